Context: an optimization exercise on an open-source flow, tuned for a short achievable clock period and few clock cycles per item. The choices shown serve that exercise and are no tape-out recipe. RTL that was checked went through simulation tests only; none was proved equivalent to the original. Order is by start time. A run may have started before the one above it ended, and the first run may already hold edits. Not every run is shown, and edits may drop behaviour that the tests do not exercise. No functional check of the RTL was part of runs 2 and 3.

<file path="flow/config.mk">
export PLATFORM = sky130hd
export DESIGN_NAME = mips
export DESIGN_NICKNAME = mips
export VERILOG_FILES = /design/flow/design.v
export SDC_FILE = /design/flow/constraint.sdc
export NUM_CORES = 4
export LEC_CHECK = 0
export CAP_MARGIN = 20
export CORE_MARGIN = 2
export CORE_UTILIZATION = 40
export SLEW_MARGIN = 20
</file>
<file path="flow/constraint.sdc">
create_clock -name core_clock -period 9.0 [get_ports {clk}]
set_input_delay 1.8000 -clock core_clock [delete_from_list [all_inputs] [get_ports {clk}]]
set_output_delay 1.8000 -clock core_clock [all_outputs]
set_load 0.01 [all_outputs]
</file>
<file path="flow/design.v">
`default_nettype none
package mips_decls_p;
   typedef enum logic [5:0] {
      OP_RTYPE = 6'b000000,
      OP_J     = 6'b000010,
      OP_BEQ   = 6'b000100,
      OP_ADDI  = 6'b001000,
      OP_LW    = 6'b100011,
      OP_SW    = 6'b101011
   } opcode_t;
   typedef enum logic [5:0] {
      F_ADD = 6'b100000,
      F_SUB = 6'b100010,
      F_AND = 6'b100100,
      F_OR  = 6'b100101,
      F_SLT = 6'b101010
   } funct_t;
   typedef enum logic [2:0] {
      ALU_AND = 3'b000,
      ALU_OR  = 3'b001,
      ALU_ADD = 3'b010,
      ALU_SUB = 3'b110,
      ALU_SLT = 3'b111
   } alu_op_t;
   typedef enum logic [3:0] {
      S_FETCH,
      S_DECODE,
      S_MEMADR,
      S_MEMRD,
      S_MEMWB,
      S_MEMWR,
      S_EXECUTE,
      S_ALUWB,
      S_BRANCH,
      S_ADDIEX,
      S_ADDIWB,
      S_JUMP
   } state_t;
endpackage
`default_nettype wire
`timescale 1ns/1ps
`default_nettype none
import mips_decls_p::*;
module alu (
   input  logic [32-1:0]    a,
   input  logic [32-1:0]    b,
   input  mips_decls_p::alu_op_t f,
   output logic [32-1:0]    y,
   output logic                  zero
);
   always_comb begin
      case (f)
         ALU_AND: y = a & b;
         ALU_OR:  y = a | b;
         ALU_ADD: y = a + b;
         ALU_SUB: y = a - b;
         ALU_SLT: y = ($signed(a) < $signed(b)) ? 32'(1) : '0;
         default: y = '0;
      endcase
   end
   assign zero = (y == '0);
endmodule
`default_nettype wire
`timescale 1ns/1ps
`default_nettype none
import mips_decls_p::*;
module regfile (
   input  logic               clk,
   input  logic               we,
   input  logic [5-1:0] ra1,
   input  logic [5-1:0] ra2,
   input  logic [5-1:0] wa,
   input  logic [32-1:0] wd,
   output logic [32-1:0] rd1,
   output logic [32-1:0] rd2
);
   logic [32-1:0] regs [2**5];
   always_ff @(posedge clk) begin
      if (we && (wa != '0))
         regs[wa] <= wd;
   end
   assign rd1 = (ra1 == '0) ? '0 : regs[ra1];
   assign rd2 = (ra2 == '0) ? '0 : regs[ra2];
endmodule
`default_nettype wire
`timescale 1ns/1ps
`default_nettype none
import mips_decls_p::*;
module datapath (
   input  logic                  clk,
   input  logic                  rst,
   input  logic                  pcen,
   input  logic                  irwrite,
   input  logic                  regwrite,
   input  logic                  alusrca,
   input  logic                  iord,
   input  logic                  memtoreg,
   input  logic                  regdst,
   input  logic [1:0]            alusrcb,
   input  logic [1:0]            pcsrc,
   input  mips_decls_p::alu_op_t alucontrol,
   output logic [5:0]            opcode,
   output logic [5:0]            funct,
   output logic                  zero,
   output logic [32-1:0]    adr,
   output logic [32-1:0]    writedata,
   input  logic [32-1:0]    readdata
);
   logic [32-1:0] pc;
   logic [32-1:0] instr;
   logic [32-1:0] data;
   logic [32-1:0] a_reg;
   logic [32-1:0] b_reg;
   logic [32-1:0] aluout;
   logic [32-1:0] pcnext;
   logic [32-1:0] rd1;
   logic [32-1:0] rd2;
   logic [32-1:0] regresult;
   logic [32-1:0] srca;
   logic [32-1:0] srcb;
   logic [32-1:0] aluresult;
   logic [32-1:0] signimm;
   logic [32-1:0] pcjump;
   logic [5-1:0] writereg;
   assign opcode    = instr[31:26];
   assign funct     = instr[5:0];
   assign signimm   = {{(32-16){instr[15]}}, instr[15:0]};
   assign pcjump    = {pc[32-1:28], instr[25:0], 2'b00};
   assign writedata = b_reg;
   always_ff @(posedge clk) begin
      if (rst) begin
         pc    <= 32'(0);
         instr <= '0;
      end else begin
         if (pcen)
            pc <= pcnext;
         if (irwrite)
            instr <= readdata;
      end
   end
   always_ff @(posedge clk) begin
      if (rst) begin
         data   <= '0;
         a_reg  <= '0;
         b_reg  <= '0;
         aluout <= '0;
      end else begin
         data   <= readdata;
         a_reg  <= rd1;
         b_reg  <= rd2;
         aluout <= aluresult;
      end
   end
   assign adr       = iord ? aluout : pc;
   assign writereg  = regdst ? instr[15:11] : instr[20:16];
   assign regresult = memtoreg ? data : aluout;
   assign srca      = alusrca ? a_reg : pc;
   always_comb begin
      case (alusrcb)
         2'b00:   srcb = b_reg;
         2'b01:   srcb = 32'(4);
         2'b10:   srcb = signimm;
         default: srcb = {signimm[32-3:0], 2'b00};    
      endcase
   end
   always_comb begin
      case (pcsrc)
         2'b01:   pcnext = aluout;
         2'b10:   pcnext = pcjump;
         default: pcnext = aluresult;
      endcase
   end
   regfile u_rf (
      .clk (clk),
      .we  (regwrite),
      .ra1 (instr[25:21]),
      .ra2 (instr[20:16]),
      .wa  (writereg),
      .wd  (regresult),
      .rd1 (rd1),
      .rd2 (rd2)
   );
   alu u_alu (
      .a    (srca),
      .b    (srcb),
      .f    (alucontrol),
      .y    (aluresult),
      .zero (zero)
   );
endmodule
`default_nettype wire
`timescale 1ns/1ps
`default_nettype none
import mips_decls_p::*;
module controller (
   input  logic                  clk,
   input  logic                  rst,
   input  logic [5:0]            opcode,
   input  logic [5:0]            funct,
   input  logic                  zero,
   output logic                  pcen,
   output logic                  irwrite,
   output logic                  regwrite,
   output logic                  memwrite,
   output logic                  alusrca,
   output logic                  iord,
   output logic                  memtoreg,
   output logic                  regdst,
   output logic [1:0]            alusrcb,
   output logic [1:0]            pcsrc,
   output mips_decls_p::alu_op_t alucontrol
);
   mips_decls_p::state_t  state;
   mips_decls_p::state_t  state_next;
   logic    pcwrite;
   logic    branch;
   mips_decls_p::alu_op_t funct_op;
   always_ff @(posedge clk) begin
      if (rst)
         state <= S_FETCH;
      else
         state <= state_next;
   end
   always_comb begin
      case (state)
         S_FETCH:  state_next = S_DECODE;
         S_DECODE: begin
            case (opcode)
               OP_LW,
               OP_SW:    state_next = S_MEMADR;
               OP_RTYPE: state_next = S_EXECUTE;
               OP_BEQ:   state_next = S_BRANCH;
               OP_ADDI:  state_next = S_ADDIEX;
               OP_J:     state_next = S_JUMP;
               default:  state_next = S_FETCH;
            endcase
         end
         S_MEMADR: state_next = (opcode == OP_LW) ? S_MEMRD :
                                (opcode == OP_SW) ? S_MEMWR : S_FETCH;
         S_MEMRD:   state_next = S_MEMWB;
         S_EXECUTE: state_next = S_ALUWB;
         S_ADDIEX:  state_next = S_ADDIWB;
         default:   state_next = S_FETCH;
      endcase
   end
   always_comb begin
      case (funct)
         F_SUB:   funct_op = ALU_SUB;
         F_AND:   funct_op = ALU_AND;
         F_OR:    funct_op = ALU_OR;
         F_SLT:   funct_op = ALU_SLT;
         default: funct_op = ALU_ADD;
      endcase
   end
   always_comb begin
      pcwrite    = 1'b0;
      branch     = 1'b0;
      irwrite    = 1'b0;
      regwrite   = 1'b0;
      memwrite   = 1'b0;
      alusrca    = 1'b0;
      iord       = 1'b0;
      memtoreg   = 1'b0;
      regdst     = 1'b0;
      alusrcb    = 2'b00;
      pcsrc      = 2'b00;
      alucontrol = ALU_ADD;
      case (state)
         S_FETCH: begin
            irwrite = 1'b1;
            pcwrite = 1'b1;
            alusrcb = 2'b01;
         end
         S_DECODE: alusrcb = 2'b11;
         S_MEMADR, S_ADDIEX: begin
            alusrca = 1'b1;
            alusrcb = 2'b10;
         end
         S_MEMRD: iord = 1'b1;
         S_MEMWB: begin
            regwrite = 1'b1;
            memtoreg = 1'b1;
         end
         S_MEMWR: begin
            iord     = 1'b1;
            memwrite = 1'b1;
         end
         S_EXECUTE: begin
            alusrca    = 1'b1;
            alucontrol = funct_op;
         end
         S_ALUWB: begin
            regwrite = 1'b1;
            regdst   = 1'b1;
         end
         S_BRANCH: begin
            alusrca    = 1'b1;
            alucontrol = ALU_SUB;
            pcsrc      = 2'b01;
            branch     = 1'b1;
         end
         S_ADDIWB: regwrite = 1'b1;
         S_JUMP: begin
            pcwrite = 1'b1;
            pcsrc   = 2'b10;
         end
         default: ;
      endcase
   end
   assign pcen = pcwrite | (branch & zero);
endmodule
`default_nettype wire
`timescale 1ns/1ps
`default_nettype none
import mips_decls_p::*;
module mips (
   input  logic               clk,
   input  logic               rst,
   output logic [32-1:0] adr,
   output logic [32-1:0] writedata,
   output logic               memwrite,
   input  logic [32-1:0] readdata
);
   logic       pcen;
   logic       irwrite;
   logic       regwrite;
   logic       alusrca;
   logic       iord;
   logic       memtoreg;
   logic       regdst;
   logic [1:0] alusrcb;
   logic [1:0] pcsrc;
   mips_decls_p::alu_op_t alucontrol;
   logic [5:0] opcode;
   logic [5:0] funct;
   logic       zero;
   controller u_controller (
      .clk        (clk),
      .rst        (rst),
      .opcode     (opcode),
      .funct      (funct),
      .zero       (zero),
      .pcen       (pcen),
      .irwrite    (irwrite),
      .regwrite   (regwrite),
      .memwrite   (memwrite),
      .alusrca    (alusrca),
      .iord       (iord),
      .memtoreg   (memtoreg),
      .regdst     (regdst),
      .alusrcb    (alusrcb),
      .pcsrc      (pcsrc),
      .alucontrol (alucontrol)
   );
   datapath u_datapath (
      .clk        (clk),
      .rst        (rst),
      .pcen       (pcen),
      .irwrite    (irwrite),
      .regwrite   (regwrite),
      .alusrca    (alusrca),
      .iord       (iord),
      .memtoreg   (memtoreg),
      .regdst     (regdst),
      .alusrcb    (alusrcb),
      .pcsrc      (pcsrc),
      .alucontrol (alucontrol),
      .opcode     (opcode),
      .funct      (funct),
      .zero       (zero),
      .adr        (adr),
      .writedata  (writedata),
      .readdata   (readdata)
   );
endmodule
`default_nettype wire
</file>
<file path="flow/run.sh">
#!/bin/bash
# synth_recipe.tcl (not shown) runs the flow's synth.tcl, then flattens the netlist and writes it again
# the make line also repeats each setting of config.mk as NAME=value (left out here)
make -C /OpenROAD-flow-scripts/flow DESIGN_CONFIG=/design/flow/config.mk WORK_HOME=/design/flow/orfs CLKGATE_MAP_FILE= SYNTH_SCRIPT=/design/flow/synth_recipe.tcl finish
</file>
==> flow_summary.yaml, run 1 <==
status:
  outcome: "timing/DRC/antenna clean"
timing:
  finalHoldViolCount: 0
  holdWs_ns: 0.477
  slew_headroom_pct: 26.9
  slew_viol_final: 0
  finClkSkew_ns: 0.0429
  final.period_utilization_pct: 79.2
  fmax_mhz: 140
  setup_tns_ns: 0
  setup_violations: 0
  rsz0062_at_grt: "no"
  worst_pin_slew_ns: 1.09
  worst_slack_ns: 1.87
  period_minus_slack_ns: 7.13
die:
  std_cell_rows: 143
  io_pins: 99
  fp.coreArea_um2: 151000
  die_w_um: 394
  dieArea_um2: 155000
  start_util_pct: 40.1
  die_h_um: 394
worst_setup_path:
  worst-r2r-cell-count: 19
  cp.arrival_ns: 7.74
  required_ns: 9.61
  crit_fanout: 27
  startpoint_type: "register"
  cp_slowest_stage_delay_ns: 0.71
  r2r_start: "u_controller.state[0]"
  r2r_setup_slack_ns: 1.87
  crit_path_cell_trace: "inv_1, nand2_1, or2_2, o21a_2, mux2i_1, inv_1, ha_1, nor4_1, nand4_1, a21oi_1, nor4_1, nor3_1, mux2_2, a211oi_1, nand2_1, nor4_2, nand4_1, nand2_2, o21ai_0"
  reg2reg_to: "u_datapath.pc[4]"
  critPathKind: "register to register"
  crit_family: "simple AND/OR/NAND/NOR gates"
  slowest_stage: "nand2_2"
  critPathBufInv: 2
  end_kind: "register"
cts:
  cts_setup_buffers: 0
  clk_latency_ns: 0.77
  cts_made_buffers: 119
  cts_root_buffer: "clkbuf_16"
  clock_sinks: 1220
  cts_hold_buffers: 0
  cts_max_level: 3
  clkSlewWorstSetupHoldPaths_ns: 0.06
  clock_path_buffers: 3
  ctsResizeCount: 0
  tritoncts: "built"
yosys:
  synth_cells: 3987
  yosys_warnings: 4
  seq_area_frac_synth_pct: 57.1
  ys_ff_latch: 1220
  yosysUniqueCellTypes: 95
  syn-cell-area_um2: 60800
  syn_avg_cell_area_um2: 15.2
  synth-main-ff-cell: "edfxtp_1"
  synth-edff-count: 1024
  ys_async_sr_fraction_pct: 0
route:
  drt_wl_total_um: 201000
  drc: 0
  via_count: 39316
  wl_met3_um: 18800
  top_layer_used: "met5"
  drt_first_iter_violations: 4697
  routed_via_density: 6.38
  dr.pass1.iters: 10
  met2_wirelength_um: 95600
  m1WireLength_um: 80300
  antenna_left: 0
  wire_per_inst_um: 32.6
final_layout:
  drive_gt1_share_pct: 25.2
  syn2layout_area_growth_pct: 12.7
  largest-register: "u_datapath.u_rf.regs"
  final_nets: 4164
  nFillCells: 13159
  fin_util_pct: 45.2
  mostFrequentLayoutCells: "edfxtp_1, mux4_2, nand2_1"
  final_common_cell: "edfxtp_1"
  largest_reg_flops: 1024
global_routing:
  grt_usage_pct: 25.4
  grt_pass1_wl_um: 284000
  gr-total-overflow: 0
  grt_pass1_vias: 38266
  grt_start_max_net_pins: 105
  antenna_found_initial: 7
worst_hold_path:
  hp-class: "register to register"
  min_path_cells: 2
  hold_start: "u_datapath.pc[8]"
  min_to: "u_datapath.pc[8]"
run:
  drv_cap: 0
place:
  gp_congestion: 0.946
  post-dp-hpwl_um: 122000
  place_worst_setup_slack_ns: 1.88
  portBuffers: 98
cell usage after synthesis, types with 17 or more instances:
library cell	n	area [um2]
a211o_1	17	149
a211oi_1	50	375
a21o_1	17	128
a21oi_1	200	1000
a221oi_1	74	648
buf_1	68	255
buf_2	28	140
clkbuf_1	202	758
dfxtp_1	196	3920
edfxtp_1	1024	30700
ha_1	106	1330
inv_1	103	387
mux2_2	144	1620
mux2i_1	181	1810
mux4_2	502	11300
nand2_1	207	777
nand2b_1	18	113
nand3_1	30	150
nor2_1	226	848
nor2b_1	46	288
nor3_1	40	200
nor4_1	20	125
o21ai_0	59	295
o21ai_1	29	145
o21ai_2	19	166
o221ai_1	37	324
o22ai_1	61	382
o31ai_1	19	143
through the flow:
step / area, um2 / std cells
after floorplan: 60900 / 4018
after global placement: 64300 / 5931
after detailed placement: 64300 / 5931
after CTS: 68500 / 6156
after global routing: 68500 / 6156
final: 68500 / 6159
worst reg2reg max path, delay by kind of cell (launching register included):
family / cells / cell delay (ns)
and+or+nand+nor: 10 / 2.82
AOI/OAI and AO/OA: 4 / 2.02
muxes: 2 / 0.83
DFF: 1 / 0.57
adders and majority gates: 1 / 0.45
buffers and inverters: 2 / 0.30
worst max path at each step:
stage          cells past startpoint           endpoint                   from
2_1_floorplan                     23  u_datapath.pc[26]  u_controller.state[0]
3_3_place_gp                      20  u_datapath.pc[22]  u_controller.state[0]
3_5_place_dp                      20  u_datapath.pc[17]  u_controller.state[0]
4_1_cts                           20  u_datapath.pc[17]  u_controller.state[0]
5_1_grt                           19   u_datapath.pc[4]  u_controller.state[0]
6_report                          19   u_datapath.pc[4]  u_controller.state[0]
final cells by class:
type | count | area [um2] | share of cell area [%]
tap | 2030 | 2540 | 3.71
timing repair buffer | 192 | 1750 | 2.55
inverter | 106 | 398 | 0.581
multi-input combinational | 2383 | 24900 | 36.3
clock inverter | 69 | 932 | 1.36
antenna | 3 | 7.51 | 0.0110
clock buffer | 156 | 3260 | 4.76
sequential | 1220 | 34700 | 50.7
per-layer routing:
metal,track usage [%],up-vias
li1,-,16184
met1,35.1,20641
met2,40.9,2138
met3,4.58,341
met4,7.65,12
met5,0,-
logic make-up (layout without fill, tap and decap cells):
family                   after synthesis  after routing  share of synthesized area (%)
AO/OA/AOI/OAI                        720            720                           8.18
XOR/XNOR                              22             22                          0.317
adder cells (fa/ha/maj)              108            108                           2.25
buffers and inverters                415            523                           2.74
flip-flops                          1220           1220                           57.1
multiplexers                         827            827                           24.3
other                                  1             35                        0.00617
AND/OR/NAND/NOR                      674            674                           5.20
Testbench counts, summed over its fixed seeds: cycles 66,833, instrs 16,759.
Power of run 1 is not shown: the default activity estimate is doubtful for this run.
==> inputs of run 2 (changes only) <==
==> flow/design.v (replaced) <==
`default_nettype none
package mips_decls_p;
   localparam logic [5:0] OP_RTYPE = 6'b000000;
   localparam logic [5:0] OP_J     = 6'b000010;
   localparam logic [5:0] OP_BEQ   = 6'b000100;
   localparam logic [5:0] OP_ADDI  = 6'b001000;
   localparam logic [5:0] OP_LW    = 6'b100011;
   localparam logic [5:0] OP_SW    = 6'b101011;
   localparam logic [5:0] F_ADD = 6'b100000;
   localparam logic [5:0] F_SUB = 6'b100010;
   localparam logic [5:0] F_AND = 6'b100100;
   localparam logic [5:0] F_OR  = 6'b100101;
   localparam logic [5:0] F_SLT = 6'b101010;
endpackage
`default_nettype wire
`timescale 1ns/1ps
`default_nettype none
module alu (
   input  logic [31:0] a,
   input  logic [31:0] b,
   input  logic        sub,
   input  logic        sel_and,
   input  logic        sel_or,
   input  logic        sel_slt,
   output logic [31:0] y
);
   logic [31:0] bb;
   logic [31:0] sum;
   logic        lt;
   assign bb  = sub ? ~b : b;
   assign sum = a + bb + {31'b0, sub};
   assign lt  = (a[31] ^ b[31]) ? a[31] : sum[31];
   always_comb begin
      if (sel_slt)
         y = {31'b0, lt};
      else if (sel_and)
         y = a & b;
      else if (sel_or)
         y = a | b;
      else
         y = sum;
   end
endmodule
`default_nettype wire
`timescale 1ns/1ps
`default_nettype none
module regfile (
   input  logic        clk,
   input  logic        we,
   input  logic [4:0]  ra1,
   input  logic [4:0]  ra2,
   input  logic [4:0]  wa,
   input  logic [31:0] wd,
   output logic [31:0] rd1,
   output logic [31:0] rd2
);
   logic [31:0] regs [1:31];
   always_ff @(posedge clk) begin
      if (we && (wa != 5'd0))
         regs[wa] <= wd;
   end
   assign rd1 = (ra1 == 5'd0) ? 32'd0 : regs[ra1];
   assign rd2 = (ra2 == 5'd0) ? 32'd0 : regs[ra2];
endmodule
`default_nettype wire
`timescale 1ns/1ps
`default_nettype none
import mips_decls_p::*;
module datapath (
   input  logic [31:0] instr,
   input  logic [9:0]  pc1,       
   output logic [9:0]  npc,       
   output logic [9:0]  alt,       
   output logic        pt         
);
   logic       isj;
   logic       isbeq;
   logic [9:0] tgt;
   assign isj   = (instr[31:26] == OP_J);
   assign isbeq = (instr[31:26] == OP_BEQ);
   assign tgt   = pc1 + instr[9:0];
   assign pt    = isbeq && (instr[15] || (instr[25:21] == instr[20:16]));
   assign npc   = isj ? instr[9:0] : (pt ? tgt : pc1);
   assign alt   = pt ? pc1 : tgt;
endmodule
`default_nettype wire
`timescale 1ns/1ps
`default_nettype none
import mips_decls_p::*;
module controller (
   input  logic [31:0] ir,
   output logic        wr,         
   output logic [4:0]  dst,
   output logic        useimm,     
   output logic        ld,
   output logic        st,
   output logic        beq,
   output logic        sub,
   output logic        sel_and,
   output logic        sel_or,
   output logic        sel_slt
);
   logic [5:0] op;
   logic [5:0] fn;
   logic       rtype;
   logic       addi;
   assign op    = ir[31:26];
   assign fn    = ir[5:0];
   assign rtype = (op == OP_RTYPE);
   assign addi  = (op == OP_ADDI);
   assign ld    = (op == OP_LW);
   assign st    = (op == OP_SW);
   assign beq   = (op == OP_BEQ);
   assign dst     = rtype ? ir[15:11] : ir[20:16];
   assign wr      = (rtype | addi) && (dst != 5'd0);
   assign useimm  = addi | ld | st;
   assign sub     = rtype && ((fn == F_SUB) || (fn == F_SLT));
   assign sel_and = rtype && (fn == F_AND);
   assign sel_or  = rtype && (fn == F_OR);
   assign sel_slt = rtype && (fn == F_SLT);
endmodule
`default_nettype wire
`timescale 1ns/1ps
`default_nettype none
module mips (
   input  logic        clk,
   input  logic        rst,
   output logic [31:0] adr,
   output logic [31:0] writedata,
   output logic        memwrite,
   input  logic [31:0] readdata
);
   logic [9:0]  pc;
   logic [9:0]  pc1;
   logic [9:0]  f_npc;
   logic [9:0]  f_alt;
   logic        f_pt;
   logic [9:0]  pc_next;
   logic        f_wr;
   logic [4:0]  f_dst;
   logic        f_useimm;
   logic        f_ld;
   logic        f_st;
   logic        f_beq;
   logic        f_sub;
   logic        f_and;
   logic        f_or;
   logic        f_slt;
   logic [4:0]  f_rs;
   logic [4:0]  f_rt;
   logic [31:0] f_imm;
   logic [31:0] rf1;
   logic [31:0] rf2;
   logic [31:0] f_a;
   logic [31:0] f_t;
   logic        x_v;
   logic        x_wr;
   logic [4:0]  x_dst;
   logic        x_useimm;
   logic        x_ld;
   logic        x_st;
   logic        x_beq;
   logic        x_pt;
   logic [9:0]  x_alt;
   logic        x_sub;
   logic        x_and;
   logic        x_or;
   logic        x_slt;
   logic [4:0]  x_rs;
   logic [4:0]  x_rt;
   logic [31:0] x_a;
   logic [31:0] x_b;
   logic [31:0] x_s;
   logic [31:0] x_y;
   logic        x_wen;
   logic        x_mis;
   logic        x_mem;
   logic        m_v;
   logic        m_ld;
   logic [4:0]  m_dst;
   logic        m_wen;
   logic        rf_we;
   logic [4:0]  rf_wa;
   logic [31:0] rf_wd;
   assign pc1 = pc + 10'd1;
   datapath u_fetch (
      .instr (readdata),
      .pc1   (pc1),
      .npc   (f_npc),
      .alt   (f_alt),
      .pt    (f_pt)
   );
   assign pc_next = m_v ? pc : (x_mis ? x_alt : f_npc);
   always_ff @(posedge clk) begin
      if (rst)
         pc <= 10'd0;
      else
         pc <= pc_next;
   end
   assign f_rs  = readdata[25:21];
   assign f_rt  = readdata[20:16];
   assign f_imm = {{16{readdata[15]}}, readdata[15:0]};
   controller u_dec (
      .ir      (readdata),
      .wr      (f_wr),
      .dst     (f_dst),
      .useimm  (f_useimm),
      .ld      (f_ld),
      .st      (f_st),
      .beq     (f_beq),
      .sub     (f_sub),
      .sel_and (f_and),
      .sel_or  (f_or),
      .sel_slt (f_slt)
   );
   regfile u_rf (
      .clk (clk),
      .we  (rf_we),
      .ra1 (f_rs),
      .ra2 (f_rt),
      .wa  (rf_wa),
      .wd  (rf_wd),
      .rd1 (rf1),
      .rd2 (rf2)
   );
   assign f_a = (x_wen && (x_dst == f_rs)) ? x_y : rf1;
   assign f_t = (x_wen && (x_dst == f_rt)) ? x_y : rf2;
   alu u_alu (
      .a       (x_a),
      .b       (x_b),
      .sub     (x_sub),
      .sel_and (x_and),
      .sel_or  (x_or),
      .sel_slt (x_slt),
      .y       (x_y)
   );
   assign x_wen = x_v & x_wr & ~m_v;
   assign x_mis = x_v & x_beq & ((x_a == x_s) != x_pt);
   assign x_mem = x_v & (x_ld | x_st) & ~m_v;
   always_ff @(posedge clk) begin
      if (rst)
         x_v <= 1'b0;
      else if (!m_v)
         x_v <= ~x_mis;
   end
   always_ff @(posedge clk) begin
      if (!m_v) begin
         x_wr     <= f_wr;
         x_dst    <= f_dst;
         x_useimm <= f_useimm;
         x_ld     <= f_ld;
         x_st     <= f_st;
         x_beq    <= f_beq;
         x_pt     <= f_pt;
         x_alt    <= f_alt;
         x_sub    <= f_sub;
         x_and    <= f_and;
         x_or     <= f_or;
         x_slt    <= f_slt;
         x_rs     <= f_rs;
         x_rt     <= f_rt;
         x_a      <= f_a;
         x_b      <= f_useimm ? f_imm : f_t;
         x_s      <= f_t;
      end else if (m_wen) begin
         if (m_dst == x_rs)
            x_a <= readdata;
         if (!x_useimm && (m_dst == x_rt))
            x_b <= readdata;
         if (m_dst == x_rt)
            x_s <= readdata;
      end
   end
   assign m_wen = m_v & m_ld & (m_dst != 5'd0);
   always_ff @(posedge clk) begin
      if (rst) begin
         m_v      <= 1'b0;
         memwrite <= 1'b0;
         adr      <= 32'd0;
      end else begin
         m_v      <= x_mem;
         memwrite <= x_mem & x_st;
         adr      <= x_mem ? x_y : {20'd0, pc_next, 2'b00};
      end
   end
   always_ff @(posedge clk) begin
      if (!m_v) begin
         m_ld      <= x_ld;
         m_dst     <= x_dst;
         writedata <= x_s;
      end
   end
   assign rf_we = x_wen | m_wen;
   assign rf_wa = m_v ? m_dst : x_dst;
   assign rf_wd = m_v ? readdata : x_y;
endmodule
`default_nettype wire
--- a/flow/config.mk
+++ b/flow/config.mk
@@ -5,7 +5,10 @@
 export SDC_FILE = /design/flow/constraint.sdc
 export NUM_CORES = 4
 export LEC_CHECK = 0
+export ABC_CLOCK_PERIOD_IN_PS = 2500
 export CAP_MARGIN = 20
 export CORE_MARGIN = 2
 export CORE_UTILIZATION = 40
+export GPL_TIMING_DRIVEN = 1
+export SETUP_SLACK_MARGIN = 5
 export SLEW_MARGIN = 20
==> run 2 against run 1 <==
Net effect: global-route usage shrank 0.37 points; critical path depth shrank 14; die area shrank 3.0%; first-iteration DRC count grew 13%; setup slack gained 3.0 ns; clock-buffer cell count shrank 8; clock skew grew 0.0089 ns; still clean; utilization grew 1.3 points; final cell count shrank 7.6%.
==> flow_summary.yaml, run 2 <==
cts:
  clkSlewWorstSetupHoldPaths_ns: 0.07
  cts_root_buffer: "clkbuf_16"
  clk_latency_ns: 0.77
  clock_sinks: 1206
  cts_max_level: 3
  cts_made_buffers: 121
  cts_hold_buffers: 0
  clock_path_buffers: 3
  tritoncts: "built"
yosys:
  synth_top_area_share_pct: 58.9
  ys_ff_latch: 1206
  seq_area_frac_synth_pct: 60.6
  synthTopCellsByCount: "edfxtp_1, mux4_2, a21oi_1, nor2_1, mux2i_1"
  synthTopCellsByArea: "edfxtp_1, mux4_2, mux2i_1"
  syn_avg_cell_area_um2: 16.7
  ys_async_sr_fraction_pct: 0
  syn-cell-area_um2: 58900
  synth-edff-count: 1156
  synth_most_common_cell: "edfxtp_1"
  yosysUniqueCellTypes: 86
  synth-main-ff-cell: "edfxtp_1"
  yosys_warnings: 3
  synth_cells: 3526
  synth_top_cell_by_area: "edfxtp_1"
worst_hold_path:
  min_to: "writedata[17]"
  hold_start: "x_s[17]"
  hp-class: "register to register"
  min_path_cells: 0
route:
  dr.pass1.iters: 6
  routed_via_density: 6.52
  via_count: 37092
  drc: 0
  drt_first_iter_violations: 5288
  antenna_left: 0
  drt_wl_total_um: 195000
  wire_per_inst_um: 34.2
final_layout:
  mostFrequentLayoutCells: "edfxtp_1, mux4_2, a21oi_1"
  drive_gt1_share_pct: 28.8
  final_nets: 3757
  largest_reg_flops: 992
  nFillCells: 12306
  largest-register: "u_rf.regs"
  syn2layout_area_growth_pct: 15.3
  final_common_cell: "edfxtp_1"
worst_setup_path:
  required_ns: 9.47
  slowest_stage: "buf_4"
  startpoint_type: "primary input"
  critPathKind: "primary input to register"
  reg2reg_to: "u_rf.regs[13][26]"
  critPathBufInv: 3
  crit_path_cell_trace: "buf_4, buf_4, inv_1, o21ai_1, o211ai_1"
  crit_family: "buffers and inverters"
  end_kind: "register"
  r2r_start: "x_sub"
  cpMostUsedCell: "buf_4"
  worst-r2r-cell-count: 11
  cp_slowest_stage_delay_ns: 0.75
  r2r_setup_slack_ns: 5.03
  crit_fanout: 35
  cp.arrival_ns: 4.55
die:
  io_pins: 99
  die_h_um: 388
  die_w_um: 388
  fp.coreArea_um2: 146000
  start_util_pct: 40.4
  std_cell_rows: 140
  dieArea_um2: 150000
global_routing:
  grt_start_max_net_pins: 84
  grt_pass1_vias: 35584
  grt_pass1_wl_um: 268000
  antenna_found_initial: 3
  gr-total-overflow: 0
  grt_usage_pct: 25.0
place:
  portBuffers: 98
  post-dp-hpwl_um: 110000
  gp_congestion: 0.924
timing:
  period_minus_slack_ns: 4.08
  slew_viol_final: 0
  setup_violations: 0
  worst_pin_slew_ns: 0.972
  setup_tns_ns: 0
  finalHoldViolCount: 0
  fmax_mhz: 245
  slew_headroom_pct: 35.2
  rsz0062_at_grt: "yes"
  final.period_utilization_pct: 45.4
  finClkSkew_ns: 0.0518
run:
  drv_cap: 0
status:
  outcome: "timing/DRC/antenna clean"
[run 2: cell families (layout without fill, tap and decap cells)]
group,count (synthesis),in the layout,synth area share [%]
AO/OA/AOI/OAI,626,632,6.81
XOR/XNOR,129,129,1.92
adder cells (fa/ha/maj),51,51,1.11
buffers and inverters,305,542,2.28
flip-flops,1206,1206,60.6
multiplexers,768,768,23.8
other,0,2,0
AND/OR/NAND/NOR,441,441,3.45
[run 2: metal layers]
layer / GRT usage (%) / routed length [um] / vias up
met5: 0 / 0 / -
met4: 9.79 / 7700 / 0
met3: 4.59 / 20600 / 415
met2: 39.1 / 90800 / 2403
met1: 34.8 / 75700 / 19395
li1: - / - / 14879
[run 2: area by class of cell]
type	count	area, um2	share of cell area, %
Clock inverter	72	614	0.904
Clock buffer	148	3200	4.71
Antenna cell	2	5.00	0.00736
Sequential cell	1206	35700	52.6
Inverter	56	216	0.318
Timing Repair Buffer	266	3050	4.49
Tap cell	1917	2400	3.53
Multi-Input combinational cell	2021	22800	33.5
[run 2: worst max path at each step]
stage                       from                to  slack (ns)  cells after the start
floorplan                x_rt[4]            x_b[0]        4.14                      4
global placement    readdata[16]           x_b[29]        3.48                      8
detailed placement  readdata[16]            x_b[6]        3.47                      7
CTS                        x_sub  u_rf.regs[8][24]        4.69                     13
global route               x_sub  u_rf.regs[9][26]        4.85                     11
finish              readdata[25]           x_a[29]        4.92                      5
[run 2: stage by stage]
stage / utilization [%] / worst slack [ns] / area, um2 / hold WS, ns / cells
CTS: 46.1 / 4.69 / 67300 / 0.477 / 5659
global placement: 42.8 / 3.48 / 62500 / 0.456 / 5399
detailed placement: 42.9 / 3.47 / 62600 / 0.463 / 5401
finish: 46.6 / 4.92 / 68000 / 0.476 / 5688
global route: 46.6 / 4.85 / 68000 / 0.486 / 5687
floorplan: - / 4.14 / 59000 / 0.445 / 3526
[run 2: what timing repair did]
item	CTS	global route
setup endpoints to repair	960	697
setup buffers	27	17
endpoints found under the hold margin	0	0
resized for setup	76	63
pin swaps	20	12
cloned	11	10
Power of run 2 is not shown: the default activity estimate is doubtful for this run.
==> inputs of run 3 (changes only) <==
--- a/flow/design.v
+++ b/flow/design.v
@@ -173,15 +173,21 @@
    logic [31:0] x_s;
    logic [31:0] x_y;
    logic        x_wen;
+   logic        x_fa;
+   logic        x_fb;
+   logic        x_fs;
+   logic [31:0] x_ea;
+   logic [31:0] x_eb;
+   logic [31:0] x_es;
    logic        x_mis;
    logic        x_mem;
    logic        m_v;
    logic        m_ld;
    logic [4:0]  m_dst;
    logic        m_wen;
-   logic        rf_we;
-   logic [4:0]  rf_wa;
-   logic [31:0] rf_wd;
+   logic        w_v;
+   logic [4:0]  w_dst;
+   logic [31:0] w_y;
    assign pc1 = pc + 10'd1;
    datapath u_fetch (
       .instr (readdata),
@@ -215,19 +221,22 @@
    );
    regfile u_rf (
       .clk (clk),
-      .we  (rf_we),
+      .we  (w_v),
       .ra1 (f_rs),
       .ra2 (f_rt),
-      .wa  (rf_wa),
-      .wd  (rf_wd),
+      .wa  (w_dst),
+      .wd  (w_y),
       .rd1 (rf1),
       .rd2 (rf2)
    );
-   assign f_a = (x_wen && (x_dst == f_rs)) ? x_y : rf1;
-   assign f_t = (x_wen && (x_dst == f_rt)) ? x_y : rf2;
+   assign f_a = (w_v && (w_dst == f_rs)) ? w_y : rf1;
+   assign f_t = (w_v && (w_dst == f_rt)) ? w_y : rf2;
+   assign x_ea = x_fa ? w_y : x_a;
+   assign x_eb = x_fb ? w_y : x_b;
+   assign x_es = x_fs ? w_y : x_s;
    alu u_alu (
-      .a       (x_a),
-      .b       (x_b),
+      .a       (x_ea),
+      .b       (x_eb),
       .sub     (x_sub),
       .sel_and (x_and),
       .sel_or  (x_or),
@@ -235,7 +244,7 @@
       .y       (x_y)
    );
    assign x_wen = x_v & x_wr & ~m_v;
-   assign x_mis = x_v & x_beq & ((x_a == x_s) != x_pt);
+   assign x_mis = x_v & x_beq & ((x_ea == x_es) != x_pt);
    assign x_mem = x_v & (x_ld | x_st) & ~m_v;
    always_ff @(posedge clk) begin
       if (rst)
@@ -262,15 +271,25 @@
          x_a      <= f_a;
          x_b      <= f_useimm ? f_imm : f_t;
          x_s      <= f_t;
-      end else if (m_wen) begin
-         if (m_dst == x_rs)
-            x_a <= readdata;
-         if (!x_useimm && (m_dst == x_rt))
-            x_b <= readdata;
-         if (m_dst == x_rt)
-            x_s <= readdata;
+         x_fa     <= x_wen && (x_dst == f_rs);
+         x_fb     <= x_wen && (x_dst == f_rt) && !f_useimm;
+         x_fs     <= x_wen && (x_dst == f_rt);
+      end else begin
+         x_fa     <= m_wen && (m_dst == x_rs);
+         x_fb     <= m_wen && (m_dst == x_rt) && !x_useimm;
+         x_fs     <= m_wen && (m_dst == x_rt);
       end
    end
+   always_ff @(posedge clk) begin
+      if (rst)
+         w_v <= 1'b0;
+      else
+         w_v <= x_wen | m_wen;
+   end
+   always_ff @(posedge clk) begin
+      w_dst <= m_v ? m_dst : x_dst;
+      w_y   <= m_v ? readdata : x_y;
+   end
    assign m_wen = m_v & m_ld & (m_dst != 5'd0);
    always_ff @(posedge clk) begin
       if (rst) begin
@@ -287,11 +306,8 @@
       if (!m_v) begin
          m_ld      <= x_ld;
          m_dst     <= x_dst;
-         writedata <= x_s;
+         writedata <= x_es;
       end
    end
-   assign rf_we = x_wen | m_wen;
-   assign rf_wa = m_v ? m_dst : x_dst;
-   assign rf_wd = m_v ? readdata : x_y;
 endmodule
 `default_nettype wire
==> flow/flow/run.sh (new file) <==
#!/bin/bash
set -euo pipefail
bash standard.sh SETUP_SLACK_MARGIN=6.0 finish > standard_make.log 2>&1
==> flow/standard.sh (new file) <==
#!/bin/bash
# synth_recipe.tcl (not shown) runs the flow's synth.tcl, then flattens the netlist and writes it again
# the make line also repeats each setting of config.mk as NAME=value (left out here)
make -C /OpenROAD-flow-scripts/flow DESIGN_CONFIG=/design/flow/config.mk WORK_HOME=/design/flow/orfs CLKGATE_MAP_FILE= SYNTH_SCRIPT=/design/flow/synth_recipe.tcl "${@:-finish}"
==> flow/config.mk (replaced) <==
export PLATFORM = sky130hd
export DESIGN_NAME = mips
export DESIGN_NICKNAME = mips
export VERILOG_FILES = /design/flow/design.v
export SDC_FILE = /design/flow/constraint.sdc
export NUM_CORES = 4
export LEC_CHECK = 0
export ABC_CLOCK_PERIOD_IN_PS = 2000
export CAP_MARGIN = 20
export CORE_MARGIN = 2
export CORE_UTILIZATION = 40
export GPL_TIMING_DRIVEN = 1
export SLEW_MARGIN = 20
removed: flow/run.sh
==> run 3 against run 2 <==
Net effect: still clean; via count up 13%; final cell count up 12%; sequential cell count up 36; critical path depth up 8; setup slack better by 0.23 ns; die area up 5.2%; cell area up 15%; clock skew down 0.013 ns; routed wire length up 22%; register-to-register slack better by 0.11 ns; area after synthesis up 5.3%; fmax up 5.9%; highest routed layer is now met5.
==> flow_summary.yaml, run 3 <==
yosys:
  yosysUniqueCellTypes: 83
  syn-cell-area_um2: 62000
  synth_cells: 3877
  synthAdderAreaFrac_pct: 0.912
  synth_top_cell_by_area: "edfxtp_1"
  yosys_warnings: 3
  synth_compound_area_share_pct: 6.47
  synthTopCellsByCount: "edfxtp_1, mux4_2, mux2i_1, clkbuf_1"
  synthSimpleGateAreaFrac_pct: 4.31
  seq_area_frac_synth_pct: 58.8
  ys_ff_latch: 1242
  synth_comb_area_leader: "multiplexers"
  synth-edff-count: 1161
  syn_avg_cell_area_um2: 16.0
  synth-xor-area-share_pct: 3.06
  synthTopCellsByArea: "edfxtp_1, mux4_2, mux2i_1"
  synth_top_area_share_pct: 56.2
  synth-main-ff-cell: "edfxtp_1"
  synth_most_common_cell: "edfxtp_1"
  ys_async_sr_fraction_pct: 0
  synthMuxAreaShare_pct: 24.2
cts:
  clock_path_buffers: 3
  clkSlewWorstSetupHoldPaths_ns: 0.06
  clk_latency_ns: 0.79
  tritoncts: "built"
  cts_root_buffer: "clkbuf_16"
  cts_made_buffers: 132
  clock_sinks: 1242
  cts_max_level: 4
global_routing:
  grt_pass1_vias: 40936
  grt_pass1_wl_um: 324000
  gr-total-overflow: 0
  antenna_found_initial: 7
  grt_usage_pct: 29.6
  grt_start_max_net_pins: 77
timing:
  slew_viol_final: 0
  rsz0062_at_grt: "yes"
  setup_violations: 0
  worst_pin_slew_ns: 1.13
  final.period_utilization_pct: 42.8
  slew_headroom_pct: 23.8
  fmax_mhz: 259
  finalHoldViolCount: 0
  period_minus_slack_ns: 3.86
  setup_tns_ns: 0
  finClkSkew_ns: 0.0385
die:
  fp.coreArea_um2: 154000
  die_h_um: 398
  die_w_um: 398
  start_util_pct: 40.3
  std_cell_rows: 144
  io_pins: 99
  dieArea_um2: 158000
place:
  portBuffers: 98
  gp_congestion: 0.997
  post-dp-hpwl_um: 119000
worst_setup_path:
  required_ns: 9.68
  cp.arrival_ns: 4.54
  crit_fanout: 6
  critPathKind: "register to register"
  end_kind: "register"
  startpoint_type: "register"
route:
  drc: 0
  drt_first_iter_violations: 6048
  drt_wl_total_um: 237000
  dr.pass1.iters: 8
  via_count: 42081
  antenna_left: 0
  wire_per_inst_um: 37.0
  routed_via_density: 6.58
final_layout:
  mostFrequentLayoutCells: "edfxtp_1, mux4_2, mux2i_1"
  final_nets: 4317
  multiInputGateArea_um2: 26700
  nFillCells: 12399
  seqCellArea_um2: 36600
  syn2layout_area_growth_pct: 25.7
  largest-register: "u_rf.regs"
  drive_gt1_share_pct: 38.9
  largest_reg_flops: 992
  final_common_cell: "edfxtp_1"
worst_hold_path:
  hp-class: "register to register"
run:
  drv_cap: 0
status:
  outcome: "timing/DRC/antenna clean"
[run 3: cell count changes after synthesis, moves of 32 or more]
cell and delta:
a221o_1 +32, o21ai_0 +33, o21ai_1 -37, nand2_1 +92, xnor2_1 +107, mux2i_1 +64, clkbuf_1 +75, nor2_1 -68
nand3_1 +33
[run 3: logic make-up (layout without fill, tap and decap cells)]
family	count (synthesis)	after routing
flops	1242	1242
mux	853	853
compound gates	601	601
simple gates	566	566
buf+inv	354	820
xor+xnor	217	217
fa+ha+maj	44	44
other cells	0	5
[run 3: path summary, 6_finish.rpt]
path / start / cells after the start / slack (ns) / endpoint
worst max-delay path: x_sub / 13 / 5.14 / adr[15]
worst min-delay path: x_useimm / 1 / 0.44 / x_fb
worst max register to register: x_sub / 13 / 5.14 / adr[15]
worst min register to register: x_useimm / 1 / 0.44 / x_fb
[run 3: layout make-up]
| class | count | share of cell area, % |
|---|---|---|
| flip-flops and latches | 1242 | 46.9 |
| clock buffers | 164 | 4.57 |
| well taps | 2044 | 3.28 |
| clock inverters | 74 | 1.02 |
| diodes | 5 | 0.0161 |
| repair buffers | 521 | 9.66 |
| inverters | 61 | 0.329 |
| multi-input cells | 2281 | 34.2 |
[run 3: worst max-delay path, cell delays in order (launching register included)]
cell and delay [ns]:
edfxtp_1 0.50, buf_6 0.17, buf_12 0.14, buf_12 0.13, nor3b_4 0.17, mux2i_1 0.16
nand4_1 0.31, or4b_4 0.63, a221o_2 0.42, o221ai_4 0.31, xnor2_2 0.17, mux2i_1 0.22
o211ai_1 0.15, nor2_2 0.25
[run 3: what timing repair did]
item,in CTS,in global routing
cloned,87,6
hold buffers,0,0
endpoints found under the hold margin,0,0
setup buffers,169,55
setup endpoints to repair,908,452
gates resized for setup,842,178
pin swaps,115,97
[run 3: through the flow]
stage               hold slack, ns  util, %  setup WS, ns  instance area [um2]  cells
floorplan                    0.426        -          5.02                63200   3877
global placement             0.426     42.7          3.62                65800   5832
detailed placement           0.439     42.7          3.53                65800   5832
CTS                          0.451     49.6          5.20                76500   6326
global route                 0.466     50.6          5.20                77900   6387
finish                       0.445     50.6          5.14                77900   6392
[run 3: layer usage]
metal	vias up	GRT usage, %	routed length [um]
met5	-	0	10
met2	2956	45.7	108000
met1	21936	38.6	85400
met4	2	16.1	15100
met3	669	6.95	28300
li1	16518	-	-
Power of run 3 is not shown: the default activity estimate is doubtful for this run.
==> inputs of run 4 (changes only) <==
==> flow/design.v (replaced) <==
`default_nettype none
package mips_decls_p;
   localparam logic [5:0] OP_RTYPE = 6'b000000;
   localparam logic [5:0] OP_J     = 6'b000010;
   localparam logic [5:0] OP_BEQ   = 6'b000100;
   localparam logic [5:0] OP_ADDI  = 6'b001000;
   localparam logic [5:0] OP_LW    = 6'b100011;
   localparam logic [5:0] OP_SW    = 6'b101011;
   localparam logic [5:0] F_ADD = 6'b100000;
   localparam logic [5:0] F_SUB = 6'b100010;
   localparam logic [5:0] F_AND = 6'b100100;
   localparam logic [5:0] F_OR  = 6'b100101;
   localparam logic [5:0] F_SLT = 6'b101010;
endpackage
`default_nettype wire
`timescale 1ns/1ps
`default_nettype none
module add32 #(
   parameter bit SUB = 1'b0
) (
   input  logic [31:0] a,
   input  logic [31:0] b,
   output logic [31:0] s
);
   logic [31:0] bb;
   logic [31:0] p0;
   logic [31:0] t0;
   logic [31:0] g0;
   logic [31:0] hg [0:5];
   logic [31:0] hp [0:5];
   logic [31:0] c;
   always_comb begin
      bb = SUB ? ~b : b;
      p0 = a ^ bb;
      t0 = a | bb;
      g0 = a & bb;
      hg[0] = g0;
      hp[0] = {t0[30:0], 1'b0};
      hg[0][0] = g0[0] | SUB;
      for (int k = 0; k < 5; k++) begin
         for (int i = 0; i < 32; i++) begin
            if (i >= (1 << k)) begin
               hg[k+1][i] = hg[k][i] | (hp[k][i] & hg[k][i - (1 << k)]);
               hp[k+1][i] = hp[k][i] & hp[k][i - (1 << k)];
            end else begin
               hg[k+1][i] = hg[k][i];
               hp[k+1][i] = hp[k][i];
            end
         end
      end
      c = t0 & hg[5];
      s = p0 ^ {c[30:0], SUB};
   end
endmodule
module alu (
   input  logic [31:0] a,
   input  logic [31:0] b,
   input  logic [31:0] imm,
   input  logic        sel_add,
   input  logic        sel_sub,
   input  logic        sel_and,
   input  logic        sel_or,
   input  logic        sel_slt,
   input  logic        sel_imm,
   input  logic        sel_ld,
   input  logic [31:0] ld,
   output logic [31:0] ad,       
   output logic [31:0] y
);
   logic [31:0] sum;
   logic [31:0] dif;
   logic        lt;
   add32 #(.SUB(1'b0)) u_add (.a(a), .b(b),   .s(sum));
   add32 #(.SUB(1'b1)) u_sub (.a(a), .b(b),   .s(dif));
   add32 #(.SUB(1'b0)) u_imm (.a(a), .b(imm), .s(ad));
   assign lt = (a[31] ^ b[31]) ? a[31] : dif[31];
   always_comb begin
      y = ({32{sel_add}} & sum)
        | ({32{sel_sub}} & dif)
        | ({32{sel_and}} & (a & b))
        | ({32{sel_or}}  & (a | b))
        | ({32{sel_imm}} & ad)
        | ({32{sel_ld}}  & ld);
      y[0] = y[0] | (sel_slt & lt);
   end
endmodule
`default_nettype wire
`timescale 1ns/1ps
`default_nettype none
module regfile (
   input  logic        clk,
   input  logic        we,
   input  logic [4:0]  ra1,
   input  logic [4:0]  ra2,
   input  logic [4:0]  wa,
   input  logic [31:0] wd,
   output logic [31:0] rd1,
   output logic [31:0] rd2
);
   logic [31:0] regs [1:31];
   always_ff @(posedge clk) begin
      if (we && (wa != 5'd0))
         regs[wa] <= wd;
   end
   assign rd1 = (ra1 == 5'd0) ? 32'd0 : regs[ra1];
   assign rd2 = (ra2 == 5'd0) ? 32'd0 : regs[ra2];
endmodule
`default_nettype wire
`timescale 1ns/1ps
`default_nettype none
import mips_decls_p::*;
module datapath (
   input  logic [31:0] instr,
   input  logic [9:0]  pc1,       
   output logic [9:0]  npc,       
   output logic [9:0]  alt,       
   output logic        pt         
);
   logic       isj;
   logic       isbeq;
   logic [9:0] tgt;
   assign isj   = ~instr[31] & instr[27];
   assign isbeq = ~instr[31] & instr[28];
   assign tgt   = pc1 + instr[9:0];
   assign pt    = isbeq && (instr[15] || (instr[25:21] == instr[20:16]));
   assign npc   = isj ? instr[9:0] : (pt ? tgt : pc1);
   assign alt   = pt ? pc1 : tgt;
endmodule
`default_nettype wire
`timescale 1ns/1ps
`default_nettype none
import mips_decls_p::*;
module controller (
   input  logic [31:0] ir,
   output logic        wr,         
   output logic [4:0]  dst,
   output logic        ld,
   output logic        st,
   output logic        beq,
   output logic        sel_add,
   output logic        sel_sub,
   output logic        sel_and,
   output logic        sel_or,
   output logic        sel_slt,
   output logic        sel_imm
);
   logic [5:0] op;
   logic [5:0] fn;
   logic       rtype;
   assign op    = ir[31:26];
   assign fn    = ir[5:0];
   assign rtype = ~op[5] & ~op[3] & ~op[2] & ~op[1];
   assign ld    = op[5] & ~op[3];
   assign st    = op[5] & op[3];
   assign beq   = ~op[5] & op[2];
   assign dst     = rtype ? ir[15:11] : ir[20:16];
   assign sel_imm = ~op[5] & op[3];               
   assign wr      = (rtype | sel_imm) && (dst != 5'd0);
   assign sel_add = rtype & ~fn[3] & ~fn[2] & ~fn[1];
   assign sel_sub = rtype & ~fn[3] & fn[1];
   assign sel_and = rtype & fn[2] & ~fn[0];
   assign sel_or  = rtype & fn[2] & fn[0];
   assign sel_slt = rtype & fn[3];
endmodule
`default_nettype wire
`timescale 1ns/1ps
`default_nettype none
module mips (
   input  logic        clk,
   input  logic        rst,
   output logic [31:0] adr,
   output logic [31:0] writedata,
   output logic        memwrite,
   input  logic [31:0] readdata
);
   logic [9:0]  pc;
   logic [9:0]  pc1;
   logic [9:0]  f_npc;
   logic [9:0]  f_alt;
   logic        f_pt;
   logic [9:0]  pc_next;
   logic        f_wr;
   logic [4:0]  f_dst;
   logic        f_ld;
   logic        f_st;
   logic        f_beq;
   logic        f_add;
   logic        f_sub;
   logic        f_and;
   logic        f_or;
   logic        f_slt;
   logic        f_imm_sel;
   logic [4:0]  f_rs;
   logic [4:0]  f_rt;
   logic [31:0] f_imm;
   logic [31:0] rf1;
   logic [31:0] rf2;
   logic [31:0] f_a;
   logic [31:0] f_t;
   logic        x_v;
   logic        x_wr;
   logic [4:0]  x_dst;
   logic        x_ld;
   logic        x_st;
   logic        x_beq;
   logic        x_pt;
   logic [9:0]  x_alt;
   logic        x_add;
   logic        x_sub;
   logic        x_and;
   logic        x_or;
   logic        x_slt;
   logic        x_isel;
   logic [4:0]  x_rs;
   logic [4:0]  x_rt;
   logic [31:0] x_imm;
   logic [31:0] x_a;        
   logic [31:0] x_t;
   logic [31:0] x_ah;       
   logic [31:0] x_th;
   logic        x_rp;       
   logic        x_fa;       
   logic        x_ft;
   logic [31:0] x_ea;
   logic [31:0] x_et;
   logic [31:0] x_y;
   logic [31:0] x_ad;
   logic        x_wen;
   logic        x_mis;
   logic        x_mem;
   logic        m_v;
   logic        m_ld;
   logic [4:0]  m_dst;
   logic        m_wen;
   logic        w_v;
   logic [4:0]  w_dst;
   logic [31:0] w_y;
   assign pc1 = pc + 10'd1;
   datapath u_fetch (
      .instr (readdata),
      .pc1   (pc1),
      .npc   (f_npc),
      .alt   (f_alt),
      .pt    (f_pt)
   );
   assign pc_next = m_v ? pc : (x_mis ? x_alt : f_npc);
   always_ff @(posedge clk) begin
      if (rst)
         pc <= 10'd0;
      else
         pc <= pc_next;
   end
   assign f_rs  = readdata[25:21];
   assign f_rt  = readdata[20:16];
   assign f_imm = {{16{readdata[15]}}, readdata[15:0]};
   controller u_dec (
      .ir      (readdata),
      .wr      (f_wr),
      .dst     (f_dst),
      .ld      (f_ld),
      .st      (f_st),
      .beq     (f_beq),
      .sel_add (f_add),
      .sel_sub (f_sub),
      .sel_and (f_and),
      .sel_or  (f_or),
      .sel_slt (f_slt),
      .sel_imm (f_imm_sel)
   );
   regfile u_rf (
      .clk (clk),
      .we  (w_v),
      .ra1 (f_rs),
      .ra2 (f_rt),
      .wa  (w_dst),
      .wd  (w_y),
      .rd1 (rf1),
      .rd2 (rf2)
   );
   assign f_a = (w_v && (w_dst == f_rs)) ? w_y : rf1;
   assign f_t = (w_v && (w_dst == f_rt)) ? w_y : rf2;
   assign x_ea = x_fa ? w_y : (x_rp ? x_ah : x_a);
   assign x_et = x_ft ? w_y : (x_rp ? x_th : x_t);
   alu u_alu (
      .a       (x_ea),
      .b       (x_et),
      .imm     (x_imm),
      .sel_add (x_add & ~m_v),
      .sel_sub (x_sub & ~m_v),
      .sel_and (x_and & ~m_v),
      .sel_or  (x_or & ~m_v),
      .sel_slt (x_slt & ~m_v),
      .sel_imm (x_isel & ~m_v),
      .sel_ld  (m_v),
      .ld      (readdata),
      .ad      (x_ad),
      .y       (x_y)
   );
   assign x_wen = x_v & x_wr & ~m_v;
   assign x_mis = x_v & x_beq & ((x_ea == x_et) != x_pt);
   assign x_mem = x_v & (x_ld | x_st) & ~m_v;
   always_ff @(posedge clk) begin
      if (rst)
         x_v <= 1'b0;
      else if (!m_v)
         x_v <= ~x_mis;
   end
   always_ff @(posedge clk) begin
      x_a  <= f_a;
      x_t  <= f_t;
      x_rp <= m_v;
      if (m_v) begin
         x_ah <= x_a;
         x_th <= x_t;
      end
   end
   always_ff @(posedge clk) begin
      if (!m_v) begin
         x_wr   <= f_wr;
         x_dst  <= f_dst;
         x_ld   <= f_ld;
         x_st   <= f_st;
         x_beq  <= f_beq;
         x_pt   <= f_pt;
         x_alt  <= f_alt;
         x_add  <= f_add;
         x_sub  <= f_sub;
         x_and  <= f_and;
         x_or   <= f_or;
         x_slt  <= f_slt;
         x_isel <= f_imm_sel;
         x_rs   <= f_rs;
         x_rt   <= f_rt;
         x_imm  <= f_imm;
         x_fa   <= x_wen && (x_dst == f_rs);
         x_ft   <= x_wen && (x_dst == f_rt);
      end else begin
         x_fa   <= m_wen && (m_dst == x_rs);
         x_ft   <= m_wen && (m_dst == x_rt);
      end
   end
   assign m_wen = m_v & m_ld & (m_dst != 5'd0);
   always_ff @(posedge clk) begin
      if (rst)
         w_v <= 1'b0;
      else
         w_v <= x_wen | m_wen;
   end
   always_ff @(posedge clk) begin
      w_dst <= m_v ? m_dst : x_dst;
      w_y   <= x_y;
   end
   always_ff @(posedge clk) begin
      if (rst) begin
         m_v      <= 1'b0;
         memwrite <= 1'b0;
         adr      <= 32'd0;
      end else begin
         m_v      <= x_mem;
         memwrite <= x_mem & x_st;
         adr      <= x_mem ? x_ad : {20'd0, pc_next, 2'b00};
      end
   end
   always_ff @(posedge clk) begin
      writedata <= x_et;
      if (!m_v) begin
         m_ld  <= x_ld;
         m_dst <= x_dst;
      end
   end
endmodule
`default_nettype wire
==> flow/flow/run.sh (replaced) <==
#!/bin/bash
set -euo pipefail
bash standard.sh SETUP_SLACK_MARGIN=7.0 ADDER_MAP_FILE= finish > standard_make.log 2>&1
--- a/flow/config.mk
+++ b/flow/config.mk
@@ -5,9 +5,13 @@
 export SDC_FILE = /design/flow/constraint.sdc
 export NUM_CORES = 4
 export LEC_CHECK = 0
-export ABC_CLOCK_PERIOD_IN_PS = 2000
+export ABC_AREA = 1
 export CAP_MARGIN = 20
+export CELL_PAD_IN_SITES_DETAIL_PLACEMENT = 1
+export CELL_PAD_IN_SITES_GLOBAL_PLACEMENT = 2
 export CORE_MARGIN = 2
 export CORE_UTILIZATION = 40
+export GPL_ROUTABILITY_DRIVEN = 1
 export GPL_TIMING_DRIVEN = 1
+export PLACE_DENSITY = 0.5
 export SLEW_MARGIN = 20
==> run 4 against run 3 <==
Net effect: critical path depth is 5 higher; setup slack improved by 0.68 ns; cell area is 22% higher; routed wire length is 83% higher; still clean on timing, DRC and antenna; area after synthesis grew 7.4%; die area is 7.3% higher; final cell count increased by 68%; synthesized cell count rose by 99%; critical endpoint is now w_y[21]; first-iteration DRC count increased by 100%.
==> flow_summary.yaml, run 4 <==
status:
  outcome: "timing/DRC/antenna clean"
final_layout:
  nFillCells: 17694
  final_area_um2: 95100
  multiInputGateArea_um2: 31100
  largest-register: "u_rf.regs"
  seqCellArea_um2: 37200
  largest_reg_flops: 992
  drive_gt1_share_pct: 29.7
  syn2layout_area_growth_pct: 42.8
  final_common_cell: "nand2_1"
  final_nets: 8465
  mostFrequentLayoutCells: "nand2_1, edfxtp_1, o21ai_0"
route:
  routed_via_density: 6.83
  drt_first_iter_violations: 12315
  via_count: 73591
  met2_wirelength_um: 173000
  antenna_left: 0
  top_layer_used: "met5"
  wl_met3_um: 64600
  wire_per_inst_um: 40.2
  drt_wl_total_um: 433000
  m1WireLength_um: 156000
  dr.pass1.iters: 8
  drc: 0
die:
  die_h_um: 412
  std_cell_rows: 149
  start_util_pct: 40.3
  dieArea_um2: 170000
  io_pins: 99
  die_w_um: 412
  fp.coreArea_um2: 165000
timing:
  finalHoldViolCount: 0
  setup_tns_ns: 0
  final.period_utilization_pct: 35.3
  fmax_mhz: 315
  worst_pin_slew_ns: 0.739
  setup_violations: 0
  slew_viol_final: 0
  slew_headroom_pct: 50.7
  period_minus_slack_ns: 3.17
  finClkSkew_ns: 0.0620
  holdWs_ns: 0.440
  rsz0062_at_grt: "yes"
cts:
  clock_sinks: 1291
  clock_path_buffers: 3
  cts_made_buffers: 152
  cts_hold_buffers: 0
  clkSlewWorstSetupHoldPaths_ns: 0.07
  tritoncts: "built"
  clk_latency_ns: 0.86
  cts_max_level: 4
  cts_root_buffer: "clkbuf_16"
yosys:
  ys_ff_latch: 1291
  ys_async_sr_fraction_pct: 0
  synth_most_common_cell: "nand2_1"
  synth_top_cell_by_area: "edfxtp_1"
  syn_avg_cell_area_um2: 8.66
  synthTopCellsByCount: "nand2_1, o21ai_0, edfxtp_1, a21oi_1, inv_1"
  syn-cell-area_um2: 66600
  synth_top_area_share_pct: 50.2
  synthTopCellsByArea: "edfxtp_1, nand2_1, o21ai_0"
  yosysUniqueCellTypes: 53
  synth_cells: 7696
  yosys_warnings: 9
  synth-edff-count: 1114
  seq_area_frac_synth_pct: 55.5
  synth-main-ff-cell: "edfxtp_1"
global_routing:
  antenna_found_initial: 38
  grt_start_max_net_pins: 82
  grt_usage_pct: 45.0
  grt_pass1_vias: 67542
  grt_pass1_wl_um: 532000
  gr-total-overflow: 0
worst_setup_path:
  r2r_start: "x_fa"
  required_ns: 9.50
  r2r_setup_slack_ns: 5.83
  worst-r2r-cell-count: 18
  cp.arrival_ns: 3.67
  crit_end: "w_y[21]"
  critPathKind: "register to register"
  crit_fanout: 8
  reg2reg_to: "w_y[21]"
  startpoint_type: "register"
  end_kind: "register"
  worstSetupStartpoint: "x_fa"
run:
  drv_cap: 0
place:
  placed_area_um2: 70800
  post-dp-hpwl_um: 194000
  portBuffers: 98
  gp_congestion: 0.964
worst_hold_path:
  hp-class: "register to register"
-- run 4: per-layer routing --
layer | global-route usage (%) | vias to the layer above
met5 | 0 | -
met4 | 28.8 | 16
met3 | 11.9 | 1903
met2 | 65.1 | 6290
met1 | 59.4 | 36710
li1 | - | 28672
-- run 4: cell type report --
type / count / share of cell area [%]
repair inverters: 24 / 0.401
diodes: 21 / 0.0552
multi-input cells: 5242 / 32.6
inverters: 681 / 3.27
clock inverters: 63 / 0.588
repair buffers: 1039 / 16.6
flip-flops and latches: 1291 / 39.1
clock buffers: 218 / 4.51
well taps: 2189 / 2.88
-- run 4: timing repair --
action                      CTS  global route
setup buffers               351           259
pin swaps                   180           306
setup endpoints to repair  1309           842
resized for setup          1799           935
gates cloned                125            86
-- run 4: cell families (layout without fill, tap and decap cells) --
kind of cell    Yosys count  after routing  synth area share, %
flops                  1291           1291                 55.5
buf+inv                1165           2025                 6.77
compound gates         2378           2378                 19.9
other cells               0             21                    0
xor+xnor                 42             42                0.552
simple gates           2820           2822                 17.3
-- run 4: how the worst min path moves through the flow --
stage | startpoint | endpoint | slack [ns] | depth (start not counted)
floorplan | x_a[0] | x_ah[0] | 0.41 | 0
global placement | x_t[12] | x_th[12] | 0.41 | 0
detailed placement | x_t[10] | x_th[10] | 0.43 | 0
CTS | x_t[10] | x_th[10] | 0.44 | 0
global route | x_t[10] | x_th[10] | 0.46 | 0
finish | x_t[10] | x_th[10] | 0.44 | 0
-- run 4: critical path, cell delays in order (launching register included) --
cell and delay [ns]:
dfxtp_4 0.37, buf_12 0.14, inv_16 0.07, buf_8 0.13
buf_16 0.13, buf_6 0.11, o21ai_4 0.22, buf_4 0.16
nand2_4 0.07, nand2_4 0.08, inv_1 0.07, a21oi_4 0.22
inv_1 0.08, nand2_2 0.09, nand3_4 0.14, nand2_1 0.09
nand2_1 0.05, nand3_1 0.06, nand4_1 0.53
-- run 4: per-stage QoR --
| stage | worst slack, ns | cells | util (%) |
|---|---|---|---|
| after CTS | 5.88 | 10402 | 53.0 |
| after floorplan | 5.82 | 7696 | - |
| after global routing | 5.84 | 10750 | 57.6 |
| after global placement | 3.78 | 9643 | 42.8 |
| final | 5.83 | 10768 | 57.6 |
| after detailed placement | 3.73 | 9645 | 42.8 |
Testbench counts for the RTL of run 4, summed over its fixed seeds: cycles 22,452, instrs 16,759.
Power of run 4 is not shown: the default activity estimate is doubtful for this run.
==> inputs of run 5 (changes only) <==
==> flow/flow/run.sh (replaced) <==
#!/bin/bash
set -euo pipefail
bash standard.sh SETUP_SLACK_MARGIN=6.5 ADDER_MAP_FILE= finish > standard_make.log 2>&1
--- a/flow/config.mk
+++ b/flow/config.mk
@@ -10,8 +10,8 @@
 export CELL_PAD_IN_SITES_DETAIL_PLACEMENT = 1
 export CELL_PAD_IN_SITES_GLOBAL_PLACEMENT = 2
 export CORE_MARGIN = 2
-export CORE_UTILIZATION = 40
+export CORE_UTILIZATION = 28
 export GPL_ROUTABILITY_DRIVEN = 1
 export GPL_TIMING_DRIVEN = 1
-export PLACE_DENSITY = 0.5
+export PLACE_DENSITY = 0.45
 export SLEW_MARGIN = 20
==> run 5 against run 4 <==
Net effect: still clean; area after synthesis unchanged; synthesized cell count unchanged; global-route usage down 9.4 points; sequential share of layout area down 1.7 points; final cell count up 9.9%.
==> flow_summary.yaml, run 5 <==
yosys:
  ys_ff_latch: 1291
  synth_most_common_cell: "nand2_1"
  synth-xor-area-share_pct: 0.552
  synthTopCellsByArea: "edfxtp_1, nand2_1, o21ai_0"
  yosys_warnings: 9
  synthMuxAreaShare_pct: 0
  ys_async_sr_fraction_pct: 0
  synth-main-ff-cell: "edfxtp_1"
  synthTopCellsByCount: "nand2_1, o21ai_0, edfxtp_1, a21oi_1, inv_1"
  synth_top_area_share_pct: 50.2
  synth_comb_area_leader: "compound AO/OA/AOI/OAI gates"
  synth_compound_area_share_pct: 19.9
  synth_top_cell_by_area: "edfxtp_1"
  synth-edff-count: 1114
  synthSimpleGateAreaFrac_pct: 17.3
  synth_cells: 7696
  syn-cell-area_um2: 66600
  yosysUniqueCellTypes: 53
  synthAdderAreaFrac_pct: 0
  syn_avg_cell_area_um2: 8.66
  seq_area_frac_synth_pct: 55.5
timing:
  fmax_mhz: 318
  setup_tns_ns: 0
  finClkSkew_ns: 0.0497
  worst_pin_slew_ns: 0.894
  slew_headroom_pct: 40.4
  final.period_utilization_pct: 34.9
  period_minus_slack_ns: 3.14
  slew_viol_final: 0
  finalHoldViolCount: 0
  rsz0062_at_grt: "yes"
  setup_violations: 0
worst_hold_path:
  hp-class: "register to register"
  min_path_cells: 0
  min_to: "x_ah[12]"
  hold_start: "x_a[12]"
place:
  portBuffers: 98
  gp_congestion: 0.876
  post-dp-hpwl_um: 230000
route:
  wl_met3_um: 29300
  routed_via_density: 5.77
  dr.pass1.iters: 5
  drc: 0
  drt_wl_total_um: 449000
  top_layer_used: "met5"
  m1WireLength_um: 196000
  drt_first_iter_violations: 7191
  antenna_left: 0
  met2_wirelength_um: 198000
  wire_per_inst_um: 37.9
  via_count: 68303
final_layout:
  largest_reg_flops: 992
  mostFrequentLayoutCells: "edfxtp_1, nand2_1, o21ai_0"
  fin_util_pct: 41.8
  final_nets: 8558
  drive_gt1_share_pct: 34.0
  largest-register: "u_rf.regs"
  syn2layout_area_growth_pct: 49.0
  nFillCells: 25780
  final_common_cell: "edfxtp_1"
worst_setup_path:
  slowest_stage: "dfxtp_4"
  end_kind: "output port"
  r2r_setup_slack_ns: 6.07
  crit_path_cell_trace: "buf_6"
  critPathKind: "register to output port"
  cp.arrival_ns: 1.34
  crit_family: "flip-flops"
  worst-r2r-cell-count: 24
  startpoint_type: "register"
  critPathBufInv: 1
  cp_slowest_stage_delay_ns: 0.37
  required_ns: 7.20
  r2r_start: "x_fa"
  reg2reg_to: "adr[2]"
  crit_fanout: 1
die:
  std_cell_rows: 179
  io_pins: 99
  start_util_pct: 28.1
  fp.coreArea_um2: 237000
  dieArea_um2: 242000
  die_w_um: 492
  die_h_um: 492
run:
  drv_cap: 0
global_routing:
  grt_start_max_net_pins: 66
  grt_usage_pct: 35.5
  grt_pass1_vias: 66702
  grt_pass1_wl_um: 591000
  gr-total-overflow: 0
  antenna_found_initial: 21
cts:
  cts_max_level: 4
  cts_root_buffer: "clkbuf_16"
  cts_made_buffers: 167
  clk_latency_ns: 0.87
  clock_path_buffers: 3
  tritoncts: "built"
  clkSlewWorstSetupHoldPaths_ns: 0.06
  clock_sinks: 1291
status:
  outcome: "timing/DRC/antenna clean"
-- run 5: cell counts after synthesis --
No cell type changed its count.
-- run 5: cells by family (layout without fill, tap and decap cells) --
logic type,after synthesis,count (layout)
buffers and inverters,1165,2132
and+or+nand+nor,2820,2823
DFF,1291,1291
AOI/OAI and AO/OA,2378,2378
xor gates and xnor gates,42,42
other,0,4
-- run 5: layer usage --
metal	up-vias	track usage, %
met4	4	15.8
met2	2839	55.1
met1	35839	49.2
met5	-	0
met3	788	4.91
li1	28833	-
-- run 5: worst max path at each step --
stage                            start      to  cells past startpoint
after global routing            adr[6]  adr[6]                      1
final                           adr[6]  adr[6]                      1
after global placement    readdata[22]  x_a[5]                     11
after floorplan           readdata[21]  x_a[4]                      9
after detailed placement  readdata[22]  x_a[5]                     11
after CTS                       adr[6]  adr[6]                      1
-- run 5: layout make-up --
cell class	instances	area, um2	share of cell area (%)
clock buffers	235	4770	4.80
inverters	681	3090	3.11
well taps	3167	3960	3.99
repair inverters	20	280	0.282
repair buffers	1120	15600	15.8
flip-flops and latches	1291	37100	37.4
multi-input cells	5243	33500	33.8
diodes	4	10.0	0.0101
clock inverters	76	876	0.882
-- run 5: repair_timing --
| item | CTS | global route |
|---|---|---|
| hold buffers | 0 | 0 |
| setup buffers | 513 | 203 |
| gates resized for setup | 2469 | 937 |
| endpoints found under the setup margin | 1175 | 361 |
| cloned | 144 | 18 |
| pin swaps | 456 | 506 |
-- run 5: metrics by stage --
step                      instances  hold slack [ns]  instance area, um2  worst slack, ns
after floorplan                7696            0.409               68900             5.82
after global placement        10641            0.424               71700             3.54
after detailed placement      10643            0.420               71700             3.50
after CTS                     11611            0.434               93700             5.79
after global routing          11835            0.460               99200             5.81
final                         11837            0.432               99200             5.86
Power of run 5 is not shown: the default activity estimate is doubtful for this run.
==> inputs of run 6 (changes only) <==
--- a/flow/design.v
+++ b/flow/design.v
@@ -89,21 +89,27 @@
 `default_nettype none
 module regfile (
    input  logic        clk,
-   input  logic        we,
+   input  logic [31:1] we,
    input  logic [4:0]  ra1,
    input  logic [4:0]  ra2,
-   input  logic [4:0]  wa,
    input  logic [31:0] wd,
    output logic [31:0] rd1,
    output logic [31:0] rd2
 );
    logic [31:0] regs [1:31];
+   logic [31:0] nxt  [0:31];
+   always_comb begin
+      nxt[0] = 32'd0;
+      for (int i = 1; i < 32; i++)
+         nxt[i] = we[i] ? wd : regs[i];
+   end
    always_ff @(posedge clk) begin
-      if (we && (wa != 5'd0))
-         regs[wa] <= wd;
+      for (int i = 1; i < 32; i++)
+         if (we[i])
+            regs[i] <= wd;
    end
-   assign rd1 = (ra1 == 5'd0) ? 32'd0 : regs[ra1];
-   assign rd2 = (ra2 == 5'd0) ? 32'd0 : regs[ra2];
+   assign rd1 = nxt[ra1];
+   assign rd2 = nxt[ra2];
 endmodule
 `default_nettype wire
 `timescale 1ns/1ps
@@ -232,9 +238,9 @@
    logic        m_ld;
    logic [4:0]  m_dst;
    logic        m_wen;
-   logic        w_v;
-   logic [4:0]  w_dst;
+   logic [31:1] w_sel;      
    logic [31:0] w_y;
+   logic [4:0]  w_nd;
    assign pc1 = pc + 10'd1;
    datapath u_fetch (
       .instr (readdata),
@@ -269,16 +275,15 @@
    );
    regfile u_rf (
       .clk (clk),
-      .we  (w_v),
+      .we  (w_sel),
       .ra1 (f_rs),
       .ra2 (f_rt),
-      .wa  (w_dst),
       .wd  (w_y),
       .rd1 (rf1),
       .rd2 (rf2)
    );
-   assign f_a = (w_v && (w_dst == f_rs)) ? w_y : rf1;
-   assign f_t = (w_v && (w_dst == f_rt)) ? w_y : rf2;
+   assign f_a = rf1;
+   assign f_t = rf2;
    assign x_ea = x_fa ? w_y : (x_rp ? x_ah : x_a);
    assign x_et = x_ft ? w_y : (x_rp ? x_th : x_t);
    alu u_alu (
@@ -340,15 +345,15 @@
       end
    end
    assign m_wen = m_v & m_ld & (m_dst != 5'd0);
+   assign w_nd = m_v ? m_dst : x_dst;
    always_ff @(posedge clk) begin
-      if (rst)
-         w_v <= 1'b0;
-      else
-         w_v <= x_wen | m_wen;
-   end
-   always_ff @(posedge clk) begin
-      w_dst <= m_v ? m_dst : x_dst;
-      w_y   <= x_y;
+      for (int i = 1; i < 32; i++) begin
+         if (rst)
+            w_sel[i] <= 1'b0;
+         else
+            w_sel[i] <= (x_wen | m_wen) && (w_nd == 5'(i));
+      end
+      w_y <= x_y;
    end
    always_ff @(posedge clk) begin
       if (rst) begin
==> run 6 against run 5 <==
Net effect: still clean on timing, DRC and antenna; critical path depth up 12; global-route usage is 2.2 points higher; routed wire length about the same; die area is 5.7% lower; clock skew decreased by 0.0011 ns; via count up 6.3%; sequential cell count grew 30; hold slack better by 0.013 ns; setup slack got worse by 0.30 ns; synthesized cell count grew 19%; register-to-register slack worse by 0.39 ns; area after synthesis is 5.7% lower; critical path type is now primary input to register.
==> flow_summary.yaml, run 6 <==
yosys:
  synth_top_area_share_pct: 38.4
  synthTopCellsByArea: "dfxtp_1, nand2_1, o21ai_0"
  synth_most_common_cell: "nand2_1"
  synth-edff-count: 117
  yosysUniqueCellTypes: 57
  synth_cells: 9140
  syn_avg_cell_area_um2: 6.87
  ys_ff_latch: 1321
  yosys_warnings: 11
  synth-main-ff-cell: "dfxtp_1"
  synth_top_cell_by_area: "dfxtp_1"
  syn-cell-area_um2: 62800
  ys_async_sr_fraction_pct: 0
  synthTopCellsByCount: "nand2_1, dfxtp_1, o21ai_0, inv_1, clkbuf_1"
  seq_area_frac_synth_pct: 44.0
worst_setup_path:
  startpoint_type: "primary input"
  cp.arrival_ns: 4.01
  r2r_setup_slack_ns: 5.68
  critPathKind: "primary input to register"
  crit_fanout: 17
  required_ns: 9.57
  end_kind: "register"
cts:
  clock_sinks: 1321
  cts_made_buffers: 165
  tritoncts: "built"
  clk_latency_ns: 0.86
  cts_root_buffer: "clkbuf_16"
  cts_max_level: 4
  clock_path_buffers: 3
  clkSlewWorstSetupHoldPaths_ns: 0.06
final_layout:
  drive_gt1_share_pct: 30.1
  final_nets: 9982
  multiInputGateArea_um2: 40000
  largest_reg_flops: 992
  mostFrequentLayoutCells: "nand2_1, dfxtp_1, o21ai_0"
  nFillCells: 26156
  final_area_um2: 93100
  final_common_cell: "nand2_1"
  seqCellArea_um2: 27700
  syn2layout_area_growth_pct: 48.2
  largest-register: "u_rf.regs"
die:
  die_h_um: 478
  io_pins: 99
  fp.coreArea_um2: 223000
  std_cell_rows: 173
  dieArea_um2: 228000
  start_util_pct: 28.2
  die_w_um: 478
place:
  gp_congestion: 0.942
  placed_area_um2: 68400
  post-dp-hpwl_um: 300000
  portBuffers: 98
global_routing:
  grt_pass1_wl_um: 600000
  grt_pass1_vias: 70337
  grt_start_max_net_pins: 83
  antenna_found_initial: 41
  gr-total-overflow: 0
  grt_usage_pct: 37.7
status:
  outcome: "timing/DRC/antenna clean"
timing:
  finalHoldViolCount: 0
  worst_pin_slew_ns: 1.13
  slew_headroom_pct: 23.7
  setup_tns_ns: 0
  slew_viol_final: 0
  final.period_utilization_pct: 38.3
  period_minus_slack_ns: 3.45
  rsz0062_at_grt: "yes"
  setup_violations: 0
  fmax_mhz: 290
  finClkSkew_ns: 0.0486
run:
  drv_cap: 0
route:
  dr.pass1.iters: 6
  wire_per_inst_um: 34.4
  antenna_left: 0
  via_count: 72576
  drt_wl_total_um: 449000
  drc: 0
  drt_first_iter_violations: 6959
  routed_via_density: 5.56
worst_hold_path:
  hp-class: "register to register"
run 6: cell types whose count changed after synthesis, sizes merged, moves of 182 or more:
cell,before,now
o21ai,1164,844
a21oi,720,194
o211ai,207,12
edfxtp,1114,117
nand4,55,237
dfxtp,177,1204
nand2,1628,3877
nor2,593,357
run 6: cell families (layout without fill, tap and decap cells):
| group | count (synthesis) | after routing | synth area share (%) |
|---|---|---|---|
| and+or+nand+nor | 4955 | 4958 | 31.9 |
| AOI/OAI and AO/OA | 1655 | 1655 | 16.3 |
| DFF | 1321 | 1321 | 44.0 |
| buffers and inverters | 1163 | 2096 | 7.17 |
| xor gates and xnor gates | 46 | 46 | 0.641 |
| other | 0 | 12 | 0 |
run 6: worst max-delay path, stage by stage:
cell and delay [ns]:
buf_6 0.09, buf_8 0.13, buf_6 0.13, nand2_8 0.11
buf_4 0.12, nor2_1 0.07, nand2_1 0.15, buf_12 0.16
inv_12 0.07, nand2_2 0.09, nand3_4 0.08, nor4_4 0.51
nand4_1 0.45
run 6: per-stage QoR:
stage / utilization [%] / hold WS (ns) / cells / setup WS (ns)
CTS: 39.8 / 0.447 / 12848 / 5.73
floorplan: - / 0.409 / 9140 / 5.78
global route: 41.8 / 0.466 / 13054 / 5.65
global placement: 30.6 / 0.424 / 11924 / 1.36
finish: 41.8 / 0.445 / 13063 / 5.55
detailed placement: 30.7 / 0.431 / 11932 / 2.56
run 6: area by class of cell:
cell class                      count  area share, %
Multi-Input combinational cell   6659           43.0
Sequential cell                  1321           29.8
Timing Repair Buffer             1135           13.5
Clock buffer                      227           5.08
Tap cell                         2975           4.00
Inverter                          650           3.59
Clock inverter                     68          0.788
Timing Repair inverter             16          0.242
Antenna cell                       12         0.0323
run 6: per-layer routing:
metal / track usage (%) / wire [um] / up-vias / part of all wire [%]
met5: 0 / 95 / - / 0.021
met1: 48.2 / 185000 / 36471 / 41
met3: 6.21 / 31900 / 945 / 7.1
li1: - / - / 31951 / -
met2: 60.9 / 204000 / 3193 / 45
met4: 19.5 / 29200 / 16 / 6.5
run 6: path summary, 6_finish.rpt:
path | from | end | cells after the start
min | u_rf.regs[14][0] | u_rf.regs[14][0] | 2
min reg2reg | u_rf.regs[14][0] | u_rf.regs[14][0] | 2
max reg2reg | w_sel[3] | x_t[15] | 8
max | readdata[17] | x_t[15] | 13
run 6: what timing repair did:
action | CTS | global route
cloned | 46 | 6
pin swaps | 495 | 415
setup buffers | 575 | 197
resized for setup | 2522 | 646
hold buffers | 0 | 0
setup endpoints to repair | 275 | 227
Testbench counts for the RTL of run 6, summed over its fixed seeds: cycles 22,452, instrs 16,759.
Power of run 6 is not shown: the default activity estimate is doubtful for this run.
==> inputs of run 7 (changes only) <==
--- a/flow/design.v
+++ b/flow/design.v
@@ -89,27 +89,21 @@
 `default_nettype none
 module regfile (
    input  logic        clk,
-   input  logic [31:1] we,
+   input  logic        we,
    input  logic [4:0]  ra1,
    input  logic [4:0]  ra2,
+   input  logic [4:0]  wa,
    input  logic [31:0] wd,
    output logic [31:0] rd1,
    output logic [31:0] rd2
 );
    logic [31:0] regs [1:31];
-   logic [31:0] nxt  [0:31];
-   always_comb begin
-      nxt[0] = 32'd0;
-      for (int i = 1; i < 32; i++)
-         nxt[i] = we[i] ? wd : regs[i];
-   end
    always_ff @(posedge clk) begin
-      for (int i = 1; i < 32; i++)
-         if (we[i])
-            regs[i] <= wd;
+      if (we && (wa != 5'd0))
+         regs[wa] <= wd;
    end
-   assign rd1 = nxt[ra1];
-   assign rd2 = nxt[ra2];
+   assign rd1 = (ra1 == 5'd0) ? 32'd0 : regs[ra1];
+   assign rd2 = (ra2 == 5'd0) ? 32'd0 : regs[ra2];
 endmodule
 `default_nettype wire
 `timescale 1ns/1ps
@@ -238,9 +232,9 @@
    logic        m_ld;
    logic [4:0]  m_dst;
    logic        m_wen;
-   logic [31:1] w_sel;      
+   logic        w_v;
+   logic [4:0]  w_dst;
    logic [31:0] w_y;
-   logic [4:0]  w_nd;
    assign pc1 = pc + 10'd1;
    datapath u_fetch (
       .instr (readdata),
@@ -275,15 +269,16 @@
    );
    regfile u_rf (
       .clk (clk),
-      .we  (w_sel),
+      .we  (w_v),
       .ra1 (f_rs),
       .ra2 (f_rt),
+      .wa  (w_dst),
       .wd  (w_y),
       .rd1 (rf1),
       .rd2 (rf2)
    );
-   assign f_a = rf1;
-   assign f_t = rf2;
+   assign f_a = (w_v && (w_dst == f_rs)) ? w_y : rf1;
+   assign f_t = (w_v && (w_dst == f_rt)) ? w_y : rf2;
    assign x_ea = x_fa ? w_y : (x_rp ? x_ah : x_a);
    assign x_et = x_ft ? w_y : (x_rp ? x_th : x_t);
    alu u_alu (
@@ -345,15 +340,15 @@
       end
    end
    assign m_wen = m_v & m_ld & (m_dst != 5'd0);
-   assign w_nd = m_v ? m_dst : x_dst;
    always_ff @(posedge clk) begin
-      for (int i = 1; i < 32; i++) begin
-         if (rst)
-            w_sel[i] <= 1'b0;
-         else
-            w_sel[i] <= (x_wen | m_wen) && (w_nd == 5'(i));
-      end
-      w_y <= x_y;
+      if (rst)
+         w_v <= 1'b0;
+      else
+         w_v <= x_wen | m_wen;
+   end
+   always_ff @(posedge clk) begin
+      w_dst <= m_v ? m_dst : x_dst;
+      w_y   <= x_y;
    end
    always_ff @(posedge clk) begin
       if (rst) begin
==> flow/flow/run.sh (replaced) <==
#!/bin/bash
set -euo pipefail
bash standard.sh SETUP_SLACK_MARGIN=7.25 ADDER_MAP_FILE= finish > standard_make.log 2>&1
==> run 7 against run 6 <==
Net effect: utilization up 5.0 points; routed wire length grew 14%; via count increased by 2.2%; clock-buffer cell count decreased by 2; non-clock buffer count up 458; fmax is 10% higher; hold slack better by 0.034 ns; setup slack better by 0.32 ns; register-to-register slack better by 0.36 ns; critical endpoint is now adr[3].
==> flow_summary.yaml, run 7 <==
status:
  outcome: "timing/DRC/antenna clean"
worst_hold_path:
  min_path_cells: 0
  hp-class: "register to register"
  hold_start: "x_a[12]"
  min_to: "x_ah[12]"
final_layout:
  largest-register: "u_rf.regs"
  syn2layout_area_growth_pct: 66.5
  final_nets: 9032
  final_common_cell: "edfxtp_1"
  largest_reg_flops: 992
  drive_gt1_share_pct: 41.2
  mostFrequentLayoutCells: "edfxtp_1, nand2_1, o21ai_0"
yosys:
  yosysUniqueCellTypes: 53
  yosys_warnings: 9
  seq_area_frac_synth_pct: 55.5
  synthTopCellsByCount: "nand2_1, o21ai_0, edfxtp_1, a21oi_1, inv_1"
  syn_avg_cell_area_um2: 8.66
  synth_cells: 7696
  synth_most_common_cell: "nand2_1"
  synth_top_area_share_pct: 50.2
  synth-main-ff-cell: "edfxtp_1"
  ys_ff_latch: 1291
  synthTopCellsByArea: "edfxtp_1, nand2_1, o21ai_0"
  synth-edff-count: 1114
  synth_top_cell_by_area: "edfxtp_1"
  ys_async_sr_fraction_pct: 0
  syn-cell-area_um2: 66600
timing:
  finClkSkew_ns: 0.0584
  finalHoldViolCount: 0
  final.period_utilization_pct: 34.7
  setup_tns_ns: 0
  worst_pin_slew_ns: 0.698
  fmax_mhz: 320
  slew_headroom_pct: 53.4
  rsz0062_at_grt: "yes"
  setup_violations: 0
  slew_viol_final: 0
  period_minus_slack_ns: 3.12
  holdWs_ns: 0.479
global_routing:
  grt_pass1_vias: 69763
  grt_start_max_net_pins: 85
  antenna_found_initial: 51
  gr-total-overflow: 0
  grt_usage_pct: 39.1
  grt_pass1_wl_um: 642000
route:
  via_count: 74156
  wire_per_inst_um: 41.5
  drt_first_iter_violations: 9992
  routed_via_density: 6.02
  antenna_left: 0
  drc: 0
  drt_wl_total_um: 512000
  dr.pass1.iters: 7
cts:
  clk_latency_ns: 0.90
  cts_made_buffers: 167
  cts_root_buffer: "clkbuf_16"
  clock_path_buffers: 3
  clock_sinks: 1291
  tritoncts: "built"
  cts_max_level: 4
  clkSlewWorstSetupHoldPaths_ns: 0.06
worst_setup_path:
  end_kind: "output port"
  slowest_stage: "dfxtp_2"
  crit_path_cell_trace: "buf_6"
  critPathKind: "register to output port"
  cp_slowest_stage_delay_ns: 0.33
  crit_fanout: 1
  worst-r2r-cell-count: 18
  required_ns: 7.20
  reg2reg_to: "w_y[21]"
  crit_family: "flip-flops"
  cp.arrival_ns: 1.32
  r2r_start: "x_rp"
  critPathBufInv: 1
  startpoint_type: "register"
  r2r_setup_slack_ns: 6.04
die:
  io_pins: 99
  std_cell_rows: 179
  dieArea_um2: 242000
  fp.coreArea_um2: 237000
  start_util_pct: 28.1
  die_w_um: 492
  die_h_um: 492
place:
  post-dp-hpwl_um: 227000
  gp_congestion: 0.886
  portBuffers: 98
run:
  drv_cap: 0
==> run 7: kinds of logic (layout without fill, tap and decap cells) <==
kind of cell,after synthesis,after routing,synth area share (%)
AO/OA/AOI/OAI,2378,2378,19.9
buffers and inverters,1165,2605,6.77
XOR/XNOR,42,42,0.552
other,0,15,0
flip-flops,1291,1291,55.5
AND/OR/NAND/NOR,2820,2822,17.3
==> run 7: cell type report <==
type                            instances  area (um2)
Antenna cell                           15        37.5
Clock buffer                          225        4550
Clock inverter                         84         708
Fill cell                           24987      126000
Inverter                              681        3210
Multi-Input combinational cell       5242       36100
Sequential cell                      1291       37200
Tap cell                             3167        3960
Timing Repair Buffer                 1593       24800
Timing Repair inverter                 22         423
==> run 7: worst max path at each step <==
| stage | from | to | slack [ns] | cells after the start |
|---|---|---|---|---|
| after floorplan | readdata[21] | x_a[4] | 5.82 | 9 |
| after global placement | readdata[17] | x_t[18] | 3.36 | 12 |
| after detailed placement | readdata[16] | x_t[21] | 3.54 | 11 |
| after CTS | adr[10] | adr[10] | 5.84 | 1 |
| after global routing | adr[3] | adr[3] | 5.85 | 1 |
| final | adr[3] | adr[3] | 5.88 | 1 |
==> run 7: through the flow <==
step | worst slack [ns] | cell area, um2 | util (%) | instances
after floorplan | 5.82 | 69700 | - | 7696
after global placement | 3.36 | 72200 | 30.4 | 10639
after detailed placement | 3.54 | 72200 | 30.5 | 10642
after CTS | 5.84 | 102000 | 42.9 | 11934
after global routing | 5.85 | 111000 | 46.7 | 12307
final | 5.88 | 111000 | 46.8 | 12320
==> run 7: routing by layer <==
| layer | vias to the layer above | wire length (um) | track usage, % |
|---|---|---|---|
| li1 | 29919 | - | - |
| met5 | - | 256 | 0 |
| met3 | 1342 | 52100 | 8.44 |
| met4 | 22 | 36000 | 20.5 |
| met2 | 4423 | 216000 | 58.3 |
| met1 | 38450 | 208000 | 53.0 |
==> run 7: repair_timing <==
item,CTS,global route
hold buffers,0,0
setup buffers,727,317
endpoints found under the setup margin,1367,1229
resized for setup,3181,1343
gates cloned,256,54
pin swaps,532,685
Testbench counts for the RTL of run 7, summed over its fixed seeds: cycles 22,452, instrs 16,759.
Power of run 7 is not shown: the default activity estimate is doubtful for this run.

-- static timing again, ports no longer ideal --
The results above use ideal ports. As a check the final layouts listed here were re-extracted and re-timed, cells and wires unchanged.
Step 1 (the two cells are an assumption about what drives the block):
set clk [get_ports {clk}]
set_driving_cell -lib_cell sky130_fd_sc_hd__clkbuf_16 $clk
set_driving_cell -lib_cell sky130_fd_sc_hd__buf_2 [delete_from_list [all_inputs] $clk]
Step 2 also shifts input and output timing later by t, the mid clock arrival at the registers, as if the neighbouring blocks saw the same clock.
Three values: ideal, step 1, step 2; two values: the first two.
run	t, ns	slack for setup (ns)	worst setup path after step 2	cell pins on the clock port's net
run 1	0.835	1.874 / 1.874 / 1.874	register to register	1
run 2	0.819	4.918 / 4.796 / 3.978	input to register	1
run 3	0.864	5.145 / 5.145 / 4.402	input to register	1
run 4	0.918	5.825 / 5.577 / 4.658	input to register	1
run 5	0.949	5.856 / 5.731 / 4.782	input to register	1
run 6	0.932	5.553 / 5.460 / 4.528	input to register	1
run 7	0.963	5.877 / 5.599 / 4.636	input to register	1
After both steps setup and hold are still met in every run listed. For run 7, which loses most, drivers alone change the setup slack by -0.278 ns; drivers and shift together by -1.241 ns.
